Context: an optimization exercise on an open-source flow, tuned for small area and few clock cycles per item. The choices shown serve that exercise and are no tape-out recipe. At most, simulation tests tie the RTL to the original design; equivalence was not proved. The runs stand in the order in which they began. Some may have run side by side, so a run need not build on the results above it, and the first need not be the original design. Some runs may be left out. An edit can pass the tests and still lose a function that they never use. Function not checked in run 2: the RTL went through the layout flow alone. Power figures rest on the tool's default switching activity, not on a simulated workload.

$ cat flow/run.sh
#!/bin/bash
# synth_recipe.tcl (not shown) runs the flow's synth.tcl, then flattens the netlist and writes it again
# the make line also repeats each setting of config.mk as NAME=value (left out here)
make -C /OpenROAD-flow-scripts/flow DESIGN_CONFIG=/design/flow/config.mk WORK_HOME=/design/flow/orfs CLKGATE_MAP_FILE= SYNTH_SCRIPT=/design/flow/synth_recipe.tcl finish
$ cat flow/config.mk
export PLATFORM = sky130hd
export DESIGN_NAME = dep_layer_top
export DESIGN_NICKNAME = dep_layer_top
export VERILOG_FILES = /design/flow/design.v
export SDC_FILE = /design/flow/constraint.sdc
export NUM_CORES = 4
export LEC_CHECK = 0
export CAP_MARGIN = 20
export CORE_MARGIN = 2
export CORE_UTILIZATION = 40
export SLEW_MARGIN = 20
$ cat flow/constraint.sdc
create_clock -name core_clock -period 10.0 [get_ports {i_clk}]
set_input_delay 2.0000 -clock core_clock [delete_from_list [all_inputs] [get_ports {i_clk}]]
set_output_delay 2.0000 -clock core_clock [all_outputs]
set_load 0.01 [all_outputs]
$ cat flow/design.v
`timescale 1ns/1ps
module dep_layer_top (
  input  logic         i_clk,
  input  logic         i_rst_n,
  input  logic         i_rule_wren,
  input  logic [31:0]  i_rule_addr,
  input  logic [31:0]  i_rule_wdata,
  input  logic         i_valid,
  output logic         o_ready,
  input  logic [207:0] i_beat,
  output logic         o_valid,
  input  logic         i_ready,
  output logic [207:0] o_beat
);
  localparam int RULE_NUM = 8;
  logic [RULE_NUM-1:0] rule_valid;
  logic [15:0]         rule_a0  [RULE_NUM];
  logic [15:0]         rule_a1  [RULE_NUM];
  logic [14:0]         rule_act [RULE_NUM];
  logic [2:0] wr_idx;
  logic       wr_act;
  assign wr_act = i_rule_addr[0];
  assign wr_idx = i_rule_addr[3:1];
  always_ff @(posedge i_clk) begin
    if (!i_rst_n) begin
      rule_valid <= '0;
    end else if (i_rule_wren && wr_act) begin
      rule_valid[wr_idx] <= i_rule_wdata[31];
    end
  end
  always_ff @(posedge i_clk) begin
    if (i_rule_wren) begin
      if (wr_act) begin
        rule_act[wr_idx] <= i_rule_wdata[30:16];
      end else begin
        rule_a0[wr_idx] <= ~(i_rule_wdata[15:0] &  i_rule_wdata[31:16]);
        rule_a1[wr_idx] <= ~(i_rule_wdata[15:0] & ~i_rule_wdata[31:16]);
      end
    end
  end
  logic [2:0]          type_off;
  logic [15:0]         head [8];
  logic [15:0]         meta [4];
  logic [15:0]         type_field;
  logic [RULE_NUM-1:0] rule_match;
  logic [14:0]         act;
  assign type_off = i_beat[199:197];
  always_comb begin
    for (int k = 0; k < 8; k++) head[k] = i_beat[196 - 16*k -: 16];
    for (int k = 0; k < 4; k++) meta[k] = i_beat[68 - 16*k -: 16];
  end
  assign type_field = head[type_off];
  always_comb begin
    for (int i = 0; i < RULE_NUM; i++) begin
      rule_match[i] = rule_valid[i] &&
        (&((type_field & rule_a1[i]) | (~type_field & rule_a0[i])));
    end
  end
  always_comb begin
    act = '0;
    for (int i = RULE_NUM - 1; i >= 0; i--) begin
      if (rule_match[i]) act = rule_act[i];
    end
  end
  logic [2:0]  sh;
  logic        en1, en0;
  logic [2:0]  dst1, dst0;
  logic [15:0] m1, m0;
  logic [15:0] slot [8];
  assign sh   = act[14:12];
  assign en1  = act[11];
  assign dst1 = act[10:8];
  assign m1   = meta[act[7:6]];
  assign en0  = act[5];
  assign dst0 = act[4:2];
  assign m0   = meta[act[1:0]];
  always_comb begin
    for (int s = 0; s < 8; s++) begin
      logic r1, r0;
      r1 = en1 && ({1'b0, dst1} == 4'(s) + {1'b0, sh});
      r0 = en0 && ({1'b0, dst0} == 4'(s) + {1'b0, sh}) && !r1;
      slot[s] = ({16{r1}} & m1) | ({16{r0}} & m0);
      for (int j = s; j < 8; j++) begin
        if (!r1 && !r0 && sh == 3'(j - s)) slot[s] = slot[s] | head[j];
      end
    end
  end
  logic [207:0] result;
  logic         load;
  always_comb begin
    result = i_beat;
    for (int s = 0; s < 8; s++) result[196 - 16*s -: 16] = slot[s];
  end
  assign o_ready = !o_valid || i_ready;
  assign load    = i_valid && o_ready;
  always_ff @(posedge i_clk) begin
    if (!i_rst_n) begin
      o_valid <= 1'b0;
    end else if (o_ready) begin
      o_valid <= i_valid;
    end
  end
  always_ff @(posedge i_clk) begin
    if (load) begin
      o_beat <= result;
    end
  end
endmodule
==> reports/summary.txt, run 1 <==
asr flop ratio synth = 0%
#FFs+latches synth = 593
count of cell types in the netlist = 107
Yosys top cell by area = edfxtp_1
fmax = 115 MHz
wire per inst = 34.3 microns
CP Max Fanout = 24
post-CTS sizing = 0
Hold Crit Class = flip-flop to flip-flop
Slowest-stage cell, CP = or4_1
share of post-route cells with drive strength above 1 = 14.7%
pre-CTS WS = 0.801 ns
Design Power = 6.17 mW
CTS Sinks = 593
worst skew pair latency = 0.67 ns
WS Path Type = input pin to flip-flop
WP data required = 10.36 ns
GRT Total Usage = 35.3%
slew margin rel. = 18.5%
gr ovfl total = 0
Pwr Density = 143 nW/um^2
CORE AREA = 83400 sq um
Syn Nets = 3169
Post-route DRC = 0
CTS max path bufs = 3
number of post-CTS setup repair buffers = 0
non-filler instance count after layout = 4566
Post-synth EDFFs = 584
top-area cell type share of the netlist area = 52.2%
CP Cell Sequence = clkdlybuf4s50_1 -> buf_4 -> nand2b_1 -> o22ai_1 -> o311ai_0 -> or3_1 -> nor4_1 -> buf_4 -> nand3_1 -> nor2_1 -> nor4_1 -> o41a_2 -> or4_1 -> and4b_1 -> o211a_1 -> buf_12 -> a211oi_1 -> o22ai_1
Ys Warns = 4
first-pass GRT wire length = 216 mm
Synth Flop Type = edfxtp_1
CTS tree = built
Die Span Y = 294 microns
drt initial violations = 3580
pin count of the biggest net entering global routing = 180
outcome = no timing/DRC/antenna violations
Multi-input gate area = 15100 sq um
CP peak stage delay = 0.69 ns
crit end category = flip-flop
synthesized area = 33600 sq um
max-cap check violation count = 0
CP startpoint kind = input pin
Mapped Cells = 2882
RSZ-0062 raised after global routing = false
post-route setup slack = 1.29 ns
DIE WIDTH = 294 microns
# rows = 106
Final Util = 51.6%
GPL Wtd Cong = 0.996
Leak = 16.6 nW
# port buffers = 458
register area = 17700 sq um
initial antenna violation count = 21
die footprint = 86400 sq um
Post-DRT Antenna Nets = 0
Max IR drop VDD = 0.160 mV
clock-pin slew of the registers on the worst-case setup and hold paths = 0.06 ns
Tightest Pin Transition = 1.22 ns
Final Skew = 0.0730 ns
min Tclk post-route = 8.71 ns
TNS Setup = 0 ns
final-report max-slew violation count = 0
Post-CTS Hold Buffers = 0
Initial Util = 40.3%
number of setup violations in the final report = 0
Hold Vio Cnt, Final = 0
# placed instances = 4434
detailed placer's ending HPWL = 119 mm
vias in the first global route = 27700
Inserted Clock Buffers = 68
CTS HTree Levels = 3
wirelength, routed = 157 mm
fillers = 7264
dominant cells by area after synthesis = edfxtp_1, mux2i_1, mux2_2
post-synthesis sequential area ratio = 52.7%
Syn-to-layout area delta = 28.0%
arrival time worst endpoint = 9.07 ns
IO Count = 487
DR pass1 iterations = 6
Syn Area/Cell = 11.7 sq um
Final period util = 87.1%
Vias/cell = 6.40
final net count = 3711
CTS Root Cell = clkbuf_16
Vias = 29200
==> synth_stat cells (10+ instances only) <==
| cell | number |
|---|---|
| o22ai_1 | 41 |
| a211oi_1 | 59 |
| a21o_1 | 22 |
| a221o_1 | 11 |
| buf_2 | 36 |
| clkbuf_1 | 129 |
| nor3_1 | 57 |
| nand2_1 | 224 |
| a211o_1 | 10 |
| a21oi_1 | 78 |
| and3_1 | 32 |
| o2111ai_1 | 10 |
| buf_1 | 13 |
| or2_2 | 28 |
| o211ai_1 | 42 |
| a22oi_1 | 52 |
| inv_1 | 37 |
| o21ai_1 | 19 |
| a221oi_1 | 23 |
| o21ai_0 | 114 |
| ha_1 | 10 |
| nor2_1 | 145 |
| mux2_2 | 92 |
| nor2b_1 | 20 |
| a22o_1 | 35 |
| mux2i_1 | 403 |
| or4_1 | 17 |
| nand3b_1 | 10 |
| nand3_1 | 88 |
| edfxtp_1 | 584 |
| nand4_1 | 33 |
| and2_1 | 36 |
| nand2b_1 | 45 |
| a32oi_1 | 11 |
| a31oi_1 | 19 |
| nor4_1 | 38 |
| or3_1 | 16 |
==> layout make-up <==
class	instances	share of cell area (%)
clock inverters	38	1.10
well taps	1080	3.14
diodes	12	0.0698
flip-flops and latches	593	41.2
clock buffers	82	4.15
multi-input cells	2055	35.1
inverters	39	0.340
repair buffers	667	14.9
==> kinds of logic after synthesis <==
group | synth area share, %
DFF | 52.7
AOI/OAI and AO/OA | 15.0
adders and majority gates | 0.372
xor gates and xnor gates | 0.577
muxes | 15.3
buffers and inverters | 3.05
and+or+nand+nor | 13.1
==> critical path: cells and delay by family <==
| family | cells | cell delay [ns] |
|---|---|---|
| buffers and inverters | 4 | 1.46 |
| and+or+nand+nor | 8 | 3.18 |
| AOI/OAI and AO/OA | 6 | 2.38 |
==> path summary, 6_finish.rpt <==
path / start / endpoint / slack (ns) / cells past startpoint
setup / recovery: i_beat[199] / o_beat[144]$_DFFE_PP_ / 1.29 / 18
setup reg to reg: rule_a0[4][7]$_DFFE_PP_ / o_beat[144]$_DFFE_PP_ / 4.09 / 16
hold reg to reg: rule_valid[5]$_SDFFE_PN0P_ / rule_valid[5]$_SDFFE_PN0P_ / 0.50 / 2
hold / removal: rule_valid[5]$_SDFFE_PN0P_ / rule_valid[5]$_SDFFE_PN0P_ / 0.50 / 2
==> routing by layer <==
layer,GRT usage (%),routed length [microns],up-vias
met5,0,130,-
met4,16.7,8430,18
met3,6.92,13800,379
met2,57.8,73000,1776
met1,45.0,61500,14600
li1,-,-,12500
==> state kept, by name, summed over array words and instances (netlist names) <==
signal,count
o_beat,208
o_valid,1
rule_act,120
rule_a1,128
rule_valid,8
rule_a0,128
==> power by group <==
| part | leakage (nW) | switching, mW | total [mW] | internal, mW |
|---|---|---|---|---|
| Clock | 1.10 | 1.11 | 2.55 | 1.43 |
| Combinational | 9.69 | 0.449 | 0.763 | 0.314 |
| Sequential | 5.81 | 0.0299 | 2.86 | 2.83 |
| Total | 16.6 | 1.59 | 6.17 | 4.57 |
==> stage by stage <==
stage	instance area, sq um	hold slack, ns
5_1_grt	43000	0.526
4_1_cts	43000	0.504
3_3_place_gp	40700	0.490
6_report	43000	0.499
3_5_place_dp	40700	0.500
2_1_floorplan	33600	0.455
==> cell usage in the layout (no fill, tap or decap), types with 10 or more instances in the layout <==
master and count:
edfxtp_1 584, clkdlybuf4s50_1 456, mux2i_1 403, nand2_1 224, buf_4 187, nor2_1 132
o21ai_0 114, mux2_2 92, nand3_1 88, a21oi_1 78, clkbuf_16 68, a211oi_1 58
a22oi_1 52, nor3_1 50, nand2b_1 45, o211ai_1 42, o22ai_1 41, inv_1 37
nor4_1 37, and2_1 35, a22o_1 35, nand4_1 33, and3_1 32, or2_2 28
a221oi_1 23, a21o_1 22, nor2b_1 20, buf_12 20, a31oi_1 19, o21ai_1 18
or4_1 17, or3_1 16, nor2_2 14, clkinv_2 14, diode_2 12, a32oi_1 11
a221o_1 11, clkbuf_1 11, a211o_1 10, nand3b_1 10
Testbench counts, summed over its fixed seeds: cycles 4,808, items 4,800.
==> inputs of run 2 (changes only) <==
--- a/flow/design.v
+++ b/flow/design.v
@@ -74,15 +74,27 @@
   assign en0  = act[5];
   assign dst0 = act[4:2];
   assign m0   = meta[act[1:0]];
+  logic [15:0] sh1 [8];
+  logic [15:0] sh2 [8];
+  logic [15:0] sh4 [8];
   always_comb begin
     for (int s = 0; s < 8; s++) begin
-      logic r1, r0;
-      r1 = en1 && ({1'b0, dst1} == 4'(s) + {1'b0, sh});
-      r0 = en0 && ({1'b0, dst0} == 4'(s) + {1'b0, sh}) && !r1;
-      slot[s] = ({16{r1}} & m1) | ({16{r0}} & m0);
-      for (int j = s; j < 8; j++) begin
-        if (!r1 && !r0 && sh == 3'(j - s)) slot[s] = slot[s] | head[j];
-      end
+      sh1[s] = (sh[0] && s < 7) ? head[(s + 1) % 8] : head[s];
+    end
+    for (int s = 0; s < 8; s++) begin
+      sh2[s] = (sh[1] && s < 6) ? sh1[(s + 2) % 8] : sh1[s];
+    end
+    for (int s = 0; s < 8; s++) begin
+      sh4[s] = (sh[2] && s < 4) ? sh2[(s + 4) % 8] : sh2[s];
+    end
+  end
+  always_comb begin
+    for (int s = 0; s < 8; s++) begin
+      logic r1, r0, keep;
+      r1   = en1 && ({1'b0, dst1} == 4'(s) + {1'b0, sh});
+      r0   = en0 && ({1'b0, dst0} == 4'(s) + {1'b0, sh}) && !r1;
+      keep = !r1 && !r0 && (4'(s) + {1'b0, sh} < 4'd8);
+      slot[s] = ({16{r1}} & m1) | ({16{r0}} & m0) | ({16{keep}} & sh4[s]);
     end
   end
   logic [207:0] result;
==> flow/flow/run.sh (new file) <==
#!/bin/bash
cp standard.sh standard_sh_copy.txt
export BUFFER_PORTS_ARGS="-buffer_cell sky130_fd_sc_hd__buf_1"
export CTS_ARGS="-sink_clustering_enable -repair_clock_nets -dont_use_dummy_load"
bash standard.sh > standard.log 2>&1
==> flow/standard.sh (new file) <==
#!/bin/bash
# synth_recipe.tcl (not shown) runs the flow's synth.tcl, then flattens the netlist and writes it again
# the make line also repeats each setting of config.mk as NAME=value (left out here)
make -C /OpenROAD-flow-scripts/flow DESIGN_CONFIG=/design/flow/config.mk WORK_HOME=/design/flow/orfs CLKGATE_MAP_FILE= SYNTH_SCRIPT=/design/flow/synth_recipe.tcl "${@:-finish}"
removed: flow/run.sh
==> run 2 against run 1 <==
Compared with the run above: still clean on timing, DRC and antenna; sequential power about the same; area after synthesis down 2.4%; final area down 12%; maximum frequency up 0.67%; count of clock-buffer cells in the layout down 21; die area down 2.4%; first-iteration DRC count down 16%; via count down 10%; critical endpoint is now o_beat[161]$_DFFE_PP_; highest routed layer unchanged.
==> reports/summary.txt, run 2 <==
CP Cell Sequence = clkbuf_2 -> nor2_1 -> nand2_1 -> a41oi_4 -> mux2i_1 -> nor4_1 -> nand4_1 -> nor2_4 -> buf_4 -> nor3_1 -> o31a_1 -> or2_0 -> xnor2_1 -> mux2i_1 -> o211ai_2 -> buf_4 -> mux2i_1 -> o22ai_1 -> buf_4
switching power total = 1.31 mW
post-synthesis sequential area ratio = 54.0%
post-route setup slack = 1.35 ns
pre-CTS WS = 1.05 ns
CP peak stage delay = 0.96 ns
top-area cell type share of the netlist area = 53.5%
detailed placer's ending HPWL = 101 mm
Largest register FFs = 208
Syn Area/Cell = 12.4 sq um
dominant cells by area after synthesis = edfxtp_1, mux2i_1, mux2_2
Syn-to-layout area delta = 15.2%
Max IR drop VDD = 0.134 mV
Syn Nets = 2929
fillers = 7466
final-report max-slew violation count = 0
internal cell power = 4.07 mW
Synth Flop Type = edfxtp_1
WP data required = 10.38 ns
GRT Total Usage = 30.2%
Ys Warns = 7
RSZ-0062 raised after global routing = false
Vias/cell = 6.21
Post-route DRC = 0
Tightest Pin Transition = 1.21 ns
combinational power share = 11.3%
CTS max path bufs = 3
Post-DRT Antenna Nets = 0
Area after DPL = 36300 sq um
Slowest-stage cell, CP = nor3_1
Post-CTS Hold Buffers = 0
# placed instances = 4158
Post-synth top cells = edfxtp_1, mux2i_1, nor2_1, nand2_1, mux2_2
Clk network pwr share = 35.7%
WS Path Type = input pin to flip-flop
CP Max Fanout = 23
IO Count = 487
commonest non-fill, non-tap cell in the layout = edfxtp_1
drt initial violations = 2994
clock-pin slew of the registers on the worst-case setup and hold paths = 0.06 ns
Inserted Clock Buffers = 61
Reg with most FFs = o_beat
sequential share of power = 53.0%
wire per inst = 31.1 microns
Final period util = 86.5%
Yosys top cell by area = edfxtp_1
DR pass1 iterations = 8
GPL Wtd Cong = 1.02
fmax = 116 MHz
count leader, synth = edfxtp_1
cell area after layout = 37800 sq um
min Tclk post-route = 8.65 ns
die footprint = 84300 sq um
# rows = 105
Mapped Cells = 2648
initial antenna violation count = 6
#FFs+latches synth = 593
synthesized area = 32800 sq um
arrival time worst endpoint = 9.03 ns
CTS Sinks = 593
outcome = no timing/DRC/antenna violations
CTS tree = built
CTS Root Cell = clkbuf_16
Sw Ratio = 24.4%
Die Span Y = 290 microns
CP startpoint kind = input pin
TNS Setup = 0 ns
setup slack, reg-to-reg = 3.96 ns
crit end category = flip-flop
worst hold slack = 0.497 ns
post-CTS sizing = 0
vias in the first global route = 25400
Initial Util = 40.2%
count of cell types in the netlist = 121
share of post-route cells with drive strength above 1 = 13.0%
# port buffers = 458
wirelength, routed = 131 mm
non-filler instance count after layout = 4223
most frequent cells in the layout = edfxtp_1, buf_1, mux2i_1
CORE AREA = 81600 sq um
first-pass GRT wire length = 185 mm
number of post-CTS setup repair buffers = 0
pin count of the biggest net entering global routing = 172
Pwr Density = 142 nW/um^2
number of setup violations in the final report = 0
DIE WIDTH = 290 microns
top flop regs = o_beat x208, rule_a0 x128, rule_a1 x128
Post-synth EDFFs = 584
CTS HTree Levels = 2
gr ovfl total = 0
Hold Vio Cnt, Final = 0
max-cap check violation count = 0
slew margin rel. = 18.9%
asr flop ratio synth = 0%
Vias = 26200
worst skew pair latency = 0.65 ns
Leak = 14.1 nW
Final Skew = 0.0781 ns
Hold Crit Class = flip-flop to flip-flop
final net count = 3432
## run 2: cell types whose count changed after synthesis, moves of 26 or more
cell | before | now
nand2_1 | 224 | 138
a22o_1 | 35 | 4
o211ai_1 | 42 | 16
mux2i_1 | 403 | 452
o21ai_0 | 114 | 49
nor3_1 | 57 | 98
a211oi_1 | 59 | 22
a22oi_1 | 52 | 25
nor2_1 | 145 | 177
clkbuf_1 | 129 | 56
## run 2: worst max-delay path: cells and delay by family
| family | cells | cell delay [ns] |
|---|---|---|
| AND/OR/NAND/NOR | 7 | 3.29 |
| multiplexers | 3 | 0.95 |
| buffers and inverters | 4 | 1.13 |
| AO/OA/AOI/OAI | 4 | 1.33 |
| XOR/XNOR | 1 | 0.22 |
## run 2: final cells by class
type | instances | area (sq um) | share of cell area [%]
Sequential cell | 593 | 17700 | 46.9
Clock buffer | 61 | 1530 | 4.04
Timing Repair Buffer | 591 | 2850 | 7.53
Antenna cell | 4 | 10.0 | 0.0265
Multi-Input combinational cell | 1877 | 14300 | 37.7
Inverter | 27 | 101 | 0.268
Tap cell | 1070 | 1340 | 3.54
## run 2: through the flow
step / utilization [%] / power (mW)
after floorplan: - / 3.22
after global placement: 44.4 / 3.49
after detailed placement: 44.4 / 3.50
after CTS: 46.3 / 5.40
after global routing: 46.3 / 5.52
final: 46.3 / 5.38
## run 2: power groups by stage
stage | clock, mW | sequential, mW | combinational, mW
CTS | 1.94 | 2.85 | 0.596
global placement | 0 | 2.90 | 0.589
finish | 1.92 | 2.85 | 0.607
detailed placement | 0 | 2.91 | 0.594
global route | 2.03 | 2.86 | 0.636
floorplan | 0 | 2.94 | 0.280
## run 2: worst paths after layout
kind                                            startpoint                         end  cells after the start
worst min register to register  rule_valid[0]$_SDFFE_PN0P_  rule_valid[0]$_SDFFE_PN0P_                      2
worst min-delay path            rule_valid[0]$_SDFFE_PN0P_  rule_valid[0]$_SDFFE_PN0P_                      2
worst max-delay path                           i_beat[197]       o_beat[161]$_DFFE_PP_                     19
worst max register to register     rule_a0[7][9]$_DFFE_PP_       o_beat[190]$_DFFE_PP_                     16
## run 2: kinds of logic after synthesis
kind of cell / Yosys count / share of synthesized area [%]
fa+ha+maj: 4 / 0.153
flops: 593 / 54.0
compound gates: 498 / 11.5
mux: 581 / 18.3
buf+inv: 178 / 2.94
xor+xnor: 18 / 0.523
simple gates: 776 / 12.5
## run 2: per-layer routing
metal | vias up | global-route usage (%) | wire length [microns]
met1 | 13000 | 38.6 | 51500
met5 | - | 0 | 46
met3 | 316 | 5.02 | 10800
li1 | 11400 | - | -
met4 | 8 | 14.8 | 7190
met2 | 1510 | 49.7 | 61600
==> inputs of run 3 (changes only) <==
--- a/flow/design.v
+++ b/flow/design.v
@@ -49,7 +49,12 @@
     for (int k = 0; k < 8; k++) head[k] = i_beat[196 - 16*k -: 16];
     for (int k = 0; k < 4; k++) meta[k] = i_beat[68 - 16*k -: 16];
   end
-  assign type_field = head[type_off];
+  always_comb begin
+    type_field = '0;
+    for (int k = 0; k < 8; k++) begin
+      if (type_off == 3'(k)) type_field = type_field | head[k];
+    end
+  end
   always_comb begin
     for (int i = 0; i < RULE_NUM; i++) begin
       rule_match[i] = rule_valid[i] &&
@@ -57,9 +62,16 @@
     end
   end
   always_comb begin
+    logic [RULE_NUM-1:0] first;
+    logic                seen;
+    seen = 1'b0;
+    for (int i = 0; i < RULE_NUM; i++) begin
+      first[i] = rule_match[i] && !seen;
+      seen     = seen || rule_match[i];
+    end
     act = '0;
-    for (int i = RULE_NUM - 1; i >= 0; i--) begin
-      if (rule_match[i]) act = rule_act[i];
+    for (int i = 0; i < RULE_NUM; i++) begin
+      act = act | ({15{first[i]}} & rule_act[i]);
     end
   end
   logic [2:0]  sh;
==> flow/flow/run.sh (replaced) <==
#!/bin/bash
# The standard layout with three changes:
#  - synthesis maps the logic with an area-oriented ABC script (flow/abc.script)
#    in place of ORFS's speed script; everything else in synthesis is unchanged
#  - port buffers use the smallest buffer cell
#  - CTS uses small clock buffers and inserts no dummy loads
set -euo pipefail
rm -rf myscripts
cp -r "$FLOW_HOME/scripts" myscripts
cp flow/abc.script myscripts/abc_speed.script
SCRIPTS_DIR="$PWD/myscripts" bash standard.sh synth > synth_stage.log 2>&1
export BUFFER_PORTS_ARGS="-buffer_cell sky130_fd_sc_hd__buf_1"
export CTS_ARGS="-sink_clustering_enable -repair_clock_nets -dont_use_dummy_load -buf_list {sky130_fd_sc_hd__clkbuf_4 sky130_fd_sc_hd__clkbuf_8}"
bash standard.sh > standard.log 2>&1
==> flow/flow/abc.script (new file) <==
strash
dch -f
amap
topo
==> run 3 against run 2 <==
Compared with the run above: sequential share of layout area up 4.8 points; sequential cell count did not move; register-to-register slack worse by 0.59 ns; core utilization up 4.7 points; maximum frequency decreased by 9.0%; clock power decreased by 8%; global-route usage is 3.6 points higher; final area decreased by 9.4%; critical endpoint is now o_beat[87]$_DFFE_PP_; largest power group unchanged; highest routed layer unchanged.
==> reports/summary.txt, run 3 <==
outcome = no timing/DRC/antenna violations
CTS max path bufs = 3
Inserted Clock Buffers = 99
Final period util = 95.0%
post-synthesis sequential area ratio = 65.2%
clock-pin slew of the registers on the worst-case setup and hold paths = 0.05 ns
DIE WIDTH = 265 microns
CTS Sinks = 593
drt initial violations = 4337
dominant cells by area after synthesis = edfxtp_1, o22ai_1, a222oi_1
setup slack, reg-to-reg = 3.37 ns
fillers = 6089
number of post-CTS setup repair buffers = 0
Max IR drop VDD = 0.121 mV
#FFs+latches synth = 593
Post-CTS Hold Buffers = 0
die footprint = 70000 sq um
WP data required = 10.42 ns
synthesized area = 27200 sq um
number of setup violations in the final report = 0
Hold Path Origin = rule_valid[4]$_SDFFE_PN0P_
cell mode on critical path = buf_4
top flop regs = o_beat x208, rule_a0 x128, rule_a1 x128
pin count of the biggest net entering global routing = 114
RR Endpoint = o_beat[87]$_DFFE_PP_
# port buffers = 458
final net count = 3247
Mapped Cells = 2124
post-CTS sizing = 0
Largest register FFs = 208
Design Power = 5.29 mW
wirelength, routed = 122 mm
Post-synth EDFFs = 584
min Tclk post-route = 9.50 ns
GPL Wtd Cong = 1.03
GRT Total Usage = 33.7%
CTS Root Cell = clkbuf_8
Initial Util = 40.4%
r2r worst-path depth = 19
initial antenna violation count = 8
gr ovfl total = 0
Final Skew = 0.0810 ns
Post-route DRC = 0
RSZ-0062 raised after global routing = false
Syn Nets = 2410
WS Path Type = input pin to flip-flop
Vias = 25300
final-report max-slew violation count = 0
Hold Crit Class = flip-flop to flip-flop
Hold Vio Cnt, Final = 0
Post-synth top cells = edfxtp_1, o22ai_1, clkinv_1, nor2_1
most frequent cells in the layout = edfxtp_1, buf_1, buf_4
worst hold stages = 2
cell area after layout = 34300 sq um
crit end category = flip-flop
worst hold slack = 0.549 ns
arrival time worst endpoint = 9.92 ns
CP startpoint kind = input pin
top-area cell type share of the netlist area = 64.6%
commonest non-fill, non-tap cell in the layout = edfxtp_1
Syn Area/Cell = 12.8 sq um
Die Span Y = 265 microns
Area after DPL = 32900 sq um
Leak = 11.4 nW
detailed placer's ending HPWL = 91.1 mm
first-pass GRT wire length = 170 mm
asr flop ratio synth = 0%
DR pass1 iterations = 10
Synth Flop Type = edfxtp_1
CTS HTree Levels = 3
slew margin rel. = 16.3%
Yosys top cell by area = edfxtp_1
fmax = 105 MHz
share of post-route cells with drive strength above 1 = 15.2%
worst r2r src = rule_a1[3][10]$_DFFE_PP_
Post-DRT Antenna Nets = 0
Slowest-stage cell, CP = o21ai_0
count leader, synth = edfxtp_1
CORE AREA = 67200 sq um
hold endpoint = rule_valid[4]$_SDFFE_PN0P_
Tightest Pin Transition = 1.25 ns
Pwr Density = 154 nW/um^2
vias in the first global route = 24300
Reg with most FFs = o_beat
max-cap check violation count = 0
count of cell types in the netlist = 38
Syn-to-layout area delta = 26.1%
wire per inst = 31.7 microns
Vias/cell = 6.58
# rows = 95
CTS tree = built
IO Count = 487
Ys Warns = 7
CP Max Fanout = 14
worst skew pair latency = 0.72 ns
CP peak stage delay = 0.69 ns
run 3: cell count changes after synthesis, moves of 74 or more:
cell and change:
nor3_1 -79, o22ai_1 +174, clkinv_1 +224, a222oi_1 +110
mux2_2 -104, mux2i_1 -452, a22oi_1 +74, o221ai_1 +98
run 3: final cells by class:
type / instances / area (sq um) / area share [%]
inverters: 225 / 910 / 2.66
clock buffers: 99 / 1360 / 3.98
multi-input cells: 1306 / 9130 / 26.7
flip-flops and latches: 593 / 17700 / 51.7
diodes: 5 / 12.5 / 0.0365
well taps: 873 / 1090 / 3.19
repair buffers: 736 / 4030 / 11.8
run 3: worst max path at each step:
stage           startpoint               endpoint  slack, ns  cells after the start
6_report       i_beat[199]   o_beat[87]$_DFFE_PP_       0.50                     29
5_1_grt        i_beat[199]   o_beat[87]$_DFFE_PP_       0.17                     30
4_1_cts        i_beat[199]   o_beat[87]$_DFFE_PP_       0.74                     30
3_5_place_dp   i_beat[199]   o_beat[87]$_DFFE_PP_      0.004                     30
3_3_place_gp   i_beat[199]   o_beat[99]$_DFFE_PP_       0.16                     32
2_1_floorplan  i_beat[198]  o_beat[116]$_DFFE_PP_      -2.28                     25
run 3: metrics by stage:
stage | TNS [ns] | utilization, % | std cells | setup slack, ns
2_1_floorplan | -167.44 | - | 2124 | -2.28
3_3_place_gp | 0 | 48.9 | 3732 | 0.156
3_5_place_dp | 0 | 49.0 | 3733 | 0.00449
4_1_cts | 0 | 51.0 | 3832 | 0.741
5_1_grt | 0 | 51.0 | 3835 | 0.165
6_report | 0 | 51.0 | 3837 | 0.499
run 3: critical path, delay by kind of cell:
| family | cells | cell delay (ns) |
|---|---|---|
| simple gates | 10 | 2.83 |
| buf+inv | 13 | 2.91 |
| compound gates | 6 | 2.17 |
run 3: per-layer routing:
layer  global-route usage, %  part of all wire, %  vias to the layer above
met2                    53.8                   46                     1930
met4                    20.9                  6.9                        6
met5                       0                0.038                        -
met3                    7.08                   10                      406
met1                    42.2                   37                    12300
li1                        -                    -                    10700
run 3: power breakdown:
group,total (mW),internal (mW),switching (mW)
Clock,1.76,0.866,0.897
Sequential,2.87,2.83,0.0352
Combinational,0.660,0.201,0.459
Total,5.29,3.90,1.39
run 3: cells by family after synthesis:
kind of cell,Yosys count,synth area share [%]
simple gates,441,8.07
buf+inv,225,3.11
compound gates,856,23.2
fa+ha+maj,9,0.415
flops,593,65.2
Testbench counts for the RTL of run 3, summed over its fixed seeds: cycles 4,808, items 4,800.
==> inputs of run 4 (changes only) <==
==> flow/flow/abc.script (replaced) <==
strash
dch -f
map -a
topo
dnsize
==> run 4 against run 3 <==
Compared with the run above: routed wire length is 2.4% higher; critical endpoint is now o_beat[169]$_DFFE_PP_; final area is 1.5% higher; sequential power hardly changed; via count is 6.4% higher; worst hold slack hardly changed; sequential cell count stayed put; maximum frequency is 2.3% higher; critical path depth is 4 higher; total power is 0.12% lower; still clean.
==> reports/summary.txt, run 4 <==
IO Count = 487
Largest register FFs = 208
Tightest Pin Transition = 1.24 ns
first-pass GRT wire length = 173 mm
Post-CTS Hold Buffers = 0
Post-DRT Antenna Nets = 0
Synth Flop Type = edfxtp_1
die footprint = 75100 sq um
min Tclk post-route = 9.29 ns
worst hold stages = 2
DIE WIDTH = 274 microns
Die Span Y = 274 microns
RR Endpoint = o_beat[169]$_DFFE_PP_
Post-synth EDFFs = 584
Initial Util = 40.2%
GPL Wtd Cong = 0.997
gr ovfl total = 0
DR pass1 iterations = 6
top flop regs = o_beat x208, rule_a0 x128, rule_a1 x128
register area = 17700 sq um
Inserted Clock Buffers = 99
initial antenna violation count = 11
Ys Warns = 7
number of setup violations in the final report = 0
dominant cells by area after synthesis = edfxtp_1, nand2_1, o221ai_1
CTS max path bufs = 3
slew margin rel. = 16.3%
Hold Vio Cnt, Final = 0
Hold Crit Class = flip-flop to flip-flop
#FFs+latches synth = 593
Yosys top cell by area = edfxtp_1
CTS Root Cell = clkbuf_8
Syn Nets = 3094
Hold Path Origin = o_valid$_SDFFE_PN0N_
Mapped Cells = 2808
wirelength, routed = 124 mm
synthesized area = 29200 sq um
worst r2r src = rule_a1[0][11]$_DFFE_PP_
max-cap check violation count = 0
Vias = 26900
commonest non-fill, non-tap cell in the layout = nand2_1
count of cell types in the netlist = 42
GRT Total Usage = 32.2%
Final Skew = 0.101 ns
arrival time worst endpoint = 9.81 ns
cell mode on critical path = clkinv_1
asr flop ratio synth = 0%
CP peak stage delay = 0.51 ns
fmax = 108 MHz
outcome = no timing/DRC/antenna violations
Multi-input gate area = 10500 sq um
pin count of the biggest net entering global routing = 158
Post-synth top cells = nand2_1, edfxtp_1, clkinv_1, nor2_1, o21ai_0
Syn-to-layout area delta = 19.1%
fillers = 6969
post-CTS sizing = 0
count leader, synth = nand2_1
final-report max-slew violation count = 0
Post-route DRC = 0
Pwr Density = 152 nW/um^2
Slowest-stage cell, CP = nand3_1
TNS Setup = 0 ns
post-synthesis sequential area ratio = 60.7%
Max IR drop VDD = 0.139 mV
CP Max Fanout = 10
wire per inst = 27.8 microns
Leak = 11.7 nW
most frequent cells in the layout = nand2_1, edfxtp_1, buf_1
CORE AREA = 72600 sq um
final net count = 3791
Final period util = 92.9%
share of post-route cells with drive strength above 1 = 9.25%
drt initial violations = 3542
worst hold slack = 0.549 ns
top-area cell type share of the netlist area = 60.1%
number of post-CTS setup repair buffers = 0
CTS tree = built
CTS Sinks = 593
vias in the first global route = 24900
detailed placer's ending HPWL = 92.3 mm
WP data required = 10.53 ns
r2r worst-path depth = 22
Reg with most FFs = o_beat
CP startpoint kind = input pin
CTS HTree Levels = 3
# port buffers = 458
hold endpoint = o_valid$_SDFFE_PN0N_
crit end category = flip-flop
clock-pin slew of the registers on the worst-case setup and hold paths = 0.05 ns
Vias/cell = 6.01
setup slack, reg-to-reg = 3.84 ns
WS Path Type = input pin to flip-flop
# rows = 99
worst skew pair latency = 0.74 ns
Syn Area/Cell = 10.4 sq um
RSZ-0062 raised after global routing = false
[run 4: cell count changes in the layout (fill, tap and decap cells not counted), moves of 45 or more]
cell | previous run | this run
a21oi_1 | 55 | 108
a222oi_1 | 116 | 0
a22oi_1 | 99 | 54
buf_4 | 260 | 135
clkinv_1 | 207 | 303
nand2_1 | 100 | 601
nor2_1 | 133 | 245
o211ai_1 | 1 | 63
o21ai_0 | 113 | 205
o221ai_1 | 104 | 166
o22ai_1 | 228 | 40
or2_2 | 0 | 55
or4_1 | 47 | 2
[run 4: cells by family after synthesis]
family                   count (synthesis)  synth area share (%)
buffers and inverters                  303                  3.90
AO/OA/AOI/OAI                          770                  18.0
XOR/XNOR                                11                 0.330
adder cells (fa/ha/maj)                  9                 0.386
AND/OR/NAND/NOR                       1107                  16.1
flip-flops                             593                  60.7
multiplexers                            15                 0.515
[run 4: critical path: cells and delay by family]
kind                      cells  cell delay (ns)
and+or+nand+nor              14             3.26
xor gates and xnor gates      2             0.54
buffers and inverters        11             3.19
AOI/OAI and AO/OA             6             0.77
[run 4: final cells by class]
class,count,area share [%]
clock buffers,99,3.92
multi-input cells,1912,30.3
well taps,959,3.45
flip-flops and latches,593,51.0
diodes,9,0.0648
inverters,303,3.27
repair buffers,596,8.06
[run 4: worst max path at each step]
| stage | from | end | slack [ns] | cells past startpoint |
|---|---|---|---|---|
| after global routing | i_beat[197] | o_beat[165]$_DFFE_PP_ | 0.26 | 33 |
| final | i_beat[197] | o_beat[169]$_DFFE_PP_ | 0.71 | 33 |
| after CTS | i_beat[197] | o_beat[165]$_DFFE_PP_ | 0.98 | 33 |
| after floorplan | i_beat[199] | o_beat[102]$_DFFE_PP_ | 0.02 | 28 |
| after detailed placement | i_beat[197] | o_beat[169]$_DFFE_PP_ | 0.24 | 33 |
| after global placement | i_beat[197] | o_beat[180]$_DFFE_PP_ | 0.33 | 32 |
[run 4: per-stage QoR]
step	total power [mW]	instances	setup WS, ns	utilization, %	area [sq um]
finish	5.28	4471	0.715	47.9	34800
global route	5.45	4470	0.263	47.9	34800
CTS	5.29	4460	0.976	47.8	34700
detailed placement	3.55	4361	0.241	45.9	33300
global placement	3.54	4361	0.334	45.9	33300
floorplan	3.21	2808	0.0229	-	29200
[run 4: report_power, final]
group | switching [mW] | internal, mW
logic | 0.480 | 0.174
registers | 0.0307 | 2.83
clock network | 0.903 | 0.866
[run 4: per-layer routing]
metal | vias up | GRT usage [%] | wire (microns)
li1 | 11900 | - | -
met1 | 12800 | 39.7 | 46200
met2 | 1700 | 52.9 | 58400
met3 | 387 | 5.49 | 11600
met4 | 2 | 19.8 | 8190
met5 | - | 0 | 13
==> inputs of run 5 (changes only) <==
--- a/flow/design.v
+++ b/flow/design.v
@@ -39,20 +39,24 @@
     end
   end
   logic [2:0]          type_off;
+  logic [15:0]         in_head [8];
   logic [15:0]         head [8];
   logic [15:0]         meta [4];
   logic [15:0]         type_field;
   logic [RULE_NUM-1:0] rule_match;
+  logic [14:0]         hit_act;
   logic [14:0]         act;
+  logic [207:0]        beat_q;
   assign type_off = i_beat[199:197];
   always_comb begin
-    for (int k = 0; k < 8; k++) head[k] = i_beat[196 - 16*k -: 16];
-    for (int k = 0; k < 4; k++) meta[k] = i_beat[68 - 16*k -: 16];
+    for (int k = 0; k < 8; k++) in_head[k] = i_beat[196 - 16*k -: 16];
+    for (int k = 0; k < 8; k++) head[k] = beat_q[196 - 16*k -: 16];
+    for (int k = 0; k < 4; k++) meta[k] = beat_q[68 - 16*k -: 16];
   end
   always_comb begin
     type_field = '0;
     for (int k = 0; k < 8; k++) begin
-      if (type_off == 3'(k)) type_field = type_field | head[k];
+      if (type_off == 3'(k)) type_field = type_field | in_head[k];
     end
   end
   always_comb begin
@@ -69,9 +73,9 @@
       first[i] = rule_match[i] && !seen;
       seen     = seen || rule_match[i];
     end
-    act = '0;
+    hit_act = '0;
     for (int i = 0; i < RULE_NUM; i++) begin
-      act = act | ({15{first[i]}} & rule_act[i]);
+      hit_act = hit_act | ({15{first[i]}} & rule_act[i]);
     end
   end
   logic [2:0]  sh;
@@ -109,12 +113,7 @@
       slot[s] = ({16{r1}} & m1) | ({16{r0}} & m0) | ({16{keep}} & sh4[s]);
     end
   end
-  logic [207:0] result;
-  logic         load;
-  always_comb begin
-    result = i_beat;
-    for (int s = 0; s < 8; s++) result[196 - 16*s -: 16] = slot[s];
-  end
+  logic load;
   assign o_ready = !o_valid || i_ready;
   assign load    = i_valid && o_ready;
   always_ff @(posedge i_clk) begin
@@ -126,7 +125,12 @@
   end
   always_ff @(posedge i_clk) begin
     if (load) begin
-      o_beat <= result;
+      beat_q <= i_beat;
+      act    <= hit_act;
     end
   end
+  always_comb begin
+    o_beat = beat_q;
+    for (int s = 0; s < 8; s++) o_beat[196 - 16*s -: 16] = slot[s];
+  end
 endmodule
==> flow/flow/run.sh (replaced) <==
#!/bin/bash
# The standard layout (standard.sh) with these changes:
#  - synthesis maps the logic with an area-oriented ABC script (flow/abc.script)
#    in place of ORFS's speed script, without the full-adder extraction and
#    without buffers on pass-through wires; the rest of synthesis is unchanged
#  - port buffers use the smallest buffer cell
#  - CTS uses larger sink clusters, a clkbuf_16 root and no dummy loads
# Each tool's output goes to a log in this folder and to ORFS's own logs.
set -euo pipefail
rm -rf myscripts
cp -r "$FLOW_HOME/scripts" myscripts
cp flow/abc.script myscripts/abc_speed.script
export ADDER_MAP_FILE=
export SYNTH_INSBUF=0
SCRIPTS_DIR="$PWD/myscripts" bash standard.sh synth > synth_stage.log 2>&1
export BUFFER_PORTS_ARGS="-buffer_cell sky130_fd_sc_hd__buf_1"
export CTS_ARGS="-sink_clustering_enable -repair_clock_nets -dont_use_dummy_load -sink_clustering_size 25 -sink_clustering_max_diameter 80 -buf_list {sky130_fd_sc_hd__clkbuf_8 sky130_fd_sc_hd__clkbuf_16} -root_buf sky130_fd_sc_hd__clkbuf_16"
bash standard.sh > standard.log 2>&1
==> flow/flow/abc.script (replaced) <==
strash
dch -f
amap -F 50 -A 30
topo
==> run 5 against run 4 <==
Compared with the run above: register-to-register slack gained 2.2 ns; routed wire length shrank 17%; sequential power grew 3%; non-clock buffer count shrank 74; critical path type is now flip-flop to primary output; sequential share of layout area grew 9.1 points; final area shrank 13%.
==> reports/summary.txt, run 5 <==
fillers = 5641
clock-pin slew of the registers on the worst-case setup and hold paths = 0.09 ns
first-pass GRT wire length = 143 mm
min Tclk post-route = 7.70 ns
CTS tree = built
dominant cells by area after synthesis = edfxtp_1, a222oi_1, o22ai_1
worst skew pair latency = 0.62 ns
TNS Setup = 0 ns
slew margin rel. = 16.6%
outcome = no timing/DRC/antenna violations
crit end category = primary output
arrival time worst endpoint = 5.70 ns
pin count of the biggest net entering global routing = 191
IO Count = 487
DIE WIDTH = 257 microns
post-CTS sizing = 0
max-cap check violation count = 0
post-synthesis sequential area ratio = 70.7%
# placed instances = 3161
# port buffers = 458
switching power total = 1.38 mW
GPL Wtd Cong = 0.957
Final Skew = 0.0732 ns
drt initial violations = 4109
CTS max path bufs = 3
wire per inst = 32.2 microns
initial antenna violation count = 12
Die Span Y = 257 microns
Vias = 21200
Post-route DRC = 0
Reg with most FFs = beat_q
GRT Total Usage = 30.0%
Multi-input gate area = 6940 sq um
die footprint = 66300 sq um
count leader, synth = edfxtp_1
CTS Sinks = 608
Post-synth top cells = edfxtp_1, clkinv_1, o22ai_1, a222oi_1, o21ai_0
Hold Vio Cnt, Final = 0
internal cell power = 3.75 mW
Sw Ratio = 26.8%
Hold Crit Class = flip-flop to flip-flop
Max IR drop VDD = 0.0869 mV
CTS Root Cell = clkbuf_16
Vias/cell = 6.60
most frequent cells in the layout = edfxtp_1, buf_1, clkinv_1
number of post-CTS setup repair buffers = 0
top-area cell type share of the netlist area = 70.0%
CORE AREA = 63300 sq um
Largest register FFs = 208
CTS HTree Levels = 2
final net count = 2633
Syn-to-layout area delta = 17.6%
combinational power share = 14.2%
Syn Area/Cell = 14.3 sq um
Pwr Density = 170 nW/um^2
Post-CTS Hold Buffers = 0
Leak = 9.43 nW
Post-synth EDFFs = 599
register area = 18200 sq um
final-report max-slew violation count = 0
wirelength, routed = 103 mm
non-filler instance count after layout = 3210
number of setup violations in the final report = 0
synthesized area = 25700 sq um
count of cell types in the netlist = 30
DR pass1 iterations = 13
CP Max Fanout = 93
top flop regs = beat_q x208, rule_a0 x128, rule_a1 x128
asr flop ratio synth = 0%
sequential share of power = 57.4%
Mapped Cells = 1795
WP data required = 8.00 ns
#FFs+latches synth = 608
Syn Nets = 2072
commonest non-fill, non-tap cell in the layout = edfxtp_1
share of post-route cells with drive strength above 1 = 6.24%
worst hold slack = 0.509 ns
Final period util = 77.0%
Synth Flop Type = edfxtp_1
Ys Warns = 8
Clk network pwr share = 28.5%
# rows = 92
CP startpoint kind = flip-flop
Inserted Clock Buffers = 37
Initial Util = 40.6%
fmax = 130 MHz
WS Path Type = flip-flop to primary output
gr ovfl total = 0
Tightest Pin Transition = 1.24 ns
Yosys top cell by area = edfxtp_1
RSZ-0062 raised after global routing = false
Post-DRT Antenna Nets = 0
detailed placer's ending HPWL = 71.3 mm
vias in the first global route = 20200
[run 5: changes by cell type after synthesis, moves of 56 or more]
cell / change
a21oi_1: -94
a222oi_1: +193
clkinv_1: -69
nand2_1: -559
nand3_1: -56
nor2_1: -181
o211ai_1: -61
o21ai_0: -123
o221ai_1: -141
o22ai_1: +170
[run 5: metrics by stage]
| step | cell area (sq um) | util (%) | total power, mW | setup slack (ns) |
|---|---|---|---|---|
| global placement | 29200 | 46.2 | 3.69 | 2.27 |
| global route | 30200 | 47.7 | 5.26 | 2.11 |
| CTS | 30200 | 47.7 | 5.12 | 2.27 |
| detailed placement | 29300 | 46.2 | 3.70 | 2.12 |
| finish | 30200 | 47.7 | 5.13 | 2.30 |
| floorplan | 25700 | - | 3.35 | 0.165 |
[run 5: final timing paths]
kind	startpoint	to	slack (ns)	depth (start not counted)
worst max-delay path	act[12]$_DFFE_PP_	o_beat[186]	2.30	9
worst min-delay path	rule_valid[5]$_SDFFE_PN0P_	rule_valid[5]$_SDFFE_PN0P_	0.51	2
worst min register to register	rule_valid[5]$_SDFFE_PN0P_	rule_valid[5]$_SDFFE_PN0P_	0.51	2
worst max register to register	rule_a0[6][6]$_DFFE_PP_	act[10]$_DFFE_PP_	6.04	7
[run 5: metal layers]
layer,routed length [microns],vias up,track usage (%)
met2,47400,1520,48.0
met3,11600,343,6.55
met1,36800,10500,37.2
li1,-,8868,-
met5,38,-,0
met4,7450,6,18.6
[run 5: power by group through the flow]
| stage | Combinational, mW | Clock [mW] | Sequential, mW |
|---|---|---|---|
| floorplan | 0.338 | 0 | 3.01 |
| global placement | 0.697 | 0 | 3.00 |
| detailed placement | 0.705 | 0 | 3.00 |
| CTS | 0.707 | 1.47 | 2.94 |
| global route | 0.763 | 1.55 | 2.95 |
| finish | 0.727 | 1.46 | 2.94 |
[run 5: kinds of logic (layout without fill, tap and decap cells)]
family,after synthesis,in the layout,synth area share [%]
AO/OA/AOI/OAI,696,696,20.8
other,0,10,0
flip-flops,608,608,70.7
AND/OR/NAND/NOR,257,257,5.08
buffers and inverters,234,793,3.42
[run 5: worst max-delay path: stages, from the launching register on]
cell	delay, ns
edfxtp_1	1.07
buf_4	0.83
a21oi_1	0.33
or2_0	0.39
nor3_1	0.33
nor2b_1	0.98
buf_4	0.38
a22oi_1	0.12
o21ai_0	0.39
buf_1	0.23
[run 5: cell type report]
cell class | count | share of cell area [%]
Clock buffer | 37 | 3.06
Multi-Input combinational cell | 953 | 23.0
Inverter | 234 | 2.91
Timing Repair Buffer | 522 | 7.34
Antenna cell | 10 | 0.0828
Sequential cell | 608 | 60.1
Tap cell | 846 | 3.50
Testbench counts for the RTL of run 5, summed over its fixed seeds: cycles 4,808, items 4,800.
==> inputs of run 6 (changes only) <==
--- a/flow/design.v
+++ b/flow/design.v
@@ -16,10 +16,17 @@
   logic [RULE_NUM-1:0] rule_valid;
   logic [15:0]         rule_a0  [RULE_NUM];
   logic [15:0]         rule_a1  [RULE_NUM];
-  logic [14:0]         rule_act [RULE_NUM];
+  logic [13:0]         rule_act [RULE_NUM];
   logic [2:0] wr_idx;
   logic       wr_act;
   assign wr_act = i_rule_addr[0];
+  logic [13:0] act_enc;
+  always_comb begin
+    act_enc[13:11] = i_rule_wdata[30:28];
+    act_enc[10]    = i_rule_wdata[27] || i_rule_wdata[21];
+    act_enc[9:5]   = i_rule_wdata[27] ? i_rule_wdata[26:22] : i_rule_wdata[20:16];
+    act_enc[4:0]   = i_rule_wdata[21] ? i_rule_wdata[20:16] : i_rule_wdata[26:22];
+  end
   assign wr_idx = i_rule_addr[3:1];
   always_ff @(posedge i_clk) begin
     if (!i_rst_n) begin
@@ -31,7 +38,7 @@
   always_ff @(posedge i_clk) begin
     if (i_rule_wren) begin
       if (wr_act) begin
-        rule_act[wr_idx] <= i_rule_wdata[30:16];
+        rule_act[wr_idx] <= act_enc;
       end else begin
         rule_a0[wr_idx] <= ~(i_rule_wdata[15:0] &  i_rule_wdata[31:16]);
         rule_a1[wr_idx] <= ~(i_rule_wdata[15:0] & ~i_rule_wdata[31:16]);
@@ -44,8 +51,8 @@
   logic [15:0]         meta [4];
   logic [15:0]         type_field;
   logic [RULE_NUM-1:0] rule_match;
-  logic [14:0]         hit_act;
-  logic [14:0]         act;
+  logic [13:0]         hit_act;
+  logic [13:0]         act;
   logic [207:0]        beat_q;
   assign type_off = i_beat[199:197];
   always_comb begin
@@ -75,7 +82,7 @@
     end
     hit_act = '0;
     for (int i = 0; i < RULE_NUM; i++) begin
-      hit_act = hit_act | ({15{first[i]}} & rule_act[i]);
+      hit_act = hit_act | ({14{first[i]}} & rule_act[i]);
     end
   end
   logic [2:0]  sh;
@@ -83,11 +90,11 @@
   logic [2:0]  dst1, dst0;
   logic [15:0] m1, m0;
   logic [15:0] slot [8];
-  assign sh   = act[14:12];
-  assign en1  = act[11];
-  assign dst1 = act[10:8];
-  assign m1   = meta[act[7:6]];
-  assign en0  = act[5];
+  assign sh   = act[13:11];
+  assign en1  = act[10];
+  assign dst1 = act[9:7];
+  assign m1   = meta[act[6:5]];
+  assign en0  = act[10];
   assign dst0 = act[4:2];
   assign m0   = meta[act[1:0]];
   logic [15:0] sh1 [8];
==> run 6 against run 5 <==
Compared with the run above: critical endpoint is now o_beat[137]; critical path type unchanged; sequential cell count shrank 9; sequential share of layout area shrank 0.52 points; still clean; final area shrank 0.62%; worst setup slack lost 0.062 ns; global-route usage grew 0.28 points.
==> reports/summary.txt, run 6 <==
outcome = no timing/DRC/antenna violations
CTS tree = built
# rows = 92
crit end category = primary output
Final Skew = 0.0563 ns
detailed placer's ending HPWL = 72.9 mm
Die Span Y = 256 microns
WP buf/inv = 6
DIE WIDTH = 256 microns
commonest non-fill, non-tap cell in the layout = edfxtp_1
CTS HTree Levels = 2
max-cap check violation count = 0
CP peak stage delay = 0.93 ns
number of post-CTS setup repair buffers = 0
Max IR drop VDD = 0.142 mV
Slowest-stage cell, CP = nor3_2
clock-pin slew of the registers on the worst-case setup and hold paths = 0.09 ns
number of setup violations in the final report = 0
Reg with most FFs = beat_q
Hold Vio Cnt, Final = 0
Final period util = 77.6%
non-filler instance count after layout = 3228
GRT Total Usage = 30.3%
Tightest Pin Transition = 1.25 ns
Synth Flop Type = edfxtp_1
pin count of the biggest net entering global routing = 176
asr flop ratio synth = 0%
wire per inst = 32.0 microns
CORE AREA = 63000 sq um
initial antenna violation count = 12
Post-synth top cells = edfxtp_1, clkinv_1, o22ai_1, a222oi_1, o21ai_0
CP Max Fanout = 66
post-CTS sizing = 0
# placed instances = 3181
Ys Warns = 8
arrival time worst endpoint = 5.76 ns
first-pass GRT wire length = 145 mm
CP top delay family = buffers and inverters
die footprint = 65700 sq um
WP data required = 8.00 ns
post-synthesis sequential area ratio = 70.3%
CTS Root Cell = clkbuf_16
CTS Sinks = 599
final net count = 2652
wirelength, routed = 103 mm
RSZ-0062 raised after global routing = false
most frequent cells in the layout = edfxtp_1, buf_1, clkinv_1
synthesized area = 25500 sq um
WS Path Type = flip-flop to primary output
Hold Crit Class = flip-flop to flip-flop
worst hold slack = 0.506 ns
Vias/cell = 6.58
count leader, synth = edfxtp_1
CP Cell Sequence = buf_4 -> clkinv_2 -> buf_4 -> o22ai_1 -> or2_0 -> nor3_2 -> nor2b_1 -> buf_4 -> a222oi_1 -> clkinv_1 -> buf_1
Largest register FFs = 208
worst skew pair latency = 0.57 ns
drt initial violations = 3489
CTS max path bufs = 3
gr ovfl total = 0
slew margin rel. = 16.6%
Final Util = 47.7%
Design Power = 5.10 mW
Syn Area/Cell = 14.1 sq um
Inserted Clock Buffers = 37
TNS Setup = 0 ns
switching power total = 1.38 mW
GPL Wtd Cong = 0.961
Post-route DRC = 0
internal cell power = 3.72 mW
top-area cell type share of the netlist area = 69.6%
Pwr Density = 170 nW/um^2
fmax = 129 MHz
count of cell types in the netlist = 32
IO Count = 487
Sw Ratio = 27.0%
share of post-route cells with drive strength above 1 = 6.53%
# port buffers = 458
Post-CTS Hold Buffers = 0
DR pass1 iterations = 12
dominant cells by area after synthesis = edfxtp_1, a222oi_1, o22ai_1
Syn-to-layout area delta = 17.9%
Post-synth EDFFs = 590
cell mode on critical path = buf_4
Mapped Cells = 1809
min Tclk post-route = 7.76 ns
top flop regs = beat_q x208, rule_a0 x128, rule_a1 x128
Initial Util = 40.4%
Syn Nets = 2086
vias in the first global route = 20400
combinational power share = 14.6%
Vias = 21300
#FFs+latches synth = 599
CP startpoint kind = flip-flop
sequential share of power = 57.0%
Clk network pwr share = 28.4%
Post-DRT Antenna Nets = 0
final-report max-slew violation count = 0
Yosys top cell by area = edfxtp_1
Leak = 9.36 nW
run 6: cell count changes after synthesis, sizes merged, moves of 3 or more:
cell	delta
nand2	+28
nand2b	-12
a222oi	-10
o21ai	+10
edfxtp	-9
a21oi	+8
a22o	+7
a22oi	-7
o211ai	+5
a221oi	+4
o22ai	+4
clkinv	-3
nand4	-3
o22a	-3
run 6: path summary, 6_finish.rpt:
check	to	cells after the start	from	slack, ns
setup / recovery	o_beat[137]	11	act[11]$_DFFE_PP_	2.24
hold / removal	rule_valid[3]$_SDFFE_PN0P_	2	rule_valid[3]$_SDFFE_PN0P_	0.51
setup reg to reg	act[5]$_DFFE_PP_	9	rule_a1[3][8]$_DFFE_PP_	5.98
hold reg to reg	rule_valid[3]$_SDFFE_PN0P_	2	rule_valid[3]$_SDFFE_PN0P_	0.51
run 6: through the flow:
step	instance area, sq um	worst slack [ns]
after floorplan	25500	0.298
after global placement	29000	2.16
after detailed placement	29100	2.29
after CTS	30000	2.44
after global routing	30000	2.13
final	30000	2.24
run 6: power groups by stage:
stage | clock network, mW | logic [mW] | registers (mW)
2_1_floorplan | 0 | 0.348 | 2.97
3_3_place_gp | 0 | 0.716 | 2.95
3_5_place_dp | 0 | 0.721 | 2.96
4_1_cts | 1.46 | 0.724 | 2.90
5_1_grt | 1.55 | 0.779 | 2.91
6_report | 1.45 | 0.745 | 2.90
run 6: area by class of cell:
type                            count  area [sq um]
Antenna cell                        9          22.5
Clock buffer                       37           926
Fill cell                        5703         32900
Inverter                          231           868
Multi-Input combinational cell    979          6990
Sequential cell                   599         17900
Tap cell                          846          1060
Timing Repair Buffer              527          2270
run 6: logic make-up (layout without fill, tap and decap cells):
family          Yosys count  count (layout)  share of synthesized area [%]
simple gates            265             265                           5.08
compound gates          714             714                           21.2
buf+inv                 231             795                           3.40
other cells               0               9                              0
flops                   599             599                           70.3
run 6: metal layers:
metal	vias up	share of wire [%]	GRT usage, %
met5	-	0.035	0
met4	6	6.4	17.6
met3	314	10	5.56
met2	1491	47	49.6
met1	10500	36	37.8
li1	8921	-	-
run 6: tightest hold or removal path, delay by kind of cell (launching register included):
| family | cells | cell delay (ns) |
|---|---|---|
| flip-flops | 1 | 0.34 |
| AND/OR/NAND/NOR | 1 | 0.08 |
| AO/OA/AOI/OAI | 1 | 0.06 |
Testbench counts for the RTL of run 6, summed over its fixed seeds: cycles 4,808, items 4,800.
==> inputs of run 7 (changes only) <==
--- a/flow/config.mk
+++ b/flow/config.mk
@@ -7,5 +7,6 @@
 export LEC_CHECK = 0
 export CAP_MARGIN = 20
 export CORE_MARGIN = 2
-export CORE_UTILIZATION = 40
+export CORE_UTILIZATION = 70
+export PLACE_DENSITY = 0.9
 export SLEW_MARGIN = 20
==> run 7 against run 6 <==
Compared with the run above: routed wire length down 0.39%; count of clock-buffer cells in the layout down 9; final cell count down 12%; critical endpoint is now act[5]$_DFFE_PP_; total power down 3.3%; non-clock buffer count down 4; via count up 10%; first-iteration DRC count up 69%; still clean; core utilization up 34 points; combinational power up 3%.
==> reports/summary.txt, run 7 <==
outcome = no timing/DRC/antenna violations
post-synthesis compound-gate area fraction = 21.2%
CORE AREA = 35700 sq um
WS Path Type = input pin to flip-flop
final net count = 2639
Initial Util = 71.4%
worst skew pair latency = 0.62 ns
dominant cells by area after synthesis = edfxtp_1, a222oi_1, o22ai_1
CTS HTree Levels = 1
Syn-to-layout area delta = 15.1%
CTS Sinks = 599
CTS tree = built
clock-pin slew of the registers on the worst-case setup and hold paths = 0.10 ns
wirelength, routed = 103 mm
CP startpoint kind = input pin
CP Max Fanout = 14
met2 WL post-DR = 45.1 mm
Tightest Pin Transition = 1.21 ns
vias in the first global route = 22200
largest family of logic cells by synthesized area = compound AO/OA/AOI/OAI gates
gr ovfl total = 0
Simple-Gate Fraction of Synth Area = 5.08%
fillers = 1843
Post-route DRC = 0
xor and xnor area share after synthesis = 0%
metal3 WL = 17.9 mm
Post-synth top cells = edfxtp_1, clkinv_1, o22ai_1, a222oi_1, o21ai_0
post-synthesis sequential area ratio = 70.3%
final-report max-slew violation count = 0
Leak = 9.24 nW
min Tclk post-route = 8.26 ns
Yosys top cell by area = edfxtp_1
synthesized area = 25500 sq um
DR pass1 iterations = 17
Pwr Density = 168 nW/um^2
number of post-CTS setup repair buffers = 0
Mapped Cells = 1809
#FFs+latches synth = 599
WP data required = 10.40 ns
Vias/cell = 8.26
GRT Total Usage = 53.0%
Final Util = 82.2%
crit end category = flip-flop
post-synthesis mux area share = 0%
Post-CTS Hold Buffers = 0
setup slack, reg-to-reg = 5.37 ns
Final Skew = 0.0372 ns
Largest register FFs = 208
Inserted Clock Buffers = 28
Syn Area/Cell = 14.1 sq um
most frequent cells in the layout = edfxtp_1, buf_1, clkinv_1
Syn Nets = 2086
count leader, synth = edfxtp_1
GPL Wtd Cong = 1.04
RSZ-0062 raised after global routing = false
pin count of the biggest net entering global routing = 157
top flop regs = beat_q x208, rule_a0 x128, rule_a1 x128
DIE WIDTH = 195 microns
share of post-route cells with drive strength above 1 = 5.93%
Ys Warns = 8
Met1 Wirelength = 29.0 mm
Hold Vio Cnt, Final = 0
slew margin rel. = 19.4%
detailed placer's ending HPWL = 66.7 mm
asr flop ratio synth = 0%
Reg with most FFs = beat_q
die footprint = 37900 sq um
commonest non-fill, non-tap cell in the layout = edfxtp_1
drt initial violations = 5892
max-cap check violation count = 0
wire per inst = 36.3 microns
post-CTS sizing = 0
number of setup violations in the final report = 0
fmax = 121 MHz
initial antenna violation count = 17
# rows = 69
Post-synth EDFFs = 590
Vias = 23400
count of cell types in the netlist = 32
adder-cell share of the synthesized area = 0%
Die Span Y = 195 microns
top-area cell type share of the netlist area = 69.6%
Max IR drop VDD = 0.195 mV
first-pass GRT wire length = 145 mm
CTS Root Cell = clkbuf_16
TNS Setup = 0 ns
Post-DRT Antenna Nets = 0
Synth Flop Type = edfxtp_1
Top Metal Used = met5
Hold Crit Class = flip-flop to flip-flop
IO Count = 487
CTS max path bufs = 3
Final period util = 82.6%
# port buffers = 458
arrival time worst endpoint = 8.66 ns
==> run 7: path summary, 6_finish.rpt <==
path,start,to,cells after the start
max reg2reg,rule_a1[2][8]$_DFFE_PP_,act[5]$_DFFE_PP_,10
min,rule_valid[0]$_SDFFE_PN0P_,rule_valid[0]$_SDFFE_PN0P_,2
max,i_beat[199],act[5]$_DFFE_PP_,17
min reg2reg,rule_valid[0]$_SDFFE_PN0P_,rule_valid[0]$_SDFFE_PN0P_,2
==> run 7: worst max-delay path: stages <==
cell and delay, ns:
buf_1 0.36, clkinv_1 0.30, nor3_2 0.83, buf_4 0.41, a22o_1 0.22, a221oi_1 0.06, nand2_1 0.47, o22ai_1 0.12
or4_1 0.52, or4_1 0.47, or4_1 0.45, nor4_1 0.72, nor2b_1 0.98, a222oi_1 0.20, o21ai_0 0.23, a221oi_1 0.11
o221ai_1 0.16
==> run 7: final cells by class <==
cell class	count	area [sq um]	share of cell area, %
Clock buffer	28	701	2.39
Antenna cell	14	35.0	0.120
Timing Repair Buffer	523	2220	7.58
Sequential cell	599	17900	61.1
Tap cell	461	577	1.97
Multi-Input combinational cell	979	7000	23.9
Inverter	231	868	2.96
==> run 7: through the flow <==
| stage | std cells | worst slack [ns] | power [mW] | instance area (sq um) | hold slack, ns |
|---|---|---|---|---|---|
| 6_report | 2835 | 1.74 | 4.93 | 29300 | 0.537 |
| 3_3_place_gp | 2793 | 1.99 | 3.62 | 28500 | 0.481 |
| 4_1_cts | 2821 | 2.31 | 4.83 | 29300 | 0.523 |
| 2_1_floorplan | 1809 | 0.298 | 3.32 | 25500 | 0.448 |
| 3_5_place_dp | 2793 | 1.85 | 3.65 | 28600 | 0.497 |
| 5_1_grt | 2833 | 1.89 | 4.97 | 29300 | 0.548 |
==> run 7: report_power, final <==
group	leakage, nW	internal [mW]	switching (mW)
combinational	3.03	0.198	0.567
sequential	5.87	2.86	0.0480
clock	0.345	0.499	0.755
total	9.24	3.56	1.37
==> run 7: cells by family (layout without fill, tap and decap cells) <==
kind of cell,after synthesis,count (layout)
flip-flops,599,599
other,0,14
buffers and inverters,231,782
AO/OA/AOI/OAI,714,714
AND/OR/NAND/NOR,265,265
==> run 7: per-layer routing <==
metal	track usage, %	vias to the layer above
li1	-	8876
met4	41.0	10
met3	17.8	773
met5	0.894	-
met2	80.2	3014
met1	63.1	10700
==> inputs of run 8 (changes only) <==
--- a/flow/config.mk
+++ b/flow/config.mk
@@ -7,6 +7,6 @@
 export LEC_CHECK = 0
 export CAP_MARGIN = 20
 export CORE_MARGIN = 2
-export CORE_UTILIZATION = 70
-export PLACE_DENSITY = 0.9
+export CORE_UTILIZATION = 60
+export PLACE_DENSITY = 0.8
 export SLEW_MARGIN = 20
==> run 8 against run 7 <==
Compared with the run above: sequential share of layout area shrank 0.28 points; non-clock buffer count up 2; global-route usage decreased by 12 points; sequential power barely moved; critical endpoint is now o_beat[165]; highest routed layer unchanged.
==> reports/summary.txt, run 8 <==
Ys Warns = 8
fmax = 132 MHz
post-route setup slack = 2.44 ns
Post-synth EDFFs = 590
# rows = 75
Vias/cell = 7.46
Clk network pwr share = 26.2%
crit end category = primary output
xor and xnor area share after synthesis = 0%
Initial Util = 60.7%
GPL Wtd Cong = 0.993
Max IR drop VDD = 0.242 mV
CP Max Fanout = 42
clock-pin slew of the registers on the worst-case setup and hold paths = 0.09 ns
Final period util = 75.6%
pin count of the biggest net entering global routing = 81
post-CTS sizing = 0
die footprint = 44100 sq um
CTS max path bufs = 3
# port buffers = 458
drt initial violations = 4120
wirelength, routed = 94.1 mm
Post-DRT Antenna Nets = 0
Mapped Cells = 1809
sequential share of power = 59.0%
outcome = no timing/DRC/antenna violations
CP top delay family = buffers and inverters
worst r2r src = rule_a1[2][8]$_DFFE_PP_
asr flop ratio synth = 0%
setup slack, reg-to-reg = 5.91 ns
Pwr Density = 167 nW/um^2
internal cell power = 3.60 mW
worst skew pair latency = 0.64 ns
Yosys top cell by area = edfxtp_1
Tightest Pin Transition = 1.17 ns
GRT Total Usage = 41.3%
Inserted Clock Buffers = 31
Reg with most FFs = beat_q
cell depth of the worst setup path = 11
Final Util = 70.2%
Critical path origin = act[11]$_DFFE_PP_
Syn Nets = 2086
Leak = 9.25 nW
Post-synth top cells = edfxtp_1, clkinv_1, o22ai_1, a222oi_1, o21ai_0
slew margin rel. = 21.2%
Simple-Gate Fraction of Synth Area = 5.08%
CTS tree = built
pre-CTS WS = 1.91 ns
count leader, synth = edfxtp_1
cell mode on critical path = buf_4
number of setup violations in the final report = 0
Hold Crit Class = flip-flop to flip-flop
Vias = 21700
final net count = 2644
Largest register FFs = 208
switching power total = 1.31 mW
vias in the first global route = 20100
RR Endpoint = act[2]$_DFFE_PP_
worst hold slack = 0.497 ns
min Tclk post-route = 7.56 ns
post-synthesis mux area share = 0%
detailed placer's ending HPWL = 66.0 mm
initial antenna violation count = 11
Post-route DRC = 0
wire per inst = 32.3 microns
max-cap check violation count = 0
CP Cell Sequence = buf_4 -> clkinv_2 -> nor2_1 -> clkinv_1 -> a2111oi_4 -> buf_4 -> nor2_1 -> buf_4 -> a222oi_1 -> clkinv_1 -> buf_1
WP buf/inv = 7
top flop regs = beat_q x208, rule_a0 x128, rule_a1 x128
IO Count = 487
Sw Ratio = 26.7%
WP data required = 8.00 ns
first-pass GRT wire length = 132 mm
Slowest-stage cell, CP = a2111oi_4
Final Skew = 0.0846 ns
Synth Flop Type = edfxtp_1
arrival time worst endpoint = 5.56 ns
share of post-route cells with drive strength above 1 = 6.17%
Post-CTS Hold Buffers = 0
number of post-CTS setup repair buffers = 0
combinational power share = 14.8%
post-synthesis sequential area ratio = 70.3%
#FFs+latches synth = 599
Syn-to-layout area delta = 15.6%
synthesized area = 25500 sq um
CTS Root Cell = clkbuf_16
CTS HTree Levels = 1
fillers = 2914
gr ovfl total = 0
Syn Area/Cell = 14.1 sq um
TNS Setup = 0 ns
CP peak stage delay = 0.79 ns
CTS Sinks = 599
count of cell types in the netlist = 32
Hold Vio Cnt, Final = 0
top-area cell type share of the netlist area = 69.6%
DR pass1 iterations = 17
r2r worst-path depth = 10
Die Span Y = 210 microns
CP startpoint kind = flip-flop
WS Path Type = flip-flop to primary output
adder-cell share of the synthesized area = 0%
commonest non-fill, non-tap cell in the layout = edfxtp_1
final-report max-slew violation count = 0
largest family of logic cells by synthesized area = compound AO/OA/AOI/OAI gates
CORE AREA = 41900 sq um
most frequent cells in the layout = edfxtp_1, buf_1, clkinv_1
Setup crit end = o_beat[165]
RSZ-0062 raised after global routing = false
dominant cells by area after synthesis = edfxtp_1, a222oi_1, o22ai_1
DIE WIDTH = 210 microns
post-synthesis compound-gate area fraction = 21.2%
[run 8: cell types whose count changed in the layout (fill, tap and decap cells not counted), moves of 3 or more]
cell	change
diode_2	-8
o21ai_0	-5
o21ai_1	+5
buf_4	+3
clkbuf_16	+3
nor2b_1	-3
nor2b_2	+3
nor4_2	+3
nor4_4	-3
[run 8: worst min path at each step]
stage | from | endpoint | cells past startpoint | slack, ns
after floorplan | rule_valid[3]$_SDFFE_PN0P_ | rule_valid[3]$_SDFFE_PN0P_ | 2 | 0.45
after global placement | rule_valid[3]$_SDFFE_PN0P_ | rule_valid[3]$_SDFFE_PN0P_ | 2 | 0.48
after detailed placement | rule_valid[2]$_SDFFE_PN0P_ | rule_valid[2]$_SDFFE_PN0P_ | 2 | 0.49
after CTS | rule_valid[2]$_SDFFE_PN0P_ | rule_valid[2]$_SDFFE_PN0P_ | 2 | 0.50
after global routing | rule_valid[2]$_SDFFE_PN0P_ | rule_valid[2]$_SDFFE_PN0P_ | 2 | 0.53
final | rule_valid[2]$_SDFFE_PN0P_ | rule_valid[2]$_SDFFE_PN0P_ | 2 | 0.50
[run 8: tightest hold or removal path: stages, from the launching register on]
cell	delay, ns
dfxtp_1	0.33
a21oi_1	0.06
nor2_1	0.07
[run 8: final cells by class]
| type | count | area, sq um | area share [%] |
|---|---|---|---|
| antenna | 6 | 15.0 | 0.0510 |
| sequential | 599 | 17900 | 60.8 |
| inverter | 231 | 868 | 2.95 |
| clock buffer | 31 | 776 | 2.64 |
| timing repair buffer | 525 | 2220 | 7.55 |
| tap | 539 | 674 | 2.29 |
| multi-input combinational | 979 | 6980 | 23.7 |
[run 8: per-layer routing]
layer	up-vias	part of all wire [%]	track usage [%]
met1	10400	32	48.9
met3	459	13	9.77
met4	10	8.3	26.7
met2	1969	47	68.5
met5	-	0.073	0
li1	8886	-	-
[run 8: logic make-up (layout without fill, tap and decap cells)]
kind of cell,Yosys count,in the layout
AO/OA/AOI/OAI,714,714
buffers and inverters,231,787
flip-flops,599,599
other,0,6
AND/OR/NAND/NOR,265,265
[run 8: power groups by stage]
| stage | sequential (mW) | clock (mW) | combinational (mW) |
|---|---|---|---|
| after floorplan | 2.97 | 0 | 0.348 |
| after global placement | 2.95 | 0 | 0.682 |
| after detailed placement | 2.96 | 0 | 0.693 |
| after CTS | 2.90 | 1.29 | 0.696 |
| after global routing | 2.91 | 1.36 | 0.753 |
| final | 2.90 | 1.29 | 0.728 |
[run 8: per-stage QoR]
stage	area (sq um)	instances	total power [mW]
final	29400	2910	4.92
after global routing	29400	2909	5.02
after CTS	29400	2904	4.88
after detailed placement	28600	2873	3.65
after global placement	28600	2873	3.64
after floorplan	25500	1809	3.32
==> inputs of run 9 (changes only) <==
--- a/flow/design.v
+++ b/flow/design.v
@@ -48,17 +48,15 @@
   logic [2:0]          type_off;
   logic [15:0]         in_head [8];
   logic [15:0]         head [8];
-  logic [15:0]         meta [4];
   logic [15:0]         type_field;
   logic [RULE_NUM-1:0] rule_match;
   logic [13:0]         hit_act;
-  logic [13:0]         act;
-  logic [207:0]        beat_q;
+  logic [10:0]         top_q;    
+  logic [68:0]         low_q;    
   assign type_off = i_beat[199:197];
   always_comb begin
     for (int k = 0; k < 8; k++) in_head[k] = i_beat[196 - 16*k -: 16];
-    for (int k = 0; k < 8; k++) head[k] = beat_q[196 - 16*k -: 16];
-    for (int k = 0; k < 4; k++) meta[k] = beat_q[68 - 16*k -: 16];
+    for (int k = 0; k < 8; k++) head[k] = head_q[127 - 16*k -: 16];
   end
   always_comb begin
     type_field = '0;
@@ -85,42 +83,33 @@
       hit_act = hit_act | ({14{first[i]}} & rule_act[i]);
     end
   end
-  logic [2:0]  sh;
-  logic        en1, en0;
+  logic        load;
+  logic        any;
   logic [2:0]  dst1, dst0;
   logic [15:0] m1, m0;
-  logic [15:0] slot [8];
-  assign sh   = act[13:11];
-  assign en1  = act[10];
-  assign dst1 = act[9:7];
-  assign m1   = meta[act[6:5]];
-  assign en0  = act[10];
-  assign dst0 = act[4:2];
-  assign m0   = meta[act[1:0]];
-  logic [15:0] sh1 [8];
-  logic [15:0] sh2 [8];
-  logic [15:0] sh4 [8];
+  logic [15:0] in_meta [4];
+  logic [15:0] head_d [8];
+  logic [127:0] head_q;
+  logic [2:0]  sh_q;
   always_comb begin
-    for (int s = 0; s < 8; s++) begin
-      sh1[s] = (sh[0] && s < 7) ? head[(s + 1) % 8] : head[s];
-    end
-    for (int s = 0; s < 8; s++) begin
-      sh2[s] = (sh[1] && s < 6) ? sh1[(s + 2) % 8] : sh1[s];
-    end
-    for (int s = 0; s < 8; s++) begin
-      sh4[s] = (sh[2] && s < 4) ? sh2[(s + 4) % 8] : sh2[s];
+    for (int k = 0; k < 4; k++) in_meta[k] = i_beat[68 - 16*k -: 16];
+  end
+  assign any  = hit_act[10];
+  assign dst1 = hit_act[9:7];
+  assign m1   = in_meta[hit_act[6:5]];
+  assign dst0 = hit_act[4:2];
+  assign m0   = in_meta[hit_act[1:0]];
+  always_comb begin
+    for (int j = 0; j < 8; j++) begin
+      logic r1, r0, keep;
+      r1   = any && dst1 == 3'(j);
+      r0   = any && dst0 == 3'(j) && !r1;
+      keep = !r1 && !r0;
+      head_d[j] = ({16{r1 && load}} & m1) | ({16{r0 && load}} & m0) |
+                  ({16{keep && load}} & in_head[j]) |
+                  ({16{!load}} & head_q[127 - 16*j -: 16]);
     end
   end
-  always_comb begin
-    for (int s = 0; s < 8; s++) begin
-      logic r1, r0, keep;
-      r1   = en1 && ({1'b0, dst1} == 4'(s) + {1'b0, sh});
-      r0   = en0 && ({1'b0, dst0} == 4'(s) + {1'b0, sh}) && !r1;
-      keep = !r1 && !r0 && (4'(s) + {1'b0, sh} < 4'd8);
-      slot[s] = ({16{r1}} & m1) | ({16{r0}} & m0) | ({16{keep}} & sh4[s]);
-    end
-  end
-  logic load;
   assign o_ready = !o_valid || i_ready;
   assign load    = i_valid && o_ready;
   always_ff @(posedge i_clk) begin
@@ -132,12 +121,34 @@
   end
   always_ff @(posedge i_clk) begin
     if (load) begin
-      beat_q <= i_beat;
-      act    <= hit_act;
+      top_q           <= i_beat[207:197];
+      low_q           <= i_beat[68:0];
+      sh_q            <= hit_act[13:11];
+    end
+  end
+  always_ff @(posedge i_clk) begin
+    for (int j = 0; j < 8; j++) head_q[127 - 16*j -: 16] <= head_d[j];
+  end
+  logic [15:0] sh1 [8];
+  logic [15:0] sh2 [8];
+  logic [15:0] sh4 [8];
+  logic [15:0] slot [8];
+  always_comb begin
+    for (int s = 0; s < 8; s++) begin
+      sh1[s] = (sh_q[0] && s < 7) ? head[(s + 1) % 8] : head[s];
+    end
+    for (int s = 0; s < 8; s++) begin
+      sh2[s] = (sh_q[1] && s < 6) ? sh1[(s + 2) % 8] : sh1[s];
+    end
+    for (int s = 0; s < 8; s++) begin
+      sh4[s] = (sh_q[2] && s < 4) ? sh2[(s + 4) % 8] : sh2[s];
+    end
+    for (int s = 0; s < 8; s++) begin
+      slot[s] = (4'(s) + {1'b0, sh_q} < 4'd8) ? sh4[s] : '0;
     end
   end
   always_comb begin
-    o_beat = beat_q;
+    o_beat = {top_q, 128'b0, low_q};
     for (int s = 0; s < 8; s++) o_beat[196 - 16*s -: 16] = slot[s];
   end
 endmodule
==> run 9 against run 8 <==
Compared with the run above: core utilization increased by 1.3 points; global-route usage increased by 4.8 points; final area decreased by 0.92%; final cell count increased by 6.6%; still clean; total power decreased by 1.2%; clock skew decreased by 0.042 ns; sequential power decreased by 3%.
==> reports/summary.txt, run 9 <==
post-synthesis mux area share = 0%
outcome = no timing/DRC/antenna violations
number of post-CTS setup repair buffers = 0
post-CTS sizing = 0
commonest non-fill, non-tap cell in the layout = buf_1
DIE WIDTH = 207 microns
count of cell types in the netlist = 29
switching power total = 1.34 mW
synthesized area = 24800 sq um
CORE AREA = 40800 sq um
wirelength, routed = 104 mm
post-route setup slack = 0.481 ns
DR pass1 iterations = 13
GRT Total Usage = 46.2%
Vias/cell = 7.57
CTS max path bufs = 3
Hold Vio Cnt, Final = 0
top-area cell type share of the netlist area = 54.7%
pin count of the biggest net entering global routing = 117
top flop regs = head_q x128, rule_a0 x128, rule_a1 x128
Hold Path Origin = rule_valid[7]$_SDFFE_PN0P_
final net count = 2840
Syn-to-layout area delta = 17.7%
Ys Warns = 9
Vias = 23500
adder-cell share of the synthesized area = 0%
Post-CTS Hold Buffers = 0
detailed placer's ending HPWL = 73.1 mm
Sw Ratio = 27.5%
Max IR drop VDD = 0.150 mV
fillers = 2936
xor and xnor area share after synthesis = 0%
Post-DRT Antenna Nets = 0
arrival time worst endpoint = 9.94 ns
CTS tree = built
most frequent cells in the layout = buf_1, edfxtp_1, a222oi_1
# rows = 74
CP startpoint kind = input pin
sequential share of power = 58.0%
Yosys top cell by area = edfxtp_1
Syn Area/Cell = 12.7 sq um
RSZ-0062 raised after global routing = false
post-synthesis compound-gate area fraction = 24.3%
Initial Util = 60.7%
Post-route DRC = 0
setup slack, reg-to-reg = 4.28 ns
clock-pin slew of the registers on the worst-case setup and hold paths = 0.09 ns
count leader, synth = edfxtp_1
Post-synth EDFFs = 451
initial antenna violation count = 17
Inserted Clock Buffers = 29
gr ovfl total = 0
drt initial violations = 5750
hold endpoint = rule_valid[7]$_SDFFE_PN0P_
max-cap check violation count = 0
CP Max Fanout = 11
worst r2r src = rule_a1[2][10]$_DFFE_PP_
CTS Root Cell = clkbuf_16
GPL Wtd Cong = 1.04
worst skew pair latency = 0.61 ns
Tightest Pin Transition = 1.31 ns
Final Skew = 0.0424 ns
Pwr Density = 167 nW/um^2
dominant cells by area after synthesis = edfxtp_1, dfxtp_1, a222oi_1
wire per inst = 33.4 microns
Simple-Gate Fraction of Synth Area = 7.86%
fmax = 105 MHz
Leak = 9.44 nW
WS Path Type = input pin to flip-flop
worst hold stages = 2
Final period util = 95.2%
TNS Setup = 0 ns
#FFs+latches synth = 588
RR Endpoint = head_q[119]$_DFF_P_
combinational power share = 16.6%
Syn Nets = 2222
first-pass GRT wire length = 145 mm
CTS Sinks = 588
largest family of logic cells by synthesized area = compound AO/OA/AOI/OAI gates
IO Count = 487
crit end category = flip-flop
pre-CTS WS = 0.287 ns
# port buffers = 458
vias in the first global route = 22000
min Tclk post-route = 9.52 ns
Mapped Cells = 1945
WP data required = 10.42 ns
Clk network pwr share = 25.4%
slew margin rel. = 12.5%
final-report max-slew violation count = 0
asr flop ratio synth = 0%
Die Span Y = 207 microns
share of post-route cells with drive strength above 1 = 7.97%
internal cell power = 3.52 mW
Synth Flop Type = edfxtp_1
Hold Crit Class = flip-flop to flip-flop
post-synthesis sequential area ratio = 65.7%
r2r worst-path depth = 18
CTS HTree Levels = 1
number of setup violations in the final report = 0
Post-synth top cells = edfxtp_1, a222oi_1, nor2_1, o21ai_0, o22ai_1
die footprint = 42900 sq um
-- run 9: kinds of logic (layout without fill, tap and decap cells) --
group,Yosys count,in the layout
AO/OA/AOI/OAI,794,794
buffers and inverters,137,753
flip-flops,588,588
other,0,9
AND/OR/NAND/NOR,426,426
-- run 9: critical path, stage by stage --
cell and delay [ns]:
buf_1 0.60, clkinv_1 0.37, nor3_2 0.76, buf_4 0.37
a222oi_1 0.12, nand4_1 0.51, clkinv_1 0.53, o22a_1 0.34
o221ai_1 0.09, or4_1 0.20, or4_1 0.18, nor4_1 0.10
or3_1 0.40, or3_1 0.43, nor2b_1 0.41, clkinv_1 0.16
buf_4 0.21, o221ai_1 0.41, clkinv_1 0.12, buf_4 0.21
a222oi_1 0.36, nor2_1 0.07, a21oi_1 0.72, o21ai_0 0.23
-- run 9: worst max-delay path by stage --
stage | from | endpoint | depth (start not counted)
2_1_floorplan | i_beat[198] | head_q[15]$_DFF_P_ | 20
3_3_place_gp | i_beat[199] | head_q[119]$_DFF_P_ | 23
3_5_place_dp | i_beat[199] | head_q[97]$_DFF_P_ | 23
4_1_cts | i_beat[197] | head_q[97]$_DFF_P_ | 22
5_1_grt | i_beat[197] | head_q[5]$_DFF_P_ | 24
6_report | i_beat[199] | head_q[119]$_DFF_P_ | 24
-- run 9: final cells by class --
cell class	instances	area (sq um)	share of cell area [%]
flip-flops and latches	588	16300	55.8
repair buffers	587	2750	9.43
clock buffers	29	726	2.49
well taps	532	666	2.28
multi-input cells	1220	8200	28.1
diodes	9	22.5	0.0772
inverters	137	517	1.77
-- run 9: power groups by stage --
stage / Clock (mW) / Sequential, mW / Combinational [mW]
after CTS: 1.22 / 2.81 / 0.769
after detailed placement: 0 / 2.87 / 0.765
final: 1.23 / 2.82 / 0.808
after global routing: 1.29 / 2.83 / 0.834
after global placement: 0 / 2.86 / 0.747
after floorplan: 0 / 2.87 / 0.394
-- run 9: metal layers --
layer  vias to the layer above  global-route usage [%]  wire, microns
met4                        10                    30.0           8440
met1                     11100                    58.4          33600
li1                       9495                       -              -
met2                      2330                    69.0          45100
met3                       566                    14.5          16500
met5                         -                       0             65
-- run 9: per-stage QoR --
step | instances | instance area [sq um] | util [%] | power, mW | hold slack (ns)
2_1_floorplan | 1945 | 24800 | - | 3.26 | 0.448
3_3_place_gp | 3063 | 28400 | 69.5 | 3.61 | 0.483
3_5_place_dp | 3063 | 28400 | 69.5 | 3.63 | 0.488
4_1_cts | 3092 | 29100 | 71.3 | 4.81 | 0.509
5_1_grt | 3098 | 29200 | 71.4 | 4.96 | 0.547
6_report | 3102 | 29200 | 71.4 | 4.86 | 0.504
Testbench counts for the RTL of run 9, summed over its fixed seeds: cycles 4,808, items 4,800.
==> inputs of run 10 (changes only) <==
==> flow/flow/abc.script (replaced) <==
strash
rewrite
refactor
dch -f
amap -F 50 -A 30
topo
==> run 10 against run 9 <==
Compared with the run above: routed wire length increased by 0.94%; sequential cell count unchanged; maximum frequency increased by 5.4%; core utilization decreased by 0.35 points; highest routed layer unchanged; critical endpoint is now head_q[0]$_DFF_P_; worst setup slack improved by 0.49 ns; total power increased by 0.87%; sequential power about the same; via count increased by 0.92%.
==> reports/summary.txt, run 10 <==
worst skew pair latency = 0.63 ns
Final Skew = 0.0617 ns
pin count of the biggest net entering global routing = 103
non-filler instance count after layout = 3099
WS Path Type = input pin to flip-flop
post-synthesis compound-gate area fraction = 24.2%
first-pass GRT wire length = 148 mm
outcome = no timing/DRC/antenna violations
worst hold slack = 0.504 ns
share of post-route cells with drive strength above 1 = 7.51%
Leak = 9.44 nW
switching power total = 1.37 mW
Multi-input gate area = 8150 sq um
post-synthesis mux area share = 0%
xor and xnor area share after synthesis = 0%
# placed instances = 3059
Inserted Clock Buffers = 30
Final period util = 90.3%
Syn Nets = 2226
Syn Area/Cell = 12.7 sq um
commonest non-fill, non-tap cell in the layout = buf_1
Vias = 23700
number of post-CTS setup repair buffers = 0
Ys Warns = 9
CTS max path bufs = 3
Post-synth top cells = edfxtp_1, a222oi_1, nor2_1, o21ai_0, o22ai_1
final net count = 2837
count leader, synth = edfxtp_1
final-report max-slew violation count = 0
die footprint = 42900 sq um
CP startpoint kind = input pin
Post-route DRC = 0
adder-cell share of the synthesized area = 0%
wire per inst = 33.8 microns
fillers = 2973
post-synthesis sequential area ratio = 65.8%
clock-pin slew of the registers on the worst-case setup and hold paths = 0.06 ns
most frequent cells in the layout = buf_1, edfxtp_1, a222oi_1
Yosys top cell by area = edfxtp_1
Mapped Cells = 1949
combinational power share = 16.4%
arrival time worst endpoint = 9.50 ns
WP data required = 10.46 ns
CP peak stage delay = 0.69 ns
CTS Root Cell = clkbuf_16
CTS tree = built
count of cell types in the netlist = 30
CP Max Fanout = 16
Hold Crit Class = flip-flop to flip-flop
# rows = 74
CP Cell Sequence = buf_1 -> clkinv_1 -> nor3_2 -> buf_4 -> nand2_1 -> nand4_1 -> o22ai_1 -> or4_1 -> or4_1 -> or4_1 -> nor4_1 -> nor2_1 -> nand2_1 -> o21ai_0 -> a221oi_1 -> o21ai_0 -> a21oi_1 -> clkinv_1 -> nor2_1 -> buf_4 -> clkinv_1 -> o21a_1 -> a222oi_1 -> o21ai_0
GPL Wtd Cong = 1.06
cell area after layout = 29000 sq um
slew margin rel. = 23.2%
Post-CTS Hold Buffers = 0
gr ovfl total = 0
wirelength, routed = 105 mm
Post-DRT Antenna Nets = 0
largest family of logic cells by synthesized area = compound AO/OA/AOI/OAI gates
Sw Ratio = 27.9%
Final Util = 71.1%
CTS Sinks = 588
Pwr Density = 169 nW/um^2
synthesized area = 24800 sq um
TNS Setup = 0 ns
sequential share of power = 57.5%
Clk network pwr share = 26.0%
Syn-to-layout area delta = 17.2%
detailed placer's ending HPWL = 72.4 mm
Max IR drop VDD = 0.186 mV
top flop regs = head_q x128, rule_a0 x128, rule_a1 x128
fmax = 111 MHz
Initial Util = 60.7%
dominant cells by area after synthesis = edfxtp_1, dfxtp_1, a222oi_1
Slowest-stage cell, CP = nor3_2
asr flop ratio synth = 0%
Tightest Pin Transition = 1.15 ns
post-CTS sizing = 0
min Tclk post-route = 9.03 ns
Area after DPL = 28200 sq um
Post-synth EDFFs = 451
register area = 16300 sq um
max-cap check violation count = 0
crit end category = flip-flop
Vias/cell = 7.65
DIE WIDTH = 207 microns
top-area cell type share of the netlist area = 54.7%
RSZ-0062 raised after global routing = false
CORE AREA = 40800 sq um
number of setup violations in the final report = 0
CTS HTree Levels = 1
Synth Flop Type = edfxtp_1
Simple-Gate Fraction of Synth Area = 7.93%
Die Span Y = 207 microns
IO Count = 487
drt initial violations = 5706
Hold Vio Cnt, Final = 0
# port buffers = 458
internal cell power = 3.53 mW
DR pass1 iterations = 14
GRT Total Usage = 47.0%
#FFs+latches synth = 588
vias in the first global route = 22300
initial antenna violation count = 19
==> run 10: cell families (layout without fill, tap and decap cells) <==
group / after synthesis / count (layout)
other cells: 0 / 9
compound gates: 790 / 790
simple gates: 433 / 433
buf+inv: 138 / 747
flops: 588 / 588
==> run 10: critical path, delay by kind of cell <==
kind	cells	cell delay (ns)
AO/OA/AOI/OAI	8	1.98
AND/OR/NAND/NOR	10	3.79
buffers and inverters	6	1.70
==> run 10: metal layers <==
layer  vias up  wire (microns)  track usage (%)  part of all wire (%)
li1       9503               -                -                     -
met1     11200           34000             60.3                    32
met2      2457           45200             69.7                    43
met3       560           17200             15.1                    16
met4        10            8230             29.2                   7.9
met5         -              66                0                 0.063
==> run 10: path summary, 6_finish.rpt <==
check,to,start,slack [ns],cells after the start
worst max-delay path,head_q[0]$_DFF_P_,i_beat[198],0.97,24
worst min-delay path,head_q[125]$_DFF_P_,head_q[125]$_DFF_P_,0.50,2
worst max register to register,head_q[0]$_DFF_P_,rule_a0[2][0]$_DFFE_PP_,4.18,18
worst min register to register,head_q[125]$_DFF_P_,head_q[125]$_DFF_P_,0.50,2
==> run 10: final cells by class <==
| type | instances | area share (%) |
|---|---|---|
| Inverter | 138 | 1.80 |
| Timing Repair Buffer | 579 | 9.04 |
| Sequential cell | 588 | 56.1 |
| Clock buffer | 30 | 2.59 |
| Multi-Input combinational cell | 1223 | 28.1 |
| Tap cell | 532 | 2.29 |
| Antenna cell | 9 | 0.0776 |
==> run 10: per-stage QoR <==
| step | power (mW) | worst slack (ns) |
|---|---|---|
| 3_3_place_gp | 3.60 | 0.886 |
| 5_1_grt | 4.99 | 0.743 |
| 3_5_place_dp | 3.63 | 0.611 |
| 2_1_floorplan | 3.26 | 0.614 |
| 6_report | 4.90 | 0.967 |
| 4_1_cts | 4.83 | 1.18 |
==> run 10: power by group through the flow <==
stage	registers (mW)	clock network, mW	logic (mW)
2_1_floorplan	2.87	0	0.392
3_3_place_gp	2.87	0	0.739
3_5_place_dp	2.87	0	0.756
4_1_cts	2.82	1.26	0.761
5_1_grt	2.83	1.33	0.830
6_report	2.82	1.28	0.805

## static timing again, ports no longer ideal
The flow's constraints put no driver on any port. The routed layouts listed below were extracted and timed again, unchanged, in two steps. Step 1 assumes that a clkbuf_16 drives the clock port and a buf_2 every other input. Step 2 moves the port delays by t, midway between the first and last clock arrival at a register: inputs arrive t later, outputs are due t later. That takes back most of the time a late clock gives input paths. a / b / c = no drivers / after step 1 / after step 2; a / b = the first two.
| run | t (ns) | setup WS [ns] | worst hold slack (ns) | worst setup path at the end | latest minus earliest clock arrival (ns) |
|---|---|---|---|---|---|
| run 1 | 0.696 | 1.294 / 1.337 / 0.642 | 0.499 / 0.499 / 0.499 | input to register | 0.079 / 0.079 |
| run 2 | 0.678 | 1.352 / 1.390 / 0.712 | 0.497 / 0.497 / 0.497 | input to register | 0.078 / 0.078 |
| run 3 | 0.742 | 0.499 / 0.531 / -0.210 | 0.549 / 0.549 / 0.549 | input to register | 0.081 / 0.081 |
| run 4 | 0.754 | 0.715 / 0.748 / -0.005 | 0.549 / 0.549 / 0.549 | input to register | 0.115 / 0.115 |
| run 5 | 0.645 | 2.304 / 2.244 / 2.069 | 0.509 / 0.509 / 0.509 | input to register | 0.080 / 0.081 |
| run 6 | 0.612 | 2.243 / 2.185 / 2.329 | 0.506 / 0.506 / 0.506 | input to register | 0.084 / 0.084 |
| run 7 | 0.655 | 1.742 / 1.771 / 1.116 | 0.537 / 0.537 / 0.537 | input to register | 0.047 / 0.046 |
| run 8 | 0.662 | 2.444 / 2.387 / 1.877 | 0.497 / 0.497 / 0.497 | input to register | 0.090 / 0.090 |
| run 9 | 0.643 | 0.481 / 0.503 / -0.140 | 0.504 / 0.504 / 0.504 | input to register | 0.042 / 0.042 |
| run 10 | 0.659 | 0.967 / 0.991 / 0.332 | 0.504 / 0.504 / 0.504 | input to register | 0.066 / 0.065 |
With both steps, setup timing fails in run 3, run 4 and run 9, where it was met with ideal ports. For run 4, which loses most, drivers alone change the setup slack by +0.033 ns; drivers and shift together by -0.720 ns.
